This design comes from an exercise in tuning for a short achievable clock period and few clock cycles on the open sky130 flow, not from production work. The RTL was checked by simulation tests, not by an equivalence proof against the original design. The runs stand in the order in which they began. Some may have run side by side, so a run need not build on the results above it, and the first need not be the original design. The series may have gaps, and a smaller design here may also do less where the tests do not look. Power is estimated from default activity; no workload was simulated.

### run.sh
#!/bin/bash
# synth_recipe.tcl (not shown) runs the flow's synth.tcl, then flattens the netlist and writes it again
# the make line also repeats each setting of config.mk as NAME=value (left out here)
make -C /OpenROAD-flow-scripts/flow DESIGN_CONFIG=/design/flow/config.mk WORK_HOME=/design/flow/orfs CLKGATE_MAP_FILE= SYNTH_SCRIPT=/design/flow/synth_recipe.tcl finish
### config.mk
export PLATFORM = sky130hd
export DESIGN_NAME = cpu_top
export DESIGN_NICKNAME = cpu_top
export VERILOG_FILES = /design/flow/design.v
export SDC_FILE = /design/flow/constraint.sdc
export NUM_CORES = 4
export LEC_CHECK = 0
export CAP_MARGIN = 20
export CORE_MARGIN = 2
export CORE_UTILIZATION = 40
export SLEW_MARGIN = 20
### design.v
`default_nettype none
package cpu_pkg;
    localparam int unsigned xlen      = 32;              
    localparam int unsigned mem_w     = 64;              
    localparam int unsigned addr_w    = 31;              
    localparam int unsigned dw_addr_w = addr_w - 3;      
    localparam int unsigned reg_idx_w = 4;               
    localparam logic [7:0] op_bcr = 8'h07;               
    localparam logic [7:0] op_nr  = 8'h14;
    localparam logic [7:0] op_or  = 8'h16;
    localparam logic [7:0] op_xr  = 8'h17;
    localparam logic [7:0] op_lr  = 8'h18;
    localparam logic [7:0] op_ar  = 8'h1A;
    localparam logic [7:0] op_sr  = 8'h1B;
    localparam logic [7:0] op_st  = 8'h50;               
    localparam logic [7:0] op_l   = 8'h58;               
    localparam logic [1:0] op_rr_fmt = 2'b00;            
    typedef enum logic [2:0] {
        st_init,
        st_fetch1,
        st_fetch2,
        st_exec_rr,
        st_load_rx,
        st_save_rx
    } cpu_state_t;
    typedef enum logic [2:0] {
        alu_pass,
        alu_add,
        alu_sub,
        alu_and,
        alu_or,
        alu_xor
    } alu_op_t;
    typedef logic [1:0] cc_t;
endpackage
`default_nettype wire
`timescale 1ns/10ps
`default_nettype none
module cpu_alu (
    input  cpu_pkg::alu_op_t       op_i,
    input  wire [cpu_pkg::xlen-1:0]       a_i,
    input  wire [cpu_pkg::xlen-1:0]       b_i,
    output logic [cpu_pkg::xlen-1:0]      res_o,
    output cpu_pkg::cc_t         cc_o,
    output logic                 cc_valid_o
);
    logic [cpu_pkg::xlen-1:0] sum;
    logic [cpu_pkg::xlen-1:0] diff;
    logic            add_ovf;
    logic            sub_ovf;
    assign sum  = a_i + b_i;
    assign diff = a_i - b_i;
    assign add_ovf = (a_i[cpu_pkg::xlen-1] == b_i[cpu_pkg::xlen-1]) && (sum[cpu_pkg::xlen-1] != a_i[cpu_pkg::xlen-1]);
    assign sub_ovf = (a_i[cpu_pkg::xlen-1] != b_i[cpu_pkg::xlen-1]) && (diff[cpu_pkg::xlen-1] != a_i[cpu_pkg::xlen-1]);
    always_comb begin
        res_o      = b_i;
        cc_o       = 2'd0;
        cc_valid_o = 1'b1;
        case (op_i)
            cpu_pkg::alu_add, cpu_pkg::alu_sub: begin
                res_o = (op_i == cpu_pkg::alu_add) ? sum : diff;
                if ((op_i == cpu_pkg::alu_add) ? add_ovf : sub_ovf) begin
                    cc_o = 2'd3;
                end else if (res_o == '0) begin
                    cc_o = 2'd0;
                end else if (res_o[cpu_pkg::xlen-1]) begin
                    cc_o = 2'd1;                     
                end else begin
                    cc_o = 2'd2;                     
                end
            end
            cpu_pkg::alu_and, cpu_pkg::alu_or, cpu_pkg::alu_xor: begin
                if (op_i == cpu_pkg::alu_and) begin
                    res_o = a_i & b_i;
                end else if (op_i == cpu_pkg::alu_or) begin
                    res_o = a_i | b_i;
                end else begin
                    res_o = a_i ^ b_i;
                end
                cc_o = (res_o == '0) ? 2'd0 : 2'd1;
            end
            default: begin
                res_o      = b_i;                    
                cc_valid_o = 1'b0;
            end
        endcase
    end
endmodule
`default_nettype wire
`timescale 1ns/10ps
`default_nettype none
module gpr_file (
    input  wire                  clk,
    input  wire                  rst,
    input  wire [cpu_pkg::reg_idx_w-1:0]  idx_a_i,
    input  wire [cpu_pkg::reg_idx_w-1:0]  idx_b_i,
    input  wire                  wr_en_i,
    input  wire [cpu_pkg::reg_idx_w-1:0]  wr_idx_i,
    input  wire [cpu_pkg::xlen-1:0]       wr_data_i,
    output logic [cpu_pkg::xlen-1:0]      rd_a_o,
    output logic [cpu_pkg::xlen-1:0]      rd_b_o
);
    logic [cpu_pkg::xlen-1:0] regs [2**cpu_pkg::reg_idx_w];
    assign rd_a_o = regs[idx_a_i];       
    assign rd_b_o = regs[idx_b_i];
    always_ff @(posedge clk) begin
        if (rst) begin
            for (int i = 0; i < 2**cpu_pkg::reg_idx_w; i++) begin
                regs[i] <= '0;
            end
        end else if (wr_en_i) begin
            regs[wr_idx_i] <= wr_data_i;
        end
    end
endmodule
`default_nettype wire
`timescale 1ns/10ps
`default_nettype none
module mem_port (
    input  wire [cpu_pkg::mem_w-1:0]      ram_din_i,
    input  wire                  ram_ready_i,
    output logic [cpu_pkg::mem_w-1:0]     ram_dout_o,
    output logic [7:0]           ram_mask_o,
    output logic [cpu_pkg::dw_addr_w-1:0] ram_addr_o,
    output logic                 ram_we_o,
    output logic                 ram_re_o,
    input  wire                  mem_rd_req_i,
    input  wire                  mem_wr_req_i,
    input  wire [cpu_pkg::addr_w-1:0]     mem_byte_addr_i,
    input  wire [cpu_pkg::xlen-1:0]       mem_wdata_i,
    output logic                 mem_ready_o,
    output logic [15:0]          mem_rd_hw_o,
    output logic [cpu_pkg::xlen-1:0]      mem_rd_word_o
);
    logic lower_word;                    
    assign lower_word = mem_byte_addr_i[2];
    assign ram_addr_o = mem_byte_addr_i[cpu_pkg::addr_w-1:3];
    assign ram_re_o   = mem_rd_req_i & ram_ready_i;
    assign ram_we_o   = mem_wr_req_i & ram_ready_i;
    assign mem_ready_o  = ram_ready_i;
    always_comb begin
        case (mem_byte_addr_i[2:1])
            2'd0:    mem_rd_hw_o = ram_din_i[63:48];
            2'd1:    mem_rd_hw_o = ram_din_i[47:32];
            2'd2:    mem_rd_hw_o = ram_din_i[31:16];
            default: mem_rd_hw_o = ram_din_i[15:0];
        endcase
    end
    assign mem_rd_word_o = lower_word ? ram_din_i[31:0] : ram_din_i[63:32];
    always_comb begin
        if (lower_word) begin
            ram_dout_o = {{(cpu_pkg::mem_w - cpu_pkg::xlen){1'b0}}, mem_wdata_i};
            ram_mask_o = 8'h0F;
        end else begin
            ram_dout_o = {mem_wdata_i, {(cpu_pkg::mem_w - cpu_pkg::xlen){1'b0}}};
            ram_mask_o = 8'hF0;
        end
    end
endmodule
`default_nettype wire
`timescale 1ns/10ps
`default_nettype none
module cpu_seq (
    input  wire                  clk,
    input  wire                  rst,
    input  wire [cpu_pkg::xlen-1:0]       rd_a_i,
    input  wire [cpu_pkg::xlen-1:0]       rd_b_i,
    input  wire [cpu_pkg::xlen-1:0]       alu_res_i,
    input  cpu_pkg::cc_t          alu_cc_i,
    input  wire                  alu_cc_valid_i,
    output logic [cpu_pkg::reg_idx_w-1:0] idx_a_o,
    output logic [cpu_pkg::reg_idx_w-1:0] idx_b_o,
    output logic                 wr_en_o,
    output logic [cpu_pkg::reg_idx_w-1:0] wr_idx_o,
    output logic [cpu_pkg::xlen-1:0]      wr_data_o,
    output cpu_pkg::alu_op_t       alu_op_o,
    output logic                 mem_rd_req_o,
    output logic                 mem_wr_req_o,
    output logic [cpu_pkg::addr_w-1:0]    mem_byte_addr_o,
    output logic [cpu_pkg::xlen-1:0]      mem_wdata_o,
    input  wire                  mem_ready_i,
    input  wire [15:0]           mem_rd_hw_i,
    input  wire [cpu_pkg::xlen-1:0]       mem_rd_word_i
);
    cpu_pkg::cpu_state_t             state;
    cpu_pkg::cpu_state_t             state_nxt;
    logic [cpu_pkg::addr_w-1:0]      pc;
    logic [31:0]            ir;          
    cpu_pkg::cc_t                    cc;
    logic [cpu_pkg::xlen-1:0]        st_data;     
    logic [7:0]             opcode;
    logic [cpu_pkg::reg_idx_w-1:0]   r1;
    logic [cpu_pkg::reg_idx_w-1:0]   r2;
    logic [cpu_pkg::reg_idx_w-1:0]   x2;
    logic [cpu_pkg::reg_idx_w-1:0]   b2;
    logic [11:0]            disp;
    logic                   rx_state;
    logic                   rr_wr;
    logic                   bcr_taken;
    logic [cpu_pkg::xlen-1:0]        ea_x;
    logic [cpu_pkg::xlen-1:0]        ea_b;
    logic [cpu_pkg::xlen-1:0]        ea;
    assign opcode = ir[31:24];
    assign r1     = ir[23:20];          
    assign r2     = ir[19:16];
    assign x2     = ir[19:16];          
    assign b2     = ir[15:12];
    assign disp   = ir[11:0];
    assign rx_state = (state == cpu_pkg::st_load_rx) || (state == cpu_pkg::st_save_rx);
    assign idx_a_o = rx_state ? x2 : r1;
    assign idx_b_o = rx_state ? b2 : r2;
    assign ea_x = (x2 != '0) ? rd_a_i : '0;
    assign ea_b = (b2 != '0) ? rd_b_i : '0;
    assign ea   = cpu_pkg::xlen'(disp) + ea_x + ea_b;
    always_comb begin
        alu_op_o = cpu_pkg::alu_pass;
        rr_wr    = 1'b0;
        case (opcode)
            cpu_pkg::op_lr: begin
                alu_op_o = cpu_pkg::alu_pass;
                rr_wr    = 1'b1;
            end
            cpu_pkg::op_ar: begin
                alu_op_o = cpu_pkg::alu_add;
                rr_wr    = 1'b1;
            end
            cpu_pkg::op_sr: begin
                alu_op_o = cpu_pkg::alu_sub;
                rr_wr    = 1'b1;
            end
            cpu_pkg::op_nr: begin
                alu_op_o = cpu_pkg::alu_and;
                rr_wr    = 1'b1;
            end
            cpu_pkg::op_or: begin
                alu_op_o = cpu_pkg::alu_or;
                rr_wr    = 1'b1;
            end
            cpu_pkg::op_xr: begin
                alu_op_o = cpu_pkg::alu_xor;
                rr_wr    = 1'b1;
            end
            default: begin
                alu_op_o = cpu_pkg::alu_pass;                 
                rr_wr    = 1'b0;
            end
        endcase
    end
    assign bcr_taken = (opcode == cpu_pkg::op_bcr) && r1[~cc] && (r2 != '0);
    assign wr_en_o   = ((state == cpu_pkg::st_exec_rr) && rr_wr) ||
                       ((state == cpu_pkg::st_load_rx) && mem_ready_i);
    assign wr_idx_o  = r1;
    assign wr_data_o = (state == cpu_pkg::st_load_rx) ? mem_rd_word_i : alu_res_i;
    assign mem_rd_req_o    = (state == cpu_pkg::st_fetch1) || (state == cpu_pkg::st_fetch2) ||
                           (state == cpu_pkg::st_load_rx);
    assign mem_wr_req_o    = (state == cpu_pkg::st_save_rx);
    assign mem_byte_addr_o = rx_state ? ea[cpu_pkg::addr_w-1:0] : pc;
    assign mem_wdata_o     = st_data;
    always_comb begin
        state_nxt = state;
        case (state)
            cpu_pkg::st_init:    state_nxt = cpu_pkg::st_fetch1;
            cpu_pkg::st_fetch1: begin
                if (mem_ready_i) begin
                    state_nxt = (mem_rd_hw_i[15:14] == cpu_pkg::op_rr_fmt) ? cpu_pkg::st_exec_rr : cpu_pkg::st_fetch2;
                end
            end
            cpu_pkg::st_fetch2: begin
                if (mem_ready_i) begin
                    if (opcode == cpu_pkg::op_l) begin
                        state_nxt = cpu_pkg::st_load_rx;
                    end else if (opcode == cpu_pkg::op_st) begin
                        state_nxt = cpu_pkg::st_save_rx;
                    end else begin
                        state_nxt = cpu_pkg::st_fetch1;       
                    end
                end
            end
            cpu_pkg::st_exec_rr: state_nxt = cpu_pkg::st_fetch1;
            cpu_pkg::st_load_rx: state_nxt = mem_ready_i ? cpu_pkg::st_fetch1 : cpu_pkg::st_load_rx;
            cpu_pkg::st_save_rx: state_nxt = mem_ready_i ? cpu_pkg::st_fetch1 : cpu_pkg::st_save_rx;
            default:    state_nxt = cpu_pkg::st_init;
        endcase
    end
    always_ff @(posedge clk) begin
        if (rst) begin
            state <= cpu_pkg::st_init;
            pc    <= '0;
            ir    <= '0;
            cc    <= '0;
        end else begin
            state <= state_nxt;
            if (mem_ready_i && ((state == cpu_pkg::st_fetch1) || (state == cpu_pkg::st_fetch2))) begin
                pc <= pc + cpu_pkg::addr_w'(2);
            end else if ((state == cpu_pkg::st_exec_rr) && bcr_taken) begin
                pc <= {rd_b_i[cpu_pkg::addr_w-1:1], 1'b0};
            end
            if (mem_ready_i && (state == cpu_pkg::st_fetch1)) begin
                ir[31:16] <= mem_rd_hw_i;
            end
            if (mem_ready_i && (state == cpu_pkg::st_fetch2)) begin
                ir[15:0] <= mem_rd_hw_i;
            end
            if ((state == cpu_pkg::st_exec_rr) && alu_cc_valid_i) begin
                cc <= alu_cc_i;
            end
        end
    end
    always_ff @(posedge clk) begin
        if ((state == cpu_pkg::st_fetch2) && mem_ready_i) begin
            st_data <= rd_a_i;
        end
    end
endmodule
`default_nettype wire
`timescale 1ns/10ps
`default_nettype none
module cpu_top (
    input  wire                  clk,
    input  wire                  rst,
    input  wire [cpu_pkg::mem_w-1:0]      ram_din_i,
    input  wire                  ram_ready_i,
    output logic [cpu_pkg::mem_w-1:0]     ram_dout_o,
    output logic [7:0]           ram_mask_o,
    output logic [cpu_pkg::dw_addr_w-1:0] ram_addr_o,
    output logic                 ram_we_o,
    output logic                 ram_re_o
);
    logic [cpu_pkg::reg_idx_w-1:0] idx_a;
    logic [cpu_pkg::reg_idx_w-1:0] idx_b;
    logic [cpu_pkg::xlen-1:0]      rd_a;
    logic [cpu_pkg::xlen-1:0]      rd_b;
    logic                 wr_en;
    logic [cpu_pkg::reg_idx_w-1:0] wr_idx;
    logic [cpu_pkg::xlen-1:0]      wr_data;
    cpu_pkg::alu_op_t              alu_op;
    logic [cpu_pkg::xlen-1:0]      alu_res;
    cpu_pkg::cc_t                  alu_cc;
    logic                 alu_cc_valid;
    logic                 mem_rd_req;
    logic                 mem_wr_req;
    logic [cpu_pkg::addr_w-1:0]    mem_byte_addr;
    logic [cpu_pkg::xlen-1:0]      mem_wdata;
    logic                 mem_ready;
    logic [15:0]          mem_rd_hw;
    logic [cpu_pkg::xlen-1:0]      mem_rd_word;
    cpu_seq u_seq (
        .clk            (clk),
        .rst            (rst),
        .rd_a_i         (rd_a),
        .rd_b_i         (rd_b),
        .alu_res_i      (alu_res),
        .alu_cc_i       (alu_cc),
        .alu_cc_valid_i (alu_cc_valid),
        .idx_a_o        (idx_a),
        .idx_b_o        (idx_b),
        .wr_en_o        (wr_en),
        .wr_idx_o       (wr_idx),
        .wr_data_o      (wr_data),
        .alu_op_o       (alu_op),
        .mem_rd_req_o    (mem_rd_req),
        .mem_wr_req_o    (mem_wr_req),
        .mem_byte_addr_o (mem_byte_addr),
        .mem_wdata_o     (mem_wdata),
        .mem_ready_i     (mem_ready),
        .mem_rd_hw_i     (mem_rd_hw),
        .mem_rd_word_i   (mem_rd_word)
    );
    gpr_file u_gpr (
        .clk       (clk),
        .rst       (rst),
        .idx_a_i   (idx_a),
        .idx_b_i   (idx_b),
        .wr_en_i   (wr_en),
        .wr_idx_i  (wr_idx),
        .wr_data_i (wr_data),
        .rd_a_o    (rd_a),
        .rd_b_o    (rd_b)
    );
    cpu_alu u_alu (
        .op_i       (alu_op),
        .a_i        (rd_a),
        .b_i        (rd_b),
        .res_o      (alu_res),
        .cc_o       (alu_cc),
        .cc_valid_o (alu_cc_valid)
    );
    mem_port u_mem (
        .ram_din_i   (ram_din_i),
        .ram_ready_i (ram_ready_i),
        .ram_dout_o  (ram_dout_o),
        .ram_mask_o  (ram_mask_o),
        .ram_addr_o  (ram_addr_o),
        .ram_we_o    (ram_we_o),
        .ram_re_o    (ram_re_o),
        .mem_rd_req_i    (mem_rd_req),
        .mem_wr_req_i    (mem_wr_req),
        .mem_byte_addr_i (mem_byte_addr),
        .mem_wdata_i     (mem_wdata),
        .mem_ready_o     (mem_ready),
        .mem_rd_hw_o     (mem_rd_hw),
        .mem_rd_word_o   (mem_rd_word)
    );
endmodule
`default_nettype wire
### constraint.sdc
create_clock -name core_clock -period 10.0 [get_ports {clk}]
set_input_delay 2.0000 -clock core_clock [delete_from_list [all_inputs] [get_ports {clk}]]
set_output_delay 2.0000 -clock core_clock [all_outputs]
set_load 0.01 [all_outputs]
==> summary.md, run 1 <==
| Metric | Value |
|---|---|
| FILL cells | `around 9200` |
| Via count | `about 32000` |
| Ys Warns | `4` |
| Initial Util | `40.24%` |
| Die span in y | `approximately 320 um` |
| Post-synthesis mux area share | `16.45%` |
| Largest net degree at the start of global routing | `75` |
| Critical Path Slowest Stage Cell | `a21oi_1` |
| Fin crit share | `a little under 100%` |
| Average cell area after synthesis | `~11 um2` |
| DP HPWL | `about 97 mm` |
| Hold WS | `about 0.46 ns` |
| Kind of critical path | `register to primary output` |
| Number of flops mapped to enable cells by yosys | `about 540` |
| Post-synthesis compound-gate area fraction | `about an eighth` |
| Dpl ws | `0.5694 ns` |
| GRT Residual Overflow | `0` |
| Syn Inst Count | `roughly 3800` |
| Slew headroom | `31.98%` |
| CP endpoint kind | `primary output` |
| Post-Syn Area | `40180 um2` |
| Critical Path AT | `about 7.6 ns` |
| Peak Freq | `between 0.1 and 0.15 GHz` |
| Setup TNS Final | `0 ns` |
| Io pins | `169` |
| GP Congestion | `~1` |
| Psw | `2.452 mW` |
| First-pass GRT wire length | `roughly 210 mm` |
| Minimum clock period | `about 9.6 ns` |
| Die Wd | `321.0 um` |
| Total Power Consumption | `7.507 mW` |
| Antenna Violating Nets Remaining | `0` |
| Fin Clk Skew | `~0.041 ns` |
| Slowest stage delay, CP | `a little under 0.8 ns` |
| Fin. max-slew vios | `0` |
| Clk sinks | `~610` |
| Top FF cell, synth | `edfxtp_1` |
| Register area share after synthesis | `a little over two fifths` |
| P&R area growth vs syn | `13.61%` |
| Antenna Diode Count | `0` |
| Netlist cell types | `between 100 and 150` |
| Clk slew on worst S/H paths | `roughly 0.06 ns` |
| Cell Rows | `about 120` |
| Switching Share | `between 30 and 40%` |
| Pint | `about 5 mW` |
| Drt pass-1 iters | `6` |
| Post-synthesis xor/xnor area fraction | `under 10%` |
| Detailed Route WL | `149.4 mm` |
| Final Hold Viols | `0` |
| Share of cells above drive strength 1 | `between 10% and 20%` |
| Cell repeated most along the worst path | `a31oi_1` |
| DRC violation count after routing | `0` |
| Final setup fails | `0` |
| PwrDens | `~160 nW/um2` |
| Initial antenna violation count | `2` |
| Run status | `no timing/DRC/antenna violations` |
| Largest family of logic cells by synthesized area | `multiplexers` |
| Async S/R FF share, synth | `0%` |
| Adder-cell share of the synthesized area | `under 10%` |
| Clock Latency Late Sink | `between 0.6 and 0.7 ns` |
| Worst Path Max Fanout | `19` |
| Clock power frac | `between 30% and 40%` |
| DR WL/cell | `roughly 29 um` |
| H-Tree Depth | `3` |
| Worst hold path class | `register to register` |
| WP data required | `8.00 ns` |
| CP Cell Sequence | `nand2b_4 > buf_12 > mux2i_4 > buf_4 > mux2i_1 > a21oi_1 > nand2_1 > fa_1 > inv_1 > ha_1 > a211o_1 > a211oi_1 > o21ai_0 > a31oi_1 > a31oi_1 > a31oi_1 > o21bai_1 > a21oi_1 > xnor2_1 > o21ai_1 > clkdlybuf4s50_1` |
| Fin nets | `between 4000 and 5000` |
| Sequential power share | `38.9%` |
| # port buffers | `between 150 and 200` |
| GRT Util Overall | `28.34%` |
| Vias in the first global route | `slightly above 30000` |
| Post-route worst setup slack | `0.3828 ns` |
| DRT iter0 DRCs | `about 4600` |
| CTS Buffer Depth | `3` |
| CP Launch Type | `register` |
| Avg Vias per Cell | `between 6 and 7` |
| Yosys reg bits | `~610` |
| Leakage | `17.27 nW` |
| Max Cap Viol | `0` |
| CTS root buffer | `clkbuf_16` |
| Simple-gate share of the synthesized area | `between 15 and 20%` |
| Syn nets | `roughly 4000` |
| Comb pwr share | `between 20% and 30%` |
| Core Area | `about 100000 um2` |
| CTS tree | `done` |
| Worst-Margin Slew | `roughly 1.0 ns` |
| Max IR drop VDD | `roughly 0.12 mV` |
| Num CTS Buffers | `70` |
| CP top delay family | `compound AO/OA/AOI/OAI gates` |
| RSZ-0062 raised after global routing | `no` |
| Bufs and invs on worst path | `4` |
| Die area | `103000 um2` |
## synth_stat cells (39+ instances only)
library cell,instances,area share [%]
a21o_1,42,0.78
clkbuf_1,164,1.5
nand2_1,339,3.2
nand3_1,58,0.72
nor2_1,712,6.7
dfxtp_1,67,3.3
nor2b_1,85,1.3
inv_1,133,1.2
edfxtp_1,544,41
buf_4,39,0.73
a211oi_1,125,2.3
mux2i_1,87,2.2
mux4_2,251,14
a21oi_1,244,3.0
ha_1,144,4.5
o21ai_0,71,0.88
buf_2,63,0.78
and2_1,72,1.1
## metrics by stage
stage	util, %	std cells	area, um2
floorplan	-	3774	40180
detailed placement	43.21	5042	43150
global placement	43.21	5042	43150
CTS	45.56	5174	45500
global route	45.72	5182	45650
finish	45.72	5182	45650
## worst paths after layout
kind                    end      startpoint  slack (ns)  depth (start not counted)
max reg2reg     u_seq.cc[1]  u_seq.state[1]        2.09                         18
max          ram_addr_o[27]  u_seq.state[1]        0.38                         21
min            u_seq.ir[10]    u_seq.ir[10]        0.46                          2
min reg2reg    u_seq.ir[10]    u_seq.ir[10]        0.46                          2
## registers in the layout, indices dropped and copies added (netlist names)
register	count
u_gpr.regs	512
u_seq.ir	32
u_seq.state	3
u_seq.pc	30
u_seq.st_data	32
u_seq.cc	2
## cell type report
type	count	area (um2)	share of cell area, %
multi-input combinational	2728	20830	45.62
clock inverter	41	456.7	1.000
inverter	135	506.7	1.110
sequential	611	17680	38.72
tap	1298	1624	3.557
timing repair buffer	281	2723	5.964
clock buffer	88	1841	4.031
## per-layer routing
layer  vias up  share of wire (%)  wire length [um]  global-route usage, %
li1      14043                  -                 -                      -
met1     16188                 39             58860                  38.54
met2      1908                 46             68800                  44.88
met3       307                 10             15470                  4.785
met4         0                4.2              6290                  11.98
met5         -                  0                 0                      0
## cell usage in the layout (no fill, tap or decap), types with 22 or more instances in the layout
| cell type | n |
|---|---|
| a31oi_1 | 32 |
| mux4_2 | 251 |
| inv_1 | 132 |
| nor2b_1 | 85 |
| nand3_1 | 53 |
| a211oi_1 | 125 |
| buf_4 | 96 |
| dfxtp_1 | 67 |
| nand4_1 | 22 |
| clkdlybuf4s50_1 | 167 |
| ha_1 | 144 |
| xnor2_1 | 27 |
| o21ai_0 | 71 |
| nor3_1 | 24 |
| nor2_1 | 710 |
| and2_1 | 72 |
| and3_1 | 35 |
| edfxtp_1 | 544 |
| a21o_1 | 42 |
| mux2i_1 | 79 |
| clkbuf_16 | 73 |
| nand2_1 | 333 |
| a21oi_1 | 242 |
## kinds of logic (layout without fill, tap and decap cells)
logic type	count (synthesis)	in the layout
xor gates and xnor gates	46	46
muxes	345	345
adders and majority gates	158	158
DFF	611	611
AOI/OAI and AO/OA	724	724
buffers and inverters	435	545
and+or+nand+nor	1455	1455
## power groups by stage
stage | Sequential, mW | Clock (mW) | Combinational [mW]
after floorplan | 2.94 | 0 | 1.29
after global placement | 2.96 | 0 | 1.88
after detailed placement | 2.97 | 0 | 1.88
after CTS | 2.91 | 2.66 | 1.89
after global routing | 2.92 | 2.75 | 2.06
final | 2.92 | 2.64 | 1.95
## tightest hold or removal path, stage by stage (launching register included)
cell,delay [ns]
dfxtp_1,0.31
nand2_1,0.05
a21oi_1,0.05
## what timing repair did
item / CTS / global route
pin swaps: 0 / 1
endpoints found under the setup margin: 1 / 6
setup buffers: 2 / 6
gates resized for setup: 1 / 12
cloned: 1 / 2
hold buffers: 0 / 0
Testbench counts, summed over its fixed seeds: cycles 101,947.
==> inputs of run 2 (changes only) <==
==> design.v (replaced) <==
`default_nettype none
package cpu_pkg;
    localparam int unsigned xlen      = 32;              
    localparam int unsigned mem_w     = 64;              
    localparam int unsigned addr_w    = 31;              
    localparam int unsigned dw_addr_w = addr_w - 3;      
    localparam int unsigned reg_idx_w = 4;               
    localparam int unsigned ib_n      = 16;               
    localparam int unsigned ib_cw     = 5;               
    localparam logic [7:0] op_bcr = 8'h07;               
    localparam logic [7:0] op_nr  = 8'h14;
    localparam logic [7:0] op_or  = 8'h16;
    localparam logic [7:0] op_xr  = 8'h17;
    localparam logic [7:0] op_lr  = 8'h18;
    localparam logic [7:0] op_ar  = 8'h1A;
    localparam logic [7:0] op_sr  = 8'h1B;
    localparam logic [7:0] op_st  = 8'h50;               
    localparam logic [7:0] op_l   = 8'h58;               
    localparam logic [1:0] op_rr_fmt = 2'b00;            
    typedef enum logic [2:0] {
        alu_pass,
        alu_add,
        alu_sub,
        alu_and,
        alu_or,
        alu_xor
    } alu_op_t;
    typedef logic [1:0] cc_t;
endpackage
`default_nettype wire
`timescale 1ns/10ps
`default_nettype none
module cpu_alu (
    input  cpu_pkg::alu_op_t       op_i,
    input  wire [cpu_pkg::xlen-1:0]       a_i,
    input  wire [cpu_pkg::xlen-1:0]       b_i,
    output logic [cpu_pkg::xlen-1:0]      res_o,
    output cpu_pkg::cc_t         cc_o,
    output logic                 cc_valid_o
);
    logic                     sub;
    logic [cpu_pkg::xlen-1:0] bx;
    logic [cpu_pkg::xlen-1:0] sum;
    logic                     ovf;
    logic                     zero;
    logic [cpu_pkg::xlen-1:0] lres;
    assign sub = (op_i == cpu_pkg::alu_sub);
    assign bx  = sub ? ~b_i : b_i;
    assign sum = a_i + bx + cpu_pkg::xlen'(sub);
    assign ovf = (a_i[cpu_pkg::xlen-1] == bx[cpu_pkg::xlen-1]) && (sum[cpu_pkg::xlen-1] != a_i[cpu_pkg::xlen-1]);
    assign zero = ((a_i ^ bx) == {(a_i[cpu_pkg::xlen-2:0] | bx[cpu_pkg::xlen-2:0]), sub});
    always_comb begin
        case (op_i)
            cpu_pkg::alu_and: lres = a_i & b_i;
            cpu_pkg::alu_or:  lres = a_i | b_i;
            cpu_pkg::alu_xor: lres = a_i ^ b_i;
            default:          lres = b_i;            
        endcase
    end
    always_comb begin
        res_o      = lres;
        cc_o       = (lres == '0) ? 2'd0 : 2'd1;
        cc_valid_o = 1'b1;
        case (op_i)
            cpu_pkg::alu_add, cpu_pkg::alu_sub: begin
                res_o = sum;
                if (ovf) begin
                    cc_o = 2'd3;
                end else if (zero) begin
                    cc_o = 2'd0;
                end else if (sum[cpu_pkg::xlen-1]) begin
                    cc_o = 2'd1;                     
                end else begin
                    cc_o = 2'd2;                     
                end
            end
            cpu_pkg::alu_and, cpu_pkg::alu_or, cpu_pkg::alu_xor: ;
            default: begin
                cc_valid_o = 1'b0;
            end
        endcase
    end
endmodule
`default_nettype wire
`timescale 1ns/10ps
`default_nettype none
module gpr_file (
    input  wire                  clk,
    input  wire                  rst,
    input  wire [5:0][15:0]      rsel_i,
    output logic [5:0][cpu_pkg::xlen-1:0]     rd_o,
    input  wire [15:0]           w0_sel_i,
    input  wire [cpu_pkg::xlen-1:0]       w0_data_i,
    input  wire [15:0]           w1_sel_i,
    input  wire [cpu_pkg::xlen-1:0]       w1_data_i,
    input  wire [15:0]           wm_sel_i,
    input  wire [cpu_pkg::xlen-1:0]       wm_data_i
);
    logic [cpu_pkg::xlen-1:0] regs [2**cpu_pkg::reg_idx_w];
    always_comb begin
        for (int p = 0; p < 6; p++) begin
            rd_o[p] = '0;
            for (int i = 0; i < 2**cpu_pkg::reg_idx_w; i++) begin
                rd_o[p] = rd_o[p] | (rsel_i[p][i] ? regs[i] : '0);
            end
        end
    end
    always_ff @(posedge clk) begin
        for (int i = 0; i < 2**cpu_pkg::reg_idx_w; i++) begin
            if (rst) begin
                regs[i] <= '0;
            end else if (w1_sel_i[i]) begin
                regs[i] <= w1_data_i;
            end else if (w0_sel_i[i]) begin
                regs[i] <= w0_data_i;
            end else if (wm_sel_i[i]) begin
                regs[i] <= wm_data_i;
            end
        end
    end
endmodule
`default_nettype wire
`timescale 1ns/10ps
`default_nettype none
module mem_port (
    input  wire [cpu_pkg::mem_w-1:0]      ram_din_i,
    input  wire                  ram_ready_i,
    output logic [cpu_pkg::mem_w-1:0]     ram_dout_o,
    output logic [7:0]           ram_mask_o,
    output logic [cpu_pkg::dw_addr_w-1:0] ram_addr_o,
    output logic                 ram_we_o,
    output logic                 ram_re_o,
    input  wire                  dat_rd_i,
    input  wire                  dat_wr_i,
    input  wire [cpu_pkg::dw_addr_w-1:0]  addr_i,
    input  wire                  dat_lower_i,
    input  wire [cpu_pkg::mem_w-1:0]      dat_wdata_i,
    input  wire [7:0]            dat_mask_i,
    input  wire                  fetch_i,
    output logic                 ready_o,
    output logic [cpu_pkg::xlen-1:0]      rd_word_o
);
    assign ram_addr_o = addr_i;
    assign ram_re_o   = (dat_rd_i | fetch_i) & ram_ready_i;      
    assign ram_we_o   = dat_wr_i & ram_ready_i;
    assign ram_dout_o = dat_wdata_i;
    assign ram_mask_o = dat_mask_i;
    assign ready_o    = ram_ready_i;
    assign rd_word_o = dat_lower_i ? ram_din_i[31:0] : ram_din_i[63:32];
endmodule
`default_nettype wire
`timescale 1ns/10ps
`default_nettype none
module cpu_dec (
    input  wire [31:0]           ins_i,
    output logic [7:0]           op_o,
    output logic [cpu_pkg::reg_idx_w-1:0] r1_o,
    output logic [cpu_pkg::reg_idx_w-1:0] r2_o,
    output logic [cpu_pkg::reg_idx_w-1:0] b2_o,
    output logic [11:0]          disp_o,
    output logic                 is_rr_o,
    output logic                 is_alu_o,
    output logic                 is_lr_o,
    output logic                 is_bcr_o,
    output logic                 is_l_o,
    output logic                 is_st_o,
    output cpu_pkg::alu_op_t     alu_op_o
);
    assign op_o    = ins_i[31:24];
    assign r1_o    = ins_i[23:20];
    assign r2_o    = ins_i[19:16];
    assign b2_o    = ins_i[15:12];
    assign disp_o  = ins_i[11:0];
    assign is_rr_o = (op_o[7:6] == cpu_pkg::op_rr_fmt);
    assign is_lr_o  = (op_o == cpu_pkg::op_lr);
    assign is_bcr_o = (op_o == cpu_pkg::op_bcr);
    assign is_l_o   = (op_o == cpu_pkg::op_l);
    assign is_st_o  = (op_o == cpu_pkg::op_st);
    always_comb begin
        is_alu_o = 1'b1;
        alu_op_o = cpu_pkg::alu_pass;
        case (op_o)
            cpu_pkg::op_ar: alu_op_o = cpu_pkg::alu_add;
            cpu_pkg::op_sr: alu_op_o = cpu_pkg::alu_sub;
            cpu_pkg::op_nr: alu_op_o = cpu_pkg::alu_and;
            cpu_pkg::op_or: alu_op_o = cpu_pkg::alu_or;
            cpu_pkg::op_xr: alu_op_o = cpu_pkg::alu_xor;
            default:        is_alu_o = 1'b0;
        endcase
    end
endmodule
module cpu_seq (
    input  wire                  clk,
    input  wire                  rst,
    output logic [5:0][15:0]     rsel_o,
    input  wire [5:0][cpu_pkg::xlen-1:0]       rd_i,
    input  wire [cpu_pkg::xlen-1:0]       alu0_res_i,
    input  cpu_pkg::cc_t          alu0_cc_i,
    input  wire [cpu_pkg::xlen-1:0]       alu1_res_i,
    input  cpu_pkg::cc_t          alu1_cc_i,
    output cpu_pkg::alu_op_t       alu0_op_o,
    output cpu_pkg::alu_op_t       alu1_op_o,
    output logic [15:0]          w0_sel_o,
    output logic [cpu_pkg::xlen-1:0]      w0_data_o,
    output logic [15:0]          w1_sel_o,
    output logic [cpu_pkg::xlen-1:0]      w1_data_o,
    output logic [15:0]          wm_sel_o,
    output logic [cpu_pkg::xlen-1:0]      wm_data_o,
    output logic                 dat_rd_o,
    output logic                 dat_wr_o,
    output logic [cpu_pkg::dw_addr_w-1:0] addr_o,
    output logic                 dat_lower_o,
    output logic [cpu_pkg::mem_w-1:0]     dat_wdata_o,
    output logic [7:0]           dat_mask_o,
    output logic                 fetch_o,
    input  wire                  ready_i,
    input  wire [cpu_pkg::mem_w-1:0]      din_i,
    input  wire [cpu_pkg::xlen-1:0]       rd_word_i
);
    localparam int unsigned n  = cpu_pkg::ib_n;
    localparam int unsigned cw = cpu_pkg::ib_cw;
    logic [15:0]            ib [n];
    logic [cw-1:0]          ib_cnt;
    logic [4:1]             has_q;       
    logic [31:0]            i1;
    cpu_pkg::cc_t                    cc;
    logic [cpu_pkg::addr_w-1:1]      fpc;         
    logic                   fetch_q;     
    logic [cpu_pkg::dw_addr_w-1:0]   m_addr;      
    logic                   m_load;
    logic                   m_store;
    logic [cpu_pkg::reg_idx_w-1:0]   m_rd;
    logic                   m_lane;      
    logic [cpu_pkg::mem_w-1:0]       m_wdata;
    logic [7:0]             m_mask;
    logic                   bc_q;        
    logic [3:0]             bmask_q;
    logic [cpu_pkg::addr_w-1:1]      tq;
    logic [7:0]             op0, op1;
    logic [3:0]             r1_0, r2_0, b2_0, r1_1, r2_1, b2_1;
    logic [11:0]            disp0, disp1;
    logic                   rr0, alu0, lr0, bcr0, l0, st0;
    logic                   rr1, alu1, lr1, bcr1, l1, st1;
    logic                   mem0, mem1;
    cpu_dec u_dec0 (
        .ins_i    ({ib[0], ib[1]}),
        .op_o     (op0),
        .r1_o     (r1_0),
        .r2_o     (r2_0),
        .b2_o     (b2_0),
        .disp_o   (disp0),
        .is_rr_o  (rr0),
        .is_alu_o (alu0),
        .is_lr_o  (lr0),
        .is_bcr_o (bcr0),
        .is_l_o   (l0),
        .is_st_o  (st0),
        .alu_op_o (alu0_op_o)
    );
    cpu_dec u_dec1 (
        .ins_i    (i1),
        .op_o     (op1),
        .r1_o     (r1_1),
        .r2_o     (r2_1),
        .b2_o     (b2_1),
        .disp_o   (disp1),
        .is_rr_o  (rr1),
        .is_alu_o (alu1),
        .is_lr_o  (lr1),
        .is_bcr_o (bcr1),
        .is_l_o   (l1),
        .is_st_o  (st1),
        .alu_op_o (alu1_op_o)
    );
    assign mem0 = l0 | st0;
    assign mem1 = l1 | st1;
    logic                   cpl0, cpl1, haz0, haz1, raw, rdy0, pair;
    logic                   cond0, cond1, br0, br1, taken;
    logic [4:0]             used;        
    assign cpl0 = rr0 ? has_q[1] : has_q[2];
    assign cpl1 = rr0 ? (rr1 ? has_q[2] : has_q[3]) : (rr1 ? has_q[3] : has_q[4]);
    function automatic logic reads_reg(input logic alu, input logic lr, input logic st,
                                       input logic mem, input logic [3:0] r1,
                                       input logic [3:0] r2, input logic [3:0] b2,
                                       input logic [3:0] rd);
        reads_reg = ((alu || st) && (r1 == rd)) ||
               ((alu || lr) && (r2 == rd)) ||
               (mem && (r2 != '0) && (r2 == rd)) ||
               (mem && (b2 != '0) && (b2 == rd));
    endfunction
    assign haz0 = m_load && reads_reg(alu0, lr0, st0, mem0, r1_0, r2_0, b2_0, m_rd);
    assign haz1 = m_load && reads_reg(alu1, lr1, st1, mem1, r1_1, r2_1, b2_1, m_rd);
    assign raw = (alu0 || lr0 || l0) &&
                 (reads_reg(alu1, lr1, st1, mem1, r1_1, r2_1, b2_1, r1_0) ||
                  (bcr1 && (r2_1 == r1_0)) ||
                  (l0 && (alu1 || lr1) && (r1_1 == r1_0)));
    assign cond0 = bcr0 && r1_0[~cc] && (r2_0 != '0);
    assign cond1 = bcr1 && r1_1[~cc] && (r2_1 != '0);
    assign rdy0 = cpl0 && !haz0;
    assign pair = rdy0 && cpl1 && !haz1 && !cond0 && !raw && !(mem0 && mem1) &&
                  !(alu0 && bcr1);
    assign br0   = rdy0 && cond0;
    assign br1   = pair && cond1;
    assign taken = br0 || br1;
    assign used[0] = !rdy0;
    assign used[1] = rdy0 && !pair && rr0;
    assign used[2] = rdy0 && (pair ? (rr0 && rr1) : !rr0);
    assign used[3] = pair && (rr0 != rr1);
    assign used[4] = pair && !rr0 && !rr1;
    logic [5:0][15:0]       rsel_q;
    logic [5:0][3:0]        ridx_nxt;
    assign rsel_o = rsel_q;
    logic [cpu_pkg::xlen-1:0]        ea0, ea1, ea;
    assign ea0 = cpu_pkg::xlen'(disp0) + ((r2_0 != '0) ? rd_i[1] : '0) + ((b2_0 != '0) ? rd_i[2] : '0);
    assign ea1 = cpu_pkg::xlen'(disp1) + ((r2_1 != '0) ? rd_i[4] : '0) + ((b2_1 != '0) ? rd_i[5] : '0);
    assign ea  = mem0 ? ea0 : ea1;
    logic [15:0]            m_rd_oh;
    assign w0_sel_o  = (ready_i && rdy0 && (alu0 || lr0)) ? rsel_q[0] : '0;
    assign w0_data_o = alu0_res_i;
    assign w1_sel_o  = (ready_i && pair && (alu1 || lr1)) ? rsel_q[3] : '0;
    assign w1_data_o = alu1_res_i;
    assign wm_sel_o  = (ready_i && m_load) ? m_rd_oh : '0;
    assign wm_data_o = rd_word_i;
    logic                   early;       
    logic                   match;       
    logic                   fetched;     
    assign early       = bc_q && bmask_q[~cc] && !m_load && !m_store;
    assign match       = early && br0;
    assign fetched     = fetch_q && !early && !m_load && !m_store;
    assign dat_rd_o    = m_load;
    assign dat_wr_o    = m_store;
    assign fetch_o     = (fetch_q && !m_store) || early;
    assign addr_o      = (m_load || m_store) ? m_addr :
                         early ? tq[cpu_pkg::addr_w-1:3] : fpc[cpu_pkg::addr_w-1:3];
    assign dat_lower_o = m_lane;
    assign dat_wdata_o = m_wdata;
    assign dat_mask_o  = m_mask;
    logic [cpu_pkg::addr_w-1:1]      br_reg;
    logic [cpu_pkg::addr_w-1:1]      br_tgt;
    logic [cpu_pkg::reg_idx_w-1:0]   br_r2;
    assign br_r2  = cond0 ? r2_0 : r2_1;
    assign br_reg = cond0 ? rd_i[1][cpu_pkg::addr_w-1:1] : rd_i[4][cpu_pkg::addr_w-1:1];
    assign br_tgt = (m_load && (br_r2 == m_rd)) ? rd_word_i[cpu_pkg::addr_w-1:1] : br_reg;
    logic [1:0]             off, offt;
    logic [15:0]            hw [4];
    logic [15:0]            mid [n];
    logic [15:0]            ib_nxt [n];
    logic [cw-1:0]          cnt_nxt;
    logic [cw-1:0]          cnt_add;
    logic [cw-1:0]          cnt_fill;    
    assign off   = fpc[2:1];
    assign offt  = tq[2:1];
    assign hw[0] = din_i[63:48];
    assign hw[1] = din_i[47:32];
    assign hw[2] = din_i[31:16];
    assign hw[3] = din_i[15:0];
    always_comb begin
        for (int k = 0; k < n; k++) begin
            mid[k] = ib[k];
            if (fetched) begin
                for (int j = 0; j < 4; j++) begin
                    if ((j >= int'(off)) && (k == int'(ib_cnt) + j - int'(off))) begin
                        mid[k] = hw[j];
                    end
                end
            end
        end
        for (int k = 0; k < n; k++) begin
            ib_nxt[k] = mid[k];
            for (int u = 1; u <= 4; u++) begin
                if (used[u] && (k + u < n)) begin
                    ib_nxt[k] = mid[(k + u) % n];
                end
            end
            if (match && (k < 4)) begin
                ib_nxt[k] = hw[(k + int'(offt)) % 4];
            end
        end
        cnt_add = fetched ? cw'(3'd4 - 3'(off)) : '0;
        cnt_fill = ib_cnt + cnt_add;
        if (match) begin
            cnt_nxt = cw'(3'd4 - 3'(offt));
        end else if (taken) begin
            cnt_nxt = '0;
        end else begin
            cnt_nxt = cnt_fill;
            for (int u = 1; u <= 4; u++) begin
                if (used[u]) begin
                    cnt_nxt = cnt_fill - cw'(u);
                end
            end
        end
    end
    logic [31:0]            i1_nxt;
    assign i1_nxt      = (ib_nxt[0][15:14] == cpu_pkg::op_rr_fmt) ? {ib_nxt[1], ib_nxt[2]} : {ib_nxt[2], ib_nxt[3]};
    assign ridx_nxt[0] = ib_nxt[0][7:4];
    assign ridx_nxt[1] = ib_nxt[0][3:0];
    assign ridx_nxt[2] = ib_nxt[1][15:12];
    assign ridx_nxt[3] = i1_nxt[23:20];
    assign ridx_nxt[4] = i1_nxt[19:16];
    assign ridx_nxt[5] = i1_nxt[15:12];
    logic [cpu_pkg::addr_w-1:1]      fpc_nxt;
    logic                   m_nxt;
    logic                   fetch_nxt;
    assign fpc_nxt   = match ? {tq[cpu_pkg::addr_w-1:3] + cpu_pkg::dw_addr_w'(1), 2'b00} :
                       taken ? br_tgt :
                       fetched ? {fpc[cpu_pkg::addr_w-1:3] + cpu_pkg::dw_addr_w'(1), 2'b00} : fpc;
    assign m_nxt     = rdy0 && (mem0 || (pair && mem1));
    assign fetch_nxt = taken || (cnt_fill <= cw'(n - 4));
    logic                   bc_nxt;
    assign bc_nxt = rdy0 && !pair && !br0 && cpl1 && bcr1 && (r2_1 != '0) &&
                    !((alu0 || lr0) && (r1_0 == r2_1)) && !(m_load && (m_rd == r2_1));
    always_ff @(posedge clk) begin
        if (rst) begin
            ib_cnt  <= '0;
            has_q   <= '0;
            fpc     <= '0;
            cc      <= '0;
            m_load  <= 1'b0;
            m_store <= 1'b0;
            fetch_q <= 1'b1;
            bc_q    <= 1'b0;
        end else if (ready_i) begin
            ib_cnt  <= cnt_nxt;
            for (int k = 1; k <= 4; k++) begin
                has_q[k] <= (cnt_nxt >= cw'(k));
            end
            fpc     <= fpc_nxt;
            fetch_q <= fetch_nxt;
            if (pair && alu1) begin
                cc <= alu1_cc_i;
            end else if (rdy0 && alu0) begin
                cc <= alu0_cc_i;
            end
            m_load  <= rdy0 && (l0 || (pair && l1));
            m_store <= rdy0 && (st0 || (pair && st1));
            bc_q    <= bc_nxt;
        end
    end
    always_ff @(posedge clk) begin
        if (ready_i) begin
            for (int k = 0; k < n; k++) begin
                ib[k] <= ib_nxt[k];
            end
            i1 <= i1_nxt;
            for (int p = 0; p < 6; p++) begin
                for (int i = 0; i < 16; i++) begin
                    rsel_q[p][i] <= (ridx_nxt[p] == 4'(i));
                end
            end
            bmask_q <= r1_1;
            m_addr  <= ea[cpu_pkg::addr_w-1:3];
            tq      <= rd_i[4][cpu_pkg::addr_w-1:1];
            if (m_nxt) begin
                m_rd    <= mem0 ? r1_0 : r1_1;
                m_rd_oh <= mem0 ? rsel_q[0] : rsel_q[3];
                m_lane  <= ea[2];
                m_wdata <= ea[2] ? {32'd0, (mem0 ? rd_i[0] : rd_i[3])} : {(mem0 ? rd_i[0] : rd_i[3]), 32'd0};
                m_mask  <= ea[2] ? 8'h0F : 8'hF0;
            end
        end
    end
endmodule
`default_nettype wire
`timescale 1ns/10ps
`default_nettype none
module cpu_top (
    input  wire                  clk,
    input  wire                  rst,
    input  wire [cpu_pkg::mem_w-1:0]      ram_din_i,
    input  wire                  ram_ready_i,
    output logic [cpu_pkg::mem_w-1:0]     ram_dout_o,
    output logic [7:0]           ram_mask_o,
    output logic [cpu_pkg::dw_addr_w-1:0] ram_addr_o,
    output logic                 ram_we_o,
    output logic                 ram_re_o
);
    logic [5:0][15:0]              rsel;
    logic [5:0][cpu_pkg::xlen-1:0]      rd;
    logic [15:0]          w0_sel;
    logic [cpu_pkg::xlen-1:0]      w0_data;
    logic [15:0]          w1_sel;
    logic [cpu_pkg::xlen-1:0]      w1_data;
    logic [15:0]          wm_sel;
    logic [cpu_pkg::xlen-1:0]      wm_data;
    cpu_pkg::alu_op_t              alu0_op;
    cpu_pkg::alu_op_t              alu1_op;
    logic [cpu_pkg::xlen-1:0]      alu0_res;
    logic [cpu_pkg::xlen-1:0]      alu1_res;
    cpu_pkg::cc_t                  alu0_cc;
    cpu_pkg::cc_t                  alu1_cc;
    logic                 alu0_cc_valid;
    logic                 alu1_cc_valid;
    logic                 dat_rd;
    logic                 dat_wr;
    logic [cpu_pkg::dw_addr_w-1:0] mem_addr;
    logic                 dat_lower;
    logic [cpu_pkg::mem_w-1:0]     dat_wdata;
    logic [7:0]           dat_mask;
    logic                 fetch;
    logic                 ready;
    logic [cpu_pkg::xlen-1:0]      rd_word;
    cpu_seq u_seq (
        .clk            (clk),
        .rst            (rst),
        .rsel_o         (rsel),
        .rd_i           (rd),
        .alu0_res_i     (alu0_res),
        .alu0_cc_i      (alu0_cc),
        .alu1_res_i     (alu1_res),
        .alu1_cc_i      (alu1_cc),
        .alu0_op_o      (alu0_op),
        .alu1_op_o      (alu1_op),
        .w0_sel_o       (w0_sel),
        .w0_data_o      (w0_data),
        .w1_sel_o       (w1_sel),
        .w1_data_o      (w1_data),
        .wm_sel_o       (wm_sel),
        .wm_data_o      (wm_data),
        .dat_rd_o       (dat_rd),
        .dat_wr_o       (dat_wr),
        .addr_o         (mem_addr),
        .dat_lower_o    (dat_lower),
        .dat_wdata_o    (dat_wdata),
        .dat_mask_o     (dat_mask),
        .fetch_o        (fetch),
        .ready_i        (ready),
        .din_i          (ram_din_i),
        .rd_word_i      (rd_word)
    );
    gpr_file u_gpr (
        .clk       (clk),
        .rst       (rst),
        .rsel_i    (rsel),
        .rd_o      (rd),
        .w0_sel_i  (w0_sel),
        .w0_data_i (w0_data),
        .w1_sel_i  (w1_sel),
        .w1_data_i (w1_data),
        .wm_sel_i  (wm_sel),
        .wm_data_i (wm_data)
    );
    cpu_alu u_alu0 (
        .op_i       (alu0_op),
        .a_i        (rd[0]),
        .b_i        (rd[1]),
        .res_o      (alu0_res),
        .cc_o       (alu0_cc),
        .cc_valid_o (alu0_cc_valid)
    );
    cpu_alu u_alu1 (
        .op_i       (alu1_op),
        .a_i        (rd[3]),
        .b_i        (rd[4]),
        .res_o      (alu1_res),
        .cc_o       (alu1_cc),
        .cc_valid_o (alu1_cc_valid)
    );
    mem_port u_mem (
        .ram_din_i   (ram_din_i),
        .ram_ready_i (ram_ready_i),
        .ram_dout_o  (ram_dout_o),
        .ram_mask_o  (ram_mask_o),
        .ram_addr_o  (ram_addr_o),
        .ram_we_o    (ram_we_o),
        .ram_re_o    (ram_re_o),
        .dat_rd_i    (dat_rd),
        .dat_wr_i    (dat_wr),
        .addr_i      (mem_addr),
        .dat_lower_i (dat_lower),
        .dat_wdata_i (dat_wdata),
        .dat_mask_i  (dat_mask),
        .fetch_i     (fetch),
        .ready_o     (ready),
        .rd_word_o   (rd_word)
    );
endmodule
`default_nettype wire
==> flow/run.sh (new file) <==
#!/bin/bash
# Own layout flow: the standard flow (standard.sh, all steps) with two
# changes to how the layout is made:
#  * the port buffers that buffer_ports inserts are buf_4 cells instead of
#    the clkdlybuf4s50_1 delay cells it picks by default (every port still
#    gets its own buffer);
#  * setup repair aims below the 10 ns clock, at a 4.4 ns period.
# The SDC, clock and everything else are the standard flow's.  make's output goes to
# standard.log; each ORFS step writes its own log under orfs/logs/.
set -euo pipefail
bash standard.sh "BUFFER_PORTS_ARGS=-buffer_cell sky130_fd_sc_hd__buf_4" \
    "SETUP_SLACK_MARGIN=5.6" finish > standard.log 2>&1
==> standard.sh (new file) <==
#!/bin/bash
# synth_recipe.tcl (not shown) runs the flow's synth.tcl, then flattens the netlist and writes it again
# the make line also repeats each setting of config.mk as NAME=value (left out here)
make -C /OpenROAD-flow-scripts/flow DESIGN_CONFIG=/design/flow/config.mk WORK_HOME=/design/flow/orfs CLKGATE_MAP_FILE= SYNTH_SCRIPT=/design/flow/synth_recipe.tcl "${@:-finish}"
--- a/config.mk
+++ b/config.mk
@@ -6,6 +6,9 @@
 export NUM_CORES = 4
 export LEC_CHECK = 0
 export CAP_MARGIN = 20
+export CELL_PAD_IN_SITES_DETAIL_PLACEMENT = 1
+export CELL_PAD_IN_SITES_GLOBAL_PLACEMENT = 2
 export CORE_MARGIN = 2
 export CORE_UTILIZATION = 40
 export SLEW_MARGIN = 20
+export TNS_END_PERCENT = 10
removed: run.sh
==> summary.md, run 2 <==
| Metric | Value |
|---|---|
| Run status | `aborted with a tool error (was no timing/DRC/antenna violations)` |
| Failing step | `global routing` |
| First error | `[ERROR GRT-0232] Routing congestion too high. Check the congestion heatmap in the GUI.` |
| Register area share after synthesis | `25.46% (was 43.99%)` |
| Syn nets | `14742 (was 3999)` |
| Async S/R FF share, synth | `0% (unchanged)` |
| Dpl ws | `2.699 ns (was 0.5694 ns)` |
| Top FF cell, synth | `dfxtp_1 (was edfxtp_1)` |
| Netlist cell types | `135 (was 101)` |
| Synth top area share | `14.99% (was 40.65%)` |
| # port buffers | `168 (unchanged)` |
| Synth area leader | `edfxtp_1 (unchanged)` |
| CTS Buffer Depth | `4 (was 3)` |
| GP Congestion | `1.143 (was 0.9951)` |
| Number of flops mapped to enable cells by yosys | `532 (was 544)` |
| Die Wd | `520.1 um (was 321.0 um)` |
| Largest net degree at the start of global routing | `between 100 and 150` |
| Syn Inst Count | `14263 (was 3774)` |
| DP HPWL | `588.7 mm (was 96.76 mm)` |
| Most instantiated library cell after synthesis | `nor2_1 (unchanged)` |
| Yosys reg bits | `1089 (was 611)` |
| GRT Residual Overflow | `1` |
| Post-Place Cells | `17083 (was 5042)` |
| GRT Util Overall | `between 60% and 70%` |
| Cell Rows | `189 (was 116)` |
| H-Tree Depth | `4 (was 3)` |
| CTS root buffer | `clkbuf_16 (unchanged)` |
| Top cells by area, synth | `edfxtp_1, dfxtp_1, a22oi_1 (was edfxtp_1, mux4_2, nor2_1)` |
| Num CTS Buffers | `148 (was 70)` |
| CTS Hold Bufs | `0 (unchanged)` |
| Die span in y | `520.1 um (was 321.0 um)` |
| Initial Util | `40.19% (was 40.24%)` |
| Io pins | `169 (unchanged)` |
| Average cell area after synthesis | `7.470 um2 (was 10.65 um2)` |
| Post-Syn Area | `106500 um2 (was 40180 um2)` |
| Top cells by count, synth | `nor2_1, nand2_1, clkbuf_1 (was nor2_1, edfxtp_1, nand2_1)` |
| Ys Warns | `9 (was 4)` |
| Clk sinks | `1089 (was 611)` |
run 2: power groups by stage:
| stage | Clock (mW) | Combinational [mW] | Sequential, mW |
|---|---|---|---|
| 2_1_floorplan | 0 | 16.8 | 7.28 |
| 3_5_place_dp | 0 | 29.8 | 8.07 |
| 4_1_cts | 5.58 | 35.8 | 7.70 |
| 3_3_place_gp | 0 | 29.2 | 8.00 |
run 2: through the flow:
| step | utilization [%] | cell area (um2) | power, mW | hold WS (ns) |
|---|---|---|---|---|
| after floorplan | - | 107100 | 24.11 | 0.4536 |
| after global placement | 42.55 | 112800 | 37.23 | 0.4679 |
| after detailed placement | 42.57 | 112900 | 37.87 | 0.4858 |
| after CTS | 47.52 | 126000 | 49.09 | 0.4934 |
run 2: timing repair:
action	4_1_cts
pin swaps	241
resized for setup	961
setup endpoints to repair	1153
setup buffers	347
cloned	27
run 2: cells by family after synthesis:
| kind of cell | count (synthesis) | share of synthesized area (%) |
|---|---|---|
| AOI/OAI and AO/OA | 5564 | 36.77 |
| and+or+nand+nor | 4563 | 18.78 |
| buffers and inverters | 1862 | 6.921 |
| DFF | 1089 | 25.46 |
| muxes | 427 | 4.110 |
| adders and majority gates | 413 | 5.066 |
| xor gates and xnor gates | 345 | 2.893 |
run 2: worst max path at each step:
stage,from,endpoint,cells past startpoint
after CTS,u_seq.rsel_q[74],u_seq.m_addr[26],23
after detailed placement,u_seq.ib_cnt[2],u_seq.rsel_q[62],16
after global placement,u_seq.ib_cnt[2],u_seq.rsel_q[62],17
after floorplan,u_seq.ib_cnt[1],u_seq.rsel_q[89],21
run 2: routing by layer:
layer | track usage [%] | GRT overflow
met5 | 24.75 | 0
met4 | 69.76 | 0
met3 | 48.73 | 0
met2 | 87.23 | 0
met1 | 72.50 | 1
Testbench counts for the RTL of run 2, summed over its fixed seeds: cycles 37,448.
==> inputs of run 3 (changes only) <==
--- a/config.mk
+++ b/config.mk
@@ -9,6 +9,7 @@
 export CELL_PAD_IN_SITES_DETAIL_PLACEMENT = 1
 export CELL_PAD_IN_SITES_GLOBAL_PLACEMENT = 2
 export CORE_MARGIN = 2
-export CORE_UTILIZATION = 40
+export CORE_UTILIZATION = 35
+export PLACE_DENSITY = 0.45
 export SLEW_MARGIN = 20
 export TNS_END_PERCENT = 10
==> summary.md, run 3 <==
| Metric | Value |
|---|---|
| Num CTS Buffers | `154 (was 148)` |
| CTS Buffer Depth | `4 (unchanged)` |
| Top cells by count, synth | `nor2_1, nand2_1, clkbuf_1 (unchanged)` |
| # port buffers | `168 (unchanged)` |
| Largest net degree at the start of global routing | `about 150` |
| Die Wd | `555.7 um (was 520.1 um)` |
| Die span in y | `555.7 um (was 520.1 um)` |
| Ys Warns | `9 (unchanged)` |
| Synth top area share | `14.99% (unchanged)` |
| GRT Residual Overflow | `2` |
| Async S/R FF share, synth | `0% (unchanged)` |
| First error | `[ERROR GRT-0232] Routing congestion too high. Check the congestion heatmap in the GUI. (unchanged)` |
| Io pins | `169 (unchanged)` |
| Syn Inst Count | `14263 (unchanged)` |
| CTS root buffer | `clkbuf_16 (unchanged)` |
| Average cell area after synthesis | `7.470 um2 (unchanged)` |
| Register area share after synthesis | `25.46% (unchanged)` |
| Failing step | `global routing (unchanged)` |
| Top FF cell, synth | `dfxtp_1 (unchanged)` |
| GRT Util Overall | `between 60% and 70%` |
| Top cells by area, synth | `edfxtp_1, dfxtp_1, a22oi_1 (unchanged)` |
| H-Tree Depth | `4 (unchanged)` |
| Synth area leader | `edfxtp_1 (unchanged)` |
| GP Congestion | `1.119 (was 1.143)` |
| Run status | `aborted with a tool error (unchanged)` |
| Most instantiated library cell after synthesis | `nor2_1 (unchanged)` |
| Syn nets | `14742 (unchanged)` |
| Number of flops mapped to enable cells by yosys | `532 (unchanged)` |
| Yosys reg bits | `1089 (unchanged)` |
| DP HPWL | `626.0 mm (was 588.7 mm)` |
| CTS Hold Bufs | `0 (unchanged)` |
| Initial Util | `35.19% (was 40.19%)` |
| Post-Syn Area | `106500 um2 (unchanged)` |
| Cell Rows | `202 (was 189)` |
| Netlist cell types | `135 (unchanged)` |
| Clk sinks | `1089 (unchanged)` |
## run 3: metal layers
layer	overflow	GRT usage [%]
met5	0	19.36
met4	0	61.59
met3	0	39.41
met2	2	80.30
met1	0	66.40
## run 3: per-stage QoR
stage,total power [mW],cell area (um2),std cells,util (%),setup slack [ns]
floorplan,24.11,107100,14263,-,5.359
detailed placement,38.50,113700,17565,37.56,2.895
CTS,50.68,127600,18241,42.16,4.569
global placement,37.94,113600,17557,37.51,2.800
## run 3: how the worst max path moves through the flow
stage,depth (start not counted),endpoint,startpoint,slack [ns]
floorplan,21,u_seq.rsel_q[89],u_seq.ib_cnt[1],5.36
global placement,18,u_gpr.regs[13][26],u_seq.rsel_q[0],2.80
detailed placement,15,u_seq.rsel_q[61],u_seq.ib_cnt[2],2.90
CTS,22,u_seq.m_addr[26],u_seq.rsel_q[66],4.57
## run 3: logic make-up after synthesis
logic type                 Yosys count  synth area share (%)
AOI/OAI and AO/OA                 5564                 36.77
xor gates and xnor gates           345                 2.893
adders and majority gates          413                 5.066
buffers and inverters             1862                 6.921
DFF                               1089                 25.46
muxes                              427                 4.110
and+or+nand+nor                   4563                 18.78
## run 3: repair_timing
| item | CTS |
|---|---|
| setup buffers | 370 |
| pin swaps | 267 |
| endpoints found under the setup margin | 1202 |
| cloned | 32 |
| gates resized for setup | 1054 |
## run 3: power by group through the flow
stage,sequential (mW),combinational [mW],clock (mW)
floorplan,7.28,16.8,0
detailed placement,7.96,30.5,0
CTS,7.68,37.1,5.87
global placement,7.90,30.0,0
==> inputs of run 4 (changes only) <==
--- a/design.v
+++ b/design.v
@@ -87,8 +87,8 @@
 module gpr_file (
     input  wire                  clk,
     input  wire                  rst,
-    input  wire [5:0][15:0]      rsel_i,
-    output logic [5:0][cpu_pkg::xlen-1:0]     rd_o,
+    input  wire [4:0][15:0]      rsel_i,
+    output logic [4:0][cpu_pkg::xlen-1:0]     rd_o,
     input  wire [15:0]           w0_sel_i,
     input  wire [cpu_pkg::xlen-1:0]       w0_data_i,
     input  wire [15:0]           w1_sel_i,
@@ -98,7 +98,7 @@
 );
     logic [cpu_pkg::xlen-1:0] regs [2**cpu_pkg::reg_idx_w];
     always_comb begin
-        for (int p = 0; p < 6; p++) begin
+        for (int p = 0; p < 5; p++) begin
             rd_o[p] = '0;
             for (int i = 0; i < 2**cpu_pkg::reg_idx_w; i++) begin
                 rd_o[p] = rd_o[p] | (rsel_i[p][i] ? regs[i] : '0);
@@ -192,8 +192,8 @@
 module cpu_seq (
     input  wire                  clk,
     input  wire                  rst,
-    output logic [5:0][15:0]     rsel_o,
-    input  wire [5:0][cpu_pkg::xlen-1:0]       rd_i,
+    output logic [4:0][15:0]     rsel_o,
+    input  wire [4:0][cpu_pkg::xlen-1:0]       rd_i,
     input  wire [cpu_pkg::xlen-1:0]       alu0_res_i,
     input  cpu_pkg::cc_t          alu0_cc_i,
     input  wire [cpu_pkg::xlen-1:0]       alu1_res_i,
@@ -307,13 +307,17 @@
     assign used[2] = rdy0 && (pair ? (rr0 && rr1) : !rr0);
     assign used[3] = pair && (rr0 != rr1);
     assign used[4] = pair && !rr0 && !rr1;
-    logic [5:0][15:0]       rsel_q;
-    logic [5:0][3:0]        ridx_nxt;
+    logic [4:0][15:0]       rsel_q;
+    logic [4:0][3:0]        ridx_nxt;
     assign rsel_o = rsel_q;
-    logic [cpu_pkg::xlen-1:0]        ea0, ea1, ea;
-    assign ea0 = cpu_pkg::xlen'(disp0) + ((r2_0 != '0) ? rd_i[1] : '0) + ((b2_0 != '0) ? rd_i[2] : '0);
-    assign ea1 = cpu_pkg::xlen'(disp1) + ((r2_1 != '0) ? rd_i[4] : '0) + ((b2_1 != '0) ? rd_i[5] : '0);
-    assign ea  = mem0 ? ea0 : ea1;
+    logic [cpu_pkg::xlen-1:0]        ea, ea_x;
+    logic [11:0]            ea_d;
+    logic                   ea_xv, ea_bv;
+    assign ea_d  = mem0 ? disp0 : disp1;
+    assign ea_x  = mem0 ? rd_i[1] : rd_i[4];
+    assign ea_xv = mem0 ? (r2_0 != '0) : (r2_1 != '0);
+    assign ea_bv = mem0 ? (b2_0 != '0) : (b2_1 != '0);
+    assign ea    = cpu_pkg::xlen'(ea_d) + (ea_xv ? ea_x : '0) + (ea_bv ? rd_i[2] : '0);
     logic [15:0]            m_rd_oh;
     assign w0_sel_o  = (ready_i && rdy0 && (alu0 || lr0)) ? rsel_q[0] : '0;
     assign w0_data_o = alu0_res_i;
@@ -395,10 +399,10 @@
     assign i1_nxt      = (ib_nxt[0][15:14] == cpu_pkg::op_rr_fmt) ? {ib_nxt[1], ib_nxt[2]} : {ib_nxt[2], ib_nxt[3]};
     assign ridx_nxt[0] = ib_nxt[0][7:4];
     assign ridx_nxt[1] = ib_nxt[0][3:0];
-    assign ridx_nxt[2] = ib_nxt[1][15:12];
+    assign ridx_nxt[2] = ((ib_nxt[0][15:8] == cpu_pkg::op_l) || (ib_nxt[0][15:8] == cpu_pkg::op_st)) ?
+                         ib_nxt[1][15:12] : i1_nxt[15:12];
     assign ridx_nxt[3] = i1_nxt[23:20];
     assign ridx_nxt[4] = i1_nxt[19:16];
-    assign ridx_nxt[5] = i1_nxt[15:12];
     logic [cpu_pkg::addr_w-1:1]      fpc_nxt;
     logic                   m_nxt;
     logic                   fetch_nxt;
@@ -443,7 +447,7 @@
                 ib[k] <= ib_nxt[k];
             end
             i1 <= i1_nxt;
-            for (int p = 0; p < 6; p++) begin
+            for (int p = 0; p < 5; p++) begin
                 for (int i = 0; i < 16; i++) begin
                     rsel_q[p][i] <= (ridx_nxt[p] == 4'(i));
                 end
@@ -475,8 +479,8 @@
     output logic                 ram_we_o,
     output logic                 ram_re_o
 );
-    logic [5:0][15:0]              rsel;
-    logic [5:0][cpu_pkg::xlen-1:0]      rd;
+    logic [4:0][15:0]              rsel;
+    logic [4:0][cpu_pkg::xlen-1:0]      rd;
     logic [15:0]          w0_sel;
     logic [cpu_pkg::xlen-1:0]      w0_data;
     logic [15:0]          w1_sel;
==> config.mk (replaced) <==
export PLATFORM = sky130hd
export DESIGN_NAME = cpu_top
export DESIGN_NICKNAME = cpu_top
export VERILOG_FILES = /design/flow/design.v
export SDC_FILE = /design/flow/constraint.sdc
export NUM_CORES = 4
export LEC_CHECK = 0
export CAP_MARGIN = 20
export CORE_MARGIN = 2
export CORE_UTILIZATION = 30
export MIN_ROUTING_LAYER = met2
export SLEW_MARGIN = 20
export TNS_END_PERCENT = 10
==> summary.md, run 4 <==
| Metric | Value |
|---|---|
| Average cell area after synthesis | `7.460 um2 (was 7.470 um2)` |
| GRT Util Overall | `a little under nine tenths` |
| CTS root buffer | `clkbuf_16 (unchanged)` |
| Die span in y | `584.1 um (was 555.7 um)` |
| Top cells by area, synth | `edfxtp_1, dfxtp_1, a22oi_1 (unchanged)` |
| Initial Util | `30.06% (was 35.19%)` |
| Run status | `aborted with a tool error (unchanged)` |
| H-Tree Depth | `4 (unchanged)` |
| Largest net degree at the start of global routing | `about 120` |
| Io pins | `169 (unchanged)` |
| GP Congestion | `1.352 (was 1.119)` |
| Post-Syn Area | `101000 um2 (was 106500 um2)` |
| DP HPWL | `565.2 mm (was 626.0 mm)` |
| Die Wd | `584.1 um (was 555.7 um)` |
| Cell Rows | `213 (was 202)` |
| CTS Buffer Depth | `4 (unchanged)` |
| # port buffers | `168 (unchanged)` |
| Netlist cell types | `116 (was 135)` |
| Register area share after synthesis | `26.39% (was 25.46%)` |
| Synth top area share | `15.35% (was 14.99%)` |
| Vias in the first global route | `roughly 190k` |
| First-pass GRT wire length | `between 1000 and 1500 mm` |
| Number of flops mapped to enable cells by yosys | `516 (was 532)` |
| Synth area leader | `edfxtp_1 (unchanged)` |
| Yosys reg bits | `1073 (was 1089)` |
| Ys Warns | `9 (unchanged)` |
| First error | `[ERROR GRT-0116] Global routing finished with congestion. Check the congestion regions in the DRC Viewer. (was [ERROR GRT-0232] Routing congestion too high. Check the congestion heatmap in the GUI.)` |
| Syn nets | `13951 (was 14742)` |
| Clk sinks | `1073 (was 1089)` |
| Async S/R FF share, synth | `0% (unchanged)` |
| CTS Hold Bufs | `0 (unchanged)` |
| Failing step | `global routing (unchanged)` |
| Post-DP Area | `108400 um2 (was 113700 um2)` |
| Top cells by count, synth | `nor2_1, nand2_1, clkbuf_1 (unchanged)` |
| Syn Inst Count | `13532 (was 14263)` |
| Num CTS Buffers | `159 (was 154)` |
| GRT Residual Overflow | `between 2000 and 3000` |
| Most instantiated library cell after synthesis | `nor2_1 (unchanged)` |
| Top FF cell, synth | `dfxtp_1 (unchanged)` |
[run 4: cell types whose count changed after synthesis, moves of 65 or more]
cell      delta
o21ai_0    -271
a211oi_1   +183
nor2_1     -182
a221oi_1   -121
nand2_1     +66
and3_1      -68
a22o_1     -148
o211ai_1    +69
nor3_1      -65
[run 4: how the worst min path moves through the flow]
stage | from | endpoint | slack [ns] | cells after the start
after CTS | u_seq.fpc[18] | u_seq.fpc[18] | 0.54 | 2
after detailed placement | u_seq.bc_q | u_seq.bc_q | 0.49 | 2
after global placement | u_seq.bc_q | u_seq.bc_q | 0.48 | 2
after floorplan | u_seq.has_q[4] | u_seq.has_q[4] | 0.45 | 2
[run 4: per-layer routing]
layer | overflow | track usage [%]
met4 | 479 | 76.80
met1 | - | -
met3 | 1500 | 91.01
met5 | 264 | 73.94
met2 | 627 | 87.06
[run 4: power by group through the flow]
stage               logic (mW)  clock network (mW)  registers (mW)
detailed placement        24.9                   0            7.48
global placement          24.9                   0            7.47
floorplan                 13.8                   0            6.95
CTS                       28.7                6.06            7.22
[run 4: metrics by stage]
step                      utilization [%]  std cells  hold WS, ns  setup slack, ns
after detailed placement            32.28      17296       0.4877            2.469
after CTS                           36.35      18022       0.5434            4.854
after floorplan                         -      13532       0.4494            4.701
after global placement              32.24      17288       0.4786            2.444
[run 4: cell families after synthesis]
family / share of synthesized area, %
compound gates: 36.09
fa+ha+maj: 4.524
xor+xnor: 2.885
buf+inv: 7.010
simple gates: 18.54
flops: 26.39
mux: 4.561
[run 4: what timing repair did]
item | 4_1_cts
gates cloned | 33
setup endpoints to repair | 1160
resized for setup | 845
pin swaps | 182
setup buffers | 412
Testbench counts for the RTL of run 4, summed over its fixed seeds: cycles 37,448.
==> inputs of run 5 (changes only) <==
==> design.v: back to that of run 1 <==
==> run.sh (new file) <==
#!/bin/bash
# synth_recipe.tcl (not shown) runs the flow's synth.tcl, then flattens the netlist and writes it again
# the make line also repeats each setting of config.mk as NAME=value (left out here)
make -C /OpenROAD-flow-scripts/flow DESIGN_CONFIG=/design/flow/config.mk WORK_HOME=/design/flow/orfs CLKGATE_MAP_FILE= SYNTH_SCRIPT=/design/flow/synth_recipe.tcl finish
--- a/config.mk
+++ b/config.mk
@@ -7,7 +7,7 @@
 export LEC_CHECK = 0
 export CAP_MARGIN = 20
 export CORE_MARGIN = 2
-export CORE_UTILIZATION = 30
-export MIN_ROUTING_LAYER = met2
+export CORE_UTILIZATION = 40
+export SETUP_SLACK_MARGIN = 5
 export SLEW_MARGIN = 20
 export TNS_END_PERCENT = 10
removed: flow/run.sh
removed: standard.sh
==> summary.md, run 5 <==
| Metric | Value |
|---|---|
| Setup TNS Final | `0 ns` |
| Async S/R FF share, synth | `0% (unchanged)` |
| Critical Path AT | `6.64 ns` |
| Cell Rows | `116 (was 213)` |
| Leakage | `roughly 19 nW` |
| Top Registers | `u_gpr.regs (512), u_seq.ir (32), u_seq.st_data (32)` |
| Yosys reg bits | `611 (was 1073)` |
| Fin Clk Skew | `roughly 0.028 ns` |
| Post-Place Cells | `5047 (was 17296)` |
| Top cells by count, synth | `nor2_1, edfxtp_1, nand2_1 (was nor2_1, nand2_1, clkbuf_1)` |
| Avg Vias per Cell | `between 6 and 7` |
| GP Congestion | `0.9719 (was 1.352)` |
| Final Hold Viols | `0` |
| CTS root buffer | `clkbuf_16 (unchanged)` |
| Share of cells above drive strength 1 | `around a fifth` |
| Die area | `roughly 100000 um2` |
| Largest net degree at the start of global routing | `79` |
| Clock Latency Late Sink | `0.65 ns` |
| Synth area leader | `edfxtp_1 (unchanged)` |
| Initial antenna violation count | `0` |
| Slew headroom | `32.13%` |
| Worst-Margin Slew | `around 1.0 ns` |
| Fin. max-slew vios | `0` |
| Num CTS Buffers | `69 (was 159)` |
| Die Wd | `321.0 um (was 584.1 um)` |
| Clk slew on worst S/H paths | `approximately 0.070 ns` |
| Kind of critical path | `register to primary output` |
| Worst hold path class | `register to register` |
| Io pins | `169 (unchanged)` |
| Syn nets | `3999 (was 13951)` |
| Drt pass-1 iters | `5` |
| DRT iter0 DRCs | `4906` |
| Synth top area share | `40.65% (was 15.35%)` |
| Post-Syn Area | `40180 um2 (was 101000 um2)` |
| Critical Path Slowest Stage Cell | `or4_1` |
| Minimum clock period | `around 8.6 ns` |
| Worst setup path startpoint | `u_seq.state[1]` |
| CP endpoint kind | `primary output` |
| Top FF cell, synth | `edfxtp_1 (was dfxtp_1)` |
| WP data required | `approximately 8.0 ns` |
| CP Launch Type | `register` |
| PwrDens | `159.9 nW/um2` |
| Antenna Violating Nets Remaining | `0` |
| Fin crit share | `between 80 and 90%` |
| Max Cap Viol | `0` |
| P&R area growth vs syn | `19.74%` |
| Commonest non-fill, non-tap cell in the layout | `nor2_1` |
| Most frequent cells in the layout | `nor2_1, edfxtp_1, nand2_1` |
| Peak Freq | `between 0.1 and 0.15 GHz` |
| # port buffers | `168 (unchanged)` |
| Clk sinks | `611 (was 1073)` |
| GRT Util Overall | `between 20% and 30%` |
| Number of flip-flops in the largest register | `between 500 and 600` |
| Detailed Route WL | `156.2 mm` |
| Run status | `no timing/DRC/antenna violations (was aborted with a tool error)` |
| GRT Residual Overflow | `0` |
| Die span in y | `321.0 um (was 584.1 um)` |
| CTS tree | `done` |
| Most flop-heavy register | `u_gpr.regs` |
| Hold Path Origin | `u_seq.ir[3]` |
| Register area share after synthesis | `43.99% (was 26.39%)` |
| DR WL/cell | `just under 30 um` |
| Fin nets | `approximately 4200` |
| Worst Path Max Fanout | `25` |
| Bufs and invs on worst path | `8` |
| Total Power Consumption | `7.695 mW` |
| DRC violation count after routing | `0` |
| RSZ-0062 raised after global routing | `yes` |
| Average cell area after synthesis | `10.65 um2 (was 7.460 um2)` |
| Final setup fails | `0` |
| Via count | `33567` |
| H-Tree Depth | `3 (was 4)` |
| Antenna Diode Count | `0` |
| CP top delay family | `compound AO/OA/AOI/OAI gates` |
| First-pass GRT wire length | `around 220 mm` |
| Most instantiated library cell after synthesis | `nor2_1 (unchanged)` |
| Ys Warns | `4 (was 9)` |
| Number of flops mapped to enable cells by yosys | `544 (was 516)` |
| CTS Buffer Depth | `3 (was 4)` |
| Vias in the first global route | `around 32000` |
| Netlist cell types | `101 (was 116)` |
| DP HPWL | `98.55 mm (was 565.2 mm)` |
| Non-filler cells in the finished layout | `about 5300` |
| Syn Inst Count | `3774 (was 13532)` |
| Initial Util | `40.24% (was 30.06%)` |
| Core Area | `~100000 um2` |
| Slowest stage delay, CP | `roughly 0.43 ns` |
| Max IR drop VDD | `~0.11 mV` |
| Top cells by area, synth | `edfxtp_1, mux4_2, nor2_1 (was edfxtp_1, dfxtp_1, a22oi_1)` |
| Reg2reg start | `u_seq.state[1]` |
## run 5: changes by cell type after synthesis, sizes merged, moves of 263 or more
cell	delta
a22o	-263
nor2	-839
o21ai	-578
a211oi	-469
dfxtp	-490
clkbuf	-1002
a21oi	-706
nand2	-1165
mux2i	-280
o211ai	-508
a221oi	-324
a22oi	-935
nand3	-387
## run 5: metal layers
metal	up-vias	wire (um)	global-route usage, %
met5	-	0	0
met4	0	8320	14.02
met3	411	16830	5.446
met2	2126	70790	45.78
met1	16698	60220	39.44
li1	14332	-	-
## run 5: kinds of logic (layout without fill, tap and decap cells)
group	Yosys count	in the layout	synth area share, %
simple gates	1455	1455	16.16
compound gates	724	725	12.27
flops	611	611	43.99
buf+inv	435	689	4.954
mux	345	347	16.45
fa+ha+maj	158	158	5.181
xor+xnor	46	46	1.003
## run 5: worst min-delay path: stages, from the launching register on
cell	delay, ns
dfxtp_1	0.31
nand2_1	0.05
a21oi_1	0.05
## run 5: worst paths after layout
check / to / slack [ns] / cells after the start
max reg2reg: u_gpr.regs[7][0] / 1.50 / 65
max: ram_addr_o[26] / 1.36 / 26
min reg2reg: u_seq.ir[3] / 0.46 / 2
min: u_seq.ir[3] / 0.46 / 2
## run 5: metrics by stage
stage | hold WS (ns) | utilization (%) | instance area (um2) | setup slack [ns]
CTS | 0.4605 | 47.10 | 47040 | 1.425
floorplan | 0.4363 | - | 40450 | 2.467
global placement | 0.4437 | 43.29 | 43220 | 1.006
finish | 0.4597 | 48.19 | 48120 | 1.358
global route | 0.4736 | 48.19 | 48120 | 1.150
detailed placement | 0.4515 | 43.29 | 43220 | 0.9268
## run 5: what timing repair did
action,4_1_cts,5_1_grt
gates cloned,11,8
endpoints found under the setup margin,691,710
setup buffers,100,41
gates resized for setup,103,174
pin swaps,23,47
hold buffers,0,0
## run 5: power by group
part           switching (mW)  internal (mW)  leakage (nW)
sequential             0.0587           2.86          6.12
clock                    1.12           1.51          1.12
combinational            1.33          0.809          11.3
total                    2.51           5.18          18.5
## run 5: layout make-up
type                            count  area, um2
Fill cell                        8864      51740
Multi-Input combinational cell   2731      21440
Sequential cell                   611      17680
Timing Repair Buffer              432       4511
Clock buffer                       80       1798
Tap cell                         1298       1624
Inverter                          135      533.0
Clock inverter                     42      528.0
Testbench counts for the RTL of run 5, summed over its fixed seeds: cycles 101,947.
==> inputs of run 6 (changes only) <==
--- a/config.mk
+++ b/config.mk
@@ -7,7 +7,8 @@
 export LEC_CHECK = 0
 export CAP_MARGIN = 20
 export CORE_MARGIN = 2
-export CORE_UTILIZATION = 40
+export CORE_UTILIZATION = 50
+export PLACE_DENSITY = 0.75
 export SETUP_SLACK_MARGIN = 5
 export SLEW_MARGIN = 20
 export TNS_END_PERCENT = 10
==> summary.md, run 6 <==
| Metric | Value |
|---|---|
| Run status | `no timing/DRC/antenna violations (unchanged)` |
| First-pass GRT wire length | `217.6 mm (was 220.7 mm)` |
| Synth top area share | `40.65% (unchanged)` |
| Yosys reg bits | `611 (unchanged)` |
| Leakage | `18.67 nW (was 18.51 nW)` |
| Syn nets | `3999 (unchanged)` |
| Most instantiated library cell after synthesis | `nor2_1 (unchanged)` |
| Share of cells above drive strength 1 | `24.99% (was 21.26%)` |
| Avg Vias per Cell | `6.927 (was 6.299)` |
| Final Hold Viols | `0 (unchanged)` |
| Max Cap Viol | `0 (unchanged)` |
| Cell repeated most along the worst path | `a21o_1` |
| Drt pass-1 iters | `6 (was 5)` |
| RSZ-0062 raised after global routing | `yes (unchanged)` |
| Largest net degree at the start of global routing | `85 (was 79)` |
| Clk sinks | `611 (unchanged)` |
| Kind of critical path | `register to primary output (unchanged)` |
| Reg area | `17690 um2 (was 17680 um2)` |
| Worst setup path startpoint | `u_seq.state[1] (unchanged)` |
| Top cells by area, synth | `edfxtp_1, mux4_2, nor2_1 (unchanged)` |
| Critical Path AT | `6.77 ns (was 6.64 ns)` |
| DR WL/cell | `31.14 um (was 29.30 um)` |
| Clock Latency Late Sink | `0.66 ns (was 0.65 ns)` |
| WP data required | `8.00 ns (about the same)` |
| Multi-input logic area | `22420 um2 (was 21440 um2)` |
| DRT iter0 DRCs | `5545 (was 4906)` |
| Minimum clock period | `8.770 ns (was 8.642 ns)` |
| Top cells by count, synth | `nor2_1, edfxtp_1, nand2_1 (unchanged)` |
| Post-Route M1 WL | `51.45 mm (was 60.22 mm)` |
| Worst Path Max Fanout | `6 (was 25)` |
| CTS Buffer Depth | `3 (unchanged)` |
| DP HPWL | `93.33 mm (was 98.55 mm)` |
| Met3 routed WL | `25.06 mm (was 16.83 mm)` |
| Die Wd | `287.5 um (was 321.0 um)` |
| Number of flip-flops in the largest register | `512 (unchanged)` |
| Non-filler cells in the finished layout | `5108 (was 5329)` |
| Antenna Diode Count | `0 (unchanged)` |
| GRT Residual Overflow | `0 (unchanged)` |
| Hold depth | `2 (unchanged)` |
| # port buffers | `168 (unchanged)` |
| PwrDens | `158.8 nW/um2 (was 159.9 nW/um2)` |
| Most frequent cells in the layout | `nor2_1, edfxtp_1, nand2_1 (unchanged)` |
| Reg2reg start | `u_seq.state[1] (unchanged)` |
| Cell Rows | `103 (was 116)` |
| Fin. max-slew vios | `0 (unchanged)` |
| DR top layer | `met5 (was met4)` |
| Core Area | `79260 um2 (was 99860 um2)` |
| Slew headroom | `18.65% (was 32.13%)` |
| CP Launch Type | `register (unchanged)` |
| Syn Inst Count | `3774 (unchanged)` |
| Top FF cell, synth | `edfxtp_1 (unchanged)` |
| Die span in y | `287.5 um (was 321.0 um)` |
| Met2 routed WL | `69.98 mm (was 70.79 mm)` |
| R2R depth | `52 (was 65)` |
| Num CTS Buffers | `66 (was 69)` |
| Initial Util | `50.70% (was 40.24%)` |
| DRC violation count after routing | `0 (unchanged)` |
| Die area | `82650 um2 (was 103000 um2)` |
| Worst-Margin Slew | `1.218 ns (was 1.018 ns)` |
| Fin crit share | `87.70% (was 86.42%)` |
| Most flop-heavy register | `u_gpr.regs (unchanged)` |
| Antenna Violating Nets Remaining | `0 (unchanged)` |
| Peak Freq | `0.1140 GHz (was 0.1157 GHz)` |
| CTS root buffer | `clkbuf_16 (unchanged)` |
| Commonest non-fill, non-tap cell in the layout | `nor2_1 (unchanged)` |
| Simple-gate share of the synthesized area | `16.16% (unchanged)` |
| Initial antenna violation count | `5 (was 0)` |
| Via count | `35383 (was 33567)` |
| Detailed Route WL | `159.0 mm (was 156.2 mm)` |
| Reg2Reg Setup Slack | `1.85 ns (was 1.50 ns)` |
| GP Congestion | `1.036 (was 0.9719)` |
| Post-Place Cells | `4788 (was 5047)` |
| Bufs and invs on worst path | `4 (was 8)` |
| Max IR drop VDD | `0.1395 mV (was 0.1108 mV)` |
| Fin Clk Skew | `0.04804 ns (was 0.02824 ns)` |
| Critical path destination | `ram_addr_o[26] (unchanged)` |
| FILL cells | `5898 (was 8864)` |
| Vias in the first global route | `33633 (was 31713)` |
| Adder-cell share of the synthesized area | `5.181% (unchanged)` |
| Slowest stage delay, CP | `0.55 ns (was 0.43 ns)` |
| CTS tree | `done (unchanged)` |
| H-Tree Depth | `3 (unchanged)` |
| Critical Path Slowest Stage Cell | `mux4_2 (was or4_1)` |
| CP top delay family | `compound AO/OA/AOI/OAI gates (unchanged)` |
| Fin nets | `4236 (was 4205)` |
| Post-Syn Area | `40180 um2 (unchanged)` |
| Average cell area after synthesis | `10.65 um2 (unchanged)` |
| Netlist cell types | `101 (unchanged)` |
| Setup TNS Final | `0 ns (unchanged)` |
| Async S/R FF share, synth | `0% (unchanged)` |
| CTS Hold Bufs | `0 (unchanged)` |
| Ys Warns | `4 (unchanged)` |
| Top Registers | `u_gpr.regs (512), u_seq.ir (32), u_seq.st_data (32) (unchanged)` |
| P&R area growth vs syn | `22.19% (was 19.74%)` |
| Synth area leader | `edfxtp_1 (unchanged)` |
| Final setup fails | `0 (unchanged)` |
| CP endpoint kind | `primary output (unchanged)` |
| Largest family of logic cells by synthesized area | `multiplexers (unchanged)` |
| Crit path depth | `25 (was 26)` |
| Post-synthesis compound-gate area fraction | `12.27% (unchanged)` |
| FF-to-FF End | `u_gpr.regs[13][28] (was u_gpr.regs[7][0])` |
| GRT Util Overall | `35.85% (was 29.31%)` |
| Register area share after synthesis | `43.99% (unchanged)` |
| Worst hold path class | `register to register (unchanged)` |
| Number of flops mapped to enable cells by yosys | `544 (unchanged)` |
| Io pins | `169 (unchanged)` |
| Post-synthesis xor/xnor area fraction | `1.003% (unchanged)` |
| Clk slew on worst S/H paths | `0.06 ns (was 0.07 ns)` |
| Post-synthesis mux area share | `16.45% (unchanged)` |
-- run 6: cell count changes in the layout (fill, tap and decap cells not counted), moves of 12 or more --
cell / previous run / this run
a211oi_1: 107 / 82
a211oi_2: 19 / 39
a21oi_1: 208 / 196
buf_4: 161 / 187
buf_6: 64 / 49
clkdlybuf4s50_1: 142 / 127
dlygate4sd2_1: 2 / 19
nor2_1: 706 / 670
nor2_4: 4 / 31
-- run 6: timing repair --
action,4_1_cts,5_1_grt
endpoints found under the setup margin,691,687
cloned,13,14
setup buffers,87,91
pin swaps,37,88
resized for setup,214,314
-- run 6: logic make-up after synthesis --
kind of cell	after synthesis
XOR/XNOR	46
adder cells (fa/ha/maj)	158
buffers and inverters	435
multiplexers	345
AO/OA/AOI/OAI	724
AND/OR/NAND/NOR	1455
flip-flops	611
-- run 6: worst min-delay path by stage --
stage	end	from
2_1_floorplan	u_seq.ir[10]	u_seq.ir[10]
3_3_place_gp	u_seq.ir[5]	u_seq.ir[5]
3_5_place_dp	u_seq.ir[6]	u_seq.ir[6]
4_1_cts	u_seq.ir[6]	u_seq.ir[6]
5_1_grt	u_seq.ir[7]	u_seq.ir[7]
6_report	u_seq.ir[1]	u_seq.ir[1]
-- run 6: where the power goes --
group	internal, mW	switching [mW]
clock	1.42	1.12
combinational	0.899	1.44
sequential	2.86	0.0657
total	5.18	2.62
-- run 6: per-layer routing --
metal / vias up / track usage [%]
met5: - / 0
met4: 6 / 22.38
met3: 808 / 10.47
met2: 3292 / 55.70
met1: 16887 / 44.09
li1: 14390 / -
-- run 6: worst reg2reg max path, delay by kind of cell (launching register included) --
kind / cells / cell delay (ns)
flops: 1 / 0.35
fa+ha+maj: 2 / 0.40
simple gates: 5 / 0.73
compound gates: 8 / 1.82
mux: 3 / 0.59
buf+inv: 34 / 3.95
-- run 6: layout make-up --
class	instances	area share (%)
timing repair buffer	463	10.01
multi-input combinational	2731	45.67
clock buffer	76	3.440
sequential	611	36.02
tap	1050	2.676
clock inverter	39	1.029
inverter	135	1.057
timing repair inverter	3	0.09938
-- run 6: through the flow --
stage | hold WS [ns] | cell area, um2 | worst slack, ns | util, % | total power, mW
floorplan | 0.4363 | 40450 | 2.467 | - | 4.243
global placement | 0.4433 | 42810 | 0.9899 | 54.02 | 4.792
detailed placement | 0.4483 | 42810 | 0.8595 | 54.02 | 4.804
CTS | 0.4559 | 46570 | 1.244 | 58.76 | 7.376
global route | 0.4824 | 49100 | 1.109 | 61.95 | 7.988
finish | 0.4614 | 49100 | 1.230 | 61.95 | 7.798

==> static timing again, ports no longer ideal <==
The flow's constraints put no driver on any port. The routed layouts listed below were extracted and timed again, unchanged, in two steps.
Step 1 (the two cells are an assumption about what drives the block):
set clk [get_ports {clk}]
set_driving_cell -lib_cell sky130_fd_sc_hd__clkbuf_16 $clk
set_driving_cell -lib_cell sky130_fd_sc_hd__buf_2 [delete_from_list [all_inputs] $clk]
Step 2 times the ports against the registers' clock, not the clock port: input delays grow and output delays shrink by t, the midpoint of the rising clock arrivals with the driver on.
Three values: ideal, step 1, step 2; two values: the first two.
| run | shift t [ns] | setup slack, ns | clock arrival spread, ns |
|---|---|---|---|
| run 1 | 0.705 | 0.383 / 0.304 / 1.009 | 0.040 / 0.041 |
| run 5 | 0.718 | 1.358 / 1.280 / 1.502 | 0.029 / 0.029 |
| run 6 | 0.700 | 1.230 / 1.166 / 1.848 | 0.049 / 0.049 |
After both steps setup and hold are still met in every run listed.
